What follows belongs to an exercise in optimizing a design on an open flow for small area; a production flow would make more cautious choices. The RTL was checked by simulation tests, not by an equivalence proof against the original design. Runs are listed by start time; runs that overlapped did not see each other's results, and the first one shown may already differ from the original design. Some runs may be left out. An edit can pass the tests and still lose a function that they never use. Power is estimated from default activity; no workload was simulated.

$ cat run.sh
#!/bin/bash
# synth_recipe.tcl (not shown) runs the flow's synth.tcl, then flattens the netlist and writes it again
# the make line also repeats each setting of config.mk as NAME=value (left out here)
make -C /OpenROAD-flow-scripts/flow DESIGN_CONFIG=/design/flow/config.mk WORK_HOME=/design/flow/orfs CLKGATE_MAP_FILE= SYNTH_SCRIPT=/design/flow/synth_recipe.tcl finish
$ cat config.mk
export PLATFORM = sky130hd
export DESIGN_NAME = pwm_multi_generator
export DESIGN_NICKNAME = pwm_multi_generator
export VERILOG_FILES = /design/flow/design.v
export SDC_FILE = /design/flow/constraint.sdc
export NUM_CORES = 4
export LEC_CHECK = 0
export CAP_MARGIN = 20
export CORE_MARGIN = 2
export CORE_UTILIZATION = 40
export SLEW_MARGIN = 20
$ cat constraint.sdc
create_clock -name core_clock -period 8.0 [get_ports {clk}]
set_input_delay 1.6000 -clock core_clock [delete_from_list [all_inputs] [get_ports {clk}]]
set_output_delay 1.6000 -clock core_clock [all_outputs]
set_load 0.01 [all_outputs]
$ cat design.v
module pwm_multi_generator #(
    parameter int N_CH       = 16,
    parameter int CNT_WIDTH  = 9,
    parameter int CYCLE      = 512,
    parameter int DATA_WIDTH = 8
) (
    input  logic                                      clk,
    input  logic                                      rst_n,
    input  logic                                      sync,
    input  logic                                      we,
    input  logic [((N_CH > 1) ? $clog2(N_CH) : 1)-1:0] addr,
    input  logic [DATA_WIDTH-1:0]                     wduty,
    input  logic [DATA_WIDTH-1:0]                     wphase,
    input  logic [CNT_WIDTH-1:0]                      duty_offset,
    input  logic                                      out_en,
    output logic [CNT_WIDTH-1:0]                      cyc_time,
    output logic                                      update,
    output logic [N_CH-1:0]                           pwm_out
);
    logic [8:0]  time_q;
    logic [15:0] pwm_q;
    logic [15:0] sh_vld_q, act_vld_q;
    logic        wrap;
    logic [7:0]  tu;
    logic [8:0]  k;
    logic [8:0]  m;
    logic        neg;
    logic [8:0]  wsum;
    logic [15:0] pwm_d;
    function automatic logic lt8(input logic [7:0] a, input logic [7:0] b);
        logic c;
        c = 1'b0;
        for (int j = 0; j < 8; j++)
            c = (~a[j] & b[j]) | (~a[j] & c) | (b[j] & c);
        lt8 = c;
    endfunction
    assign wrap = sync | (time_q == 9'd511);
    assign tu   = time_q[8:1];
    assign k    = {1'b0, duty_offset[8:1]} + {8'd0, ~time_q[0] & duty_offset[0]};
    assign m    = {1'b0, tu} - k;
    assign neg  = m[8];
    assign wsum = {1'b0, wphase} + {1'b0, wduty};
    always_ff @(posedge clk or negedge rst_n) begin
        if (!rst_n) begin
            time_q    <= '0;
            pwm_q     <= '0;
            sh_vld_q  <= '0;
            act_vld_q <= '0;
        end else begin
            time_q <= wrap ? 9'd0 : time_q + 9'd1;
            pwm_q  <= pwm_d;
            if (we) sh_vld_q[addr] <= 1'b1;
            if (wrap) act_vld_q <= sh_vld_q;
        end
    end
    for (genvar i = 0; i < 16; i++) begin : g_ch
        logic [7:0] sh_ph_q, act_ph_q;
        logic [8:0] sh_sum_q, act_sum_q;
        logic       c1, lt;
        always_ff @(posedge clk) begin
            if (we && addr == 4'(i)) begin
                sh_ph_q  <= wphase;
                sh_sum_q <= wsum;
            end
            if (wrap) begin
                act_ph_q  <= sh_ph_q;
                act_sum_q <= sh_sum_q;
            end
        end
        assign c1 = ~lt8(tu, act_ph_q);
        assign lt = lt8(m[7:0], act_sum_q[7:0]);
        assign pwm_d[i] = out_en & (act_vld_q[i]
            ? ((c1 & neg) | ((c1 | neg) & (act_sum_q[8] | lt)) | (act_sum_q[8] & lt))
            : neg);
    end
    assign cyc_time = time_q;
    assign update   = (time_q == 9'd511);
    assign pwm_out  = pwm_q;
endmodule
==> run summary, run 1 <==
Power and ir drop
The share of total power dissipated in combinational logic is 9.8%. VDD sags by at most 0.000164 V. For this design the total switching power over the nets is 1.66 mW.

In this run the static leakage power is 9.43 nW. Power spread over the standard cell area amounts to 262 nW/um2. Net switching is 23.4% of the power. The design draws 7.09 mW.

The portion of total power attributed to the clock network is about two fifths. The cell internal power dissipation is 5.43 mW. Sequential cells burn 51.7% of the power.

Timing
At the pin with the least slew margin, the transition time is 1.12 ns. The total count of max-transition violations in the final report was 0. The post-layout minimum cycle time is 5.40 ns. The count of final hold-check violations is 0. The normalized max-slew margin is approximately a quarter. The number of endpoints failing setup at the final stage is 0.

Timing would allow up to 185 MHz. Of the available clock period, the critical path in the final layout requires between 60% and 70%. Setup repair after global routing left no endpoint under its margin. The final setup TNS is 0 ns. The clock skew after layout is 0.0216 ns.

Global route
The total global routing track utilization is between 10% and 20%. The overflow left after global routing is 0. The initial antenna violation count was 1. The number of global-route vias before repair came to 12700. The first global-routing pass estimated 79400 um of wire. Entering global routing, the biggest net connects 140 pins.

CTS
The tree is rooted in a sky130_fd_sc_hd__clkbuf_16. The clock reaches the later pin of the worst-skew pair after 0.62 ns. In this run the number of H-tree levels came out at 2. TritonCTS built the clock tree.

Counting the buffers created by CTS gives just under 60. The number of buffers added to fix hold violations after cts is 0. The number of gates resized after CTS was 0. No sink is reached through more buffers than the 3 on the longest clock path.

The clock-pin slew reported for the worst setup and hold paths after clock tree synthesis is 0.06 ns. The number of sinks driven by the clock tree is 601. Buffers added to address setup during post-CTS repair amount to 0.

Synth
The flop and latch count out of synthesis is roughly 600. The post-synthesis cell area is 23300 um2. The fraction of registers with async set/reset is 9.48%. The top cell type by total area after synthesis is sky130_fd_sc_hd__edfxtp_1. In the synthesized netlist the dominant register cell turns out to be sky130_fd_sc_hd__edfxtp_1. The cell count after synthesis came out at 1491. The post-synthesis net count is ~1600. The warning count from the yosys run is 1.

The number of enable flip-flop cells after synthesis is 544. The sequential fraction of the synthesis area is 76.1%. In this run the biggest area consumer among cell types represents 70.0% of the synthesized area. Ranked by total cell area, the synthesized netlist is headed by sky130_fd_sc_hd__edfxtp_1 70%, sky130_fd_sc_hd__dfrtp_1 6.1%, sky130_fd_sc_hd__nand2_1 1.8%. The post-synthesis cell type count is 72. The mean area per synthesized cell is 15.7 um2.

Floorplanning
The I/O pin count is 60. The full die area is 60300 um2. Once the floorplan was initialized, standard cells occupied 40.5% of the core. From bottom edge to top edge, the die measures 246 um. The area inside the core boundary is 57700 um2.

The die boundary width is 246 um. The floorplan row count is 88.

Critical path
The worst setup path category is input pin to flip-flop. Along the worst path, the maximum fanout reaches 32. The data arrival at the endpoint of the critical path is 5.91 ns. The critical path contains buffers and inverters numbering 3 combined. The critical path goes through clkdlybuf4s50_1 -> inv_1 -> fa_1 -> fa_1 -> nand2b_1 -> a311oi_1 -> o21ba_2 -> xnor2_2 -> buf_4 -> nor2_1 -> a2111oi_0 -> o21ai_0 -> o211a_1 -> nor3_1. The cell with the largest stage delay on the worst path is sky130_fd_sc_hd__a2111oi_0. The element type at the critical path start is an input pin. The family with the most delay on the worst path is compound AO/OA/AOI/OAI gates.

STA puts the critical path data required time at 8.51 ns. STA classifies the critical path endpoint as a flip-flop. The delay of the slowest cell on the worst path is 0.66 ns. The cell repeated most along the worst path is sky130_fd_sc_hd__fa_1.

Detailed routing
The post-detailed-route DRC marker count is 0. The routed layout has roughly 13000 vias. Dividing the detail-routed via count by the number of cells gives 5.28. The final wirelength is 53600 um. The count of nets left with antenna violations once routing finished came out at 0.

The number of detailed-route iterations in the first pass is 7. The detailed router finished its first iteration with 1166 violations. Dividing the detail-routed wire length by the instance count gives 22.2 um.

Run
The tool flagged a number of max-cap violations equal to 0.

Cells and area
Cells with a size suffix above 1 make up 12.4% of the layout. The repair_antennas step left the layout with diodes totalling 0. The area growth from synthesis to layout is 15.8%. The layout has 4977 filler cells. The post-layout instance count excluding filler cells is 2414. The footprint of the multi-input gates is 5180 um2.

Across the whole layout, storage elements account for 17800 um2. The number of nets in the layout is 1665.

Outcome
The run finished with no timing, DRC or antenna violations.

Place
The number of placed instances with taps included is 2302. The half-perimeter wire length of the detailed placement result is roughly 34000 um. The count of input and output buffers is 59. The weighted congestion at the end of routability-driven global placement is 0.804.

Min path
The tightest min-delay check is of the flip-flop to flip-flop type.
logic make-up after synthesis:
group,share of synthesized area [%]
and+or+nand+nor,6.91
adders and majority gates,4.64
muxes,0.0429
AOI/OAI and AO/OA,8.95
buffers and inverters,2.21
xor gates and xnor gates,1.15
DFF,76.1
cells in the final DEF (no fill, tap or decap), drive strengths merged, types with 9 or more instances in the layout:
| cell | Yosys | final |
|---|---|---|
| clkdlybuf4s50 | 0 | 58 |
| inv | 82 | 83 |
| nor2b | 32 | 32 |
| a211oi | 12 | 12 |
| nor3 | 20 | 20 |
| maj3 | 62 | 62 |
| o22ai | 20 | 20 |
| a21oi | 50 | 50 |
| clkinv | 2 | 33 |
| and2 | 9 | 9 |
| nor2 | 71 | 71 |
| o221ai | 22 | 22 |
| clkbuf | 32 | 72 |
| o21ai | 61 | 61 |
| dfrtp | 57 | 57 |
| a31oi | 15 | 15 |
| xnor2 | 20 | 20 |
| a21o | 16 | 16 |
| a41o | 10 | 10 |
| and3 | 9 | 9 |
| ha | 29 | 29 |
| edfxtp | 544 | 544 |
| buf | 15 | 36 |
| nand3 | 33 | 33 |
| nand2b | 26 | 26 |
| a22oi | 14 | 14 |
| nand2 | 115 | 115 |
sequential cells by signal (all words and copies together), names as in the netlist:
register	cells
time_q	9
pwm_q	16
g_ch.sh_ph_q	128
g_ch.act_sum_q	144
act_vld_q	16
g_ch.sh_sum_q	144
g_ch.act_ph_q	128
sh_vld_q	16
cell usage after synthesis (7+ instances only):
cell type / n
sky130_fd_sc_hd__and3_1: 9
sky130_fd_sc_hd__and2_1: 9
sky130_fd_sc_hd__nor2_1: 71
sky130_fd_sc_hd__maj3_1: 31
sky130_fd_sc_hd__maj3_2: 31
sky130_fd_sc_hd__o221ai_1: 22
sky130_fd_sc_hd__edfxtp_1: 544
sky130_fd_sc_hd__o22ai_1: 20
sky130_fd_sc_hd__xnor2_1: 16
sky130_fd_sc_hd__a211oi_1: 12
sky130_fd_sc_hd__o21ai_0: 48
sky130_fd_sc_hd__inv_1: 80
sky130_fd_sc_hd__o21ai_1: 13
sky130_fd_sc_hd__dfrtp_1: 57
sky130_fd_sc_hd__buf_2: 10
sky130_fd_sc_hd__ha_1: 29
sky130_fd_sc_hd__nand3_1: 33
sky130_fd_sc_hd__nor2b_1: 32
sky130_fd_sc_hd__nand3b_1: 7
sky130_fd_sc_hd__a41oi_1: 8
sky130_fd_sc_hd__o31ai_1: 8
sky130_fd_sc_hd__a21oi_1: 50
sky130_fd_sc_hd__a21o_1: 16
sky130_fd_sc_hd__a41o_1: 10
sky130_fd_sc_hd__clkbuf_1: 31
sky130_fd_sc_hd__a22oi_1: 12
sky130_fd_sc_hd__nand2b_1: 26
sky130_fd_sc_hd__nor3_1: 20
sky130_fd_sc_hd__o21a_1: 7
sky130_fd_sc_hd__nand2_1: 115
sky130_fd_sc_hd__a31oi_1: 15
power by group through the flow:
stage | Sequential (mW) | Combinational [mW] | Clock, mW
6_report | 3.67 | 0.695 | 2.73
5_1_grt | 3.68 | 0.763 | 2.91
4_1_cts | 3.67 | 0.701 | 2.79
3_5_place_dp | 3.73 | 0.698 | 0
3_3_place_gp | 3.73 | 0.685 | 0
2_1_floorplan | 3.72 | 0.429 | 0
layer usage:
metal  track usage [%]  routed length [um]  vias to the layer above  share of wire (%)
met5                 0                   0                        -                  0
met4              6.27                1770                        0                3.3
met3              2.94                2490                       89                4.6
met2              28.9               25300                      298                 47
met1              24.3               24000                     6454                 45
li1                  -                   -                     5908                  -
metrics by stage:
| step | util (%) | hold slack, ns | cell area, um2 | setup WS [ns] |
|---|---|---|---|---|
| global route | 46.9 | 0.417 | 27000 | 2.27 |
| CTS | 46.8 | 0.411 | 27000 | 2.57 |
| finish | 46.9 | 0.406 | 27000 | 2.60 |
| floorplan | - | 0.400 | 23300 | 1.68 |
| global placement | 43.4 | 0.400 | 25100 | 2.03 |
| detailed placement | 43.4 | 0.405 | 25100 | 2.00 |
cell type report:
class                   instances  area share [%]
clock buffers                  72            6.06
flip-flops and latches        601            65.7
multi-input cells             759            19.2
clock inverters                39            1.11
inverters                      84            1.19
well taps                     765            3.54
repair buffers                 94            3.21
final timing paths:
path	cells past startpoint	start	end	slack (ns)
min	0	g_ch[11].sh_sum_q[0]$_DFFE_PP_	g_ch[11].act_sum_q[0]$_DFFE_PN_	0.41
max reg2reg	13	time_q[3]$_DFF_PN0_	pwm_q[4]$_DFF_PN0_	3.09
max	14	duty_offset[1]	pwm_q[4]$_DFF_PN0_	2.60
max in group asynchronous	2	rst_n	pwm_q[10]$_DFF_PN0_	6.29
min in group asynchronous	2	rst_n	time_q[4]$_DFF_PN0_	1.15
min reg2reg	0	g_ch[11].sh_sum_q[0]$_DFFE_PP_	g_ch[11].act_sum_q[0]$_DFFE_PN_	0.41
==> run 2, diff against run 1 <==
--- a/design.v
+++ b/design.v
@@ -69,8 +69,10 @@
         end
         assign c1 = ~lt8(tu, act_ph_q);
         assign lt = lt8(m[7:0], act_sum_q[7:0]);
+        wire x = c1 | neg;
+        wire top = (x & act_sum_q[8]) | (x & lt) | (act_sum_q[8] & lt);
         assign pwm_d[i] = out_en & (act_vld_q[i]
-            ? ((c1 & neg) | ((c1 | neg) & (act_sum_q[8] | lt)) | (act_sum_q[8] & lt))
+            ? ((c1 & neg) | top)
             : neg);
     end
     assign cyc_time = time_q;
--- a/config.mk
+++ b/config.mk
@@ -8,4 +8,5 @@
 export CAP_MARGIN = 20
 export CORE_MARGIN = 2
 export CORE_UTILIZATION = 40
+export CTS_BUF_LIST = sky130_fd_sc_hd__clkbuf_4
 export SLEW_MARGIN = 20
==> run summary, run 2 <==
Outcome
Status: no timing/DRC/antenna violations (unchanged).

Synth
The post-synthesis net count came to 1464 (was 1557). The post-synthesis cell area is 22800 um2 (was 23300 um2). The post-synthesis instance total came to 1398 (was 1491).

The top cell type by total area after synthesis is sky130_fd_sc_hd__edfxtp_1 (unchanged). The number of enable flip-flop cells after synthesis is 544 (unchanged). The most common cell in the netlist is sky130_fd_sc_hd__edfxtp_1 (unchanged). The area share of the largest cell type after synthesis came to 71.6% (was 70.0%).

Ranking of synthesized cells by instance count: 544 x sky130_fd_sc_hd__edfxtp_1, 90 x sky130_fd_sc_hd__inv_1, 81 x sky130_fd_sc_hd__maj3_1 (was 544 x sky130_fd_sc_hd__edfxtp_1, 115 x sky130_fd_sc_hd__nand2_1, 80 x sky130_fd_sc_hd__inv_1). The mean area per synthesized cell is 16.3 um2 (was 15.7 um2). The warning count from the yosys run is 1 (unchanged). The dominant register cell in the synthesized netlist was sky130_fd_sc_hd__edfxtp_1 (unchanged).

The post-synthesis cell type count is 47 (was 72). The flop and latch count out of synthesis is 601 (unchanged). The fraction of registers with async set/reset is 9.48% (unchanged).

Area contributors post-synth: sky130_fd_sc_hd__edfxtp_1 72%, sky130_fd_sc_hd__dfrtp_1 6.2%, sky130_fd_sc_hd__maj3_1 3.6% (was sky130_fd_sc_hd__edfxtp_1 70%, sky130_fd_sc_hd__dfrtp_1 6.1%, sky130_fd_sc_hd__nand2_1 1.8%). The sequential fraction of the synthesis area came to 77.8% (was 76.1%).

Min path
The path type of the worst min-delay path is flip-flop to flip-flop (unchanged).

CTS
The number of buffers inserted during clock tree synthesis is 152 (was 59). The number of buffers added to fix hold violations after cts is 0 (unchanged). The clock insertion delay at the later pin of the skew report came to 0.96 ns (was 0.62 ns). The CTS H-tree depth is 4 (was 2). The number of sinks driven by the clock tree came to 601 (unchanged). The number of buffers added for setup after CTS is 0 (unchanged). The number of gates given a new drive strength after cts is 0 (unchanged). The number of buffers on the longest clock path is 3 (unchanged). The clock tree root buffer cell is sky130_fd_sc_hd__clkbuf_4 (was sky130_fd_sc_hd__clkbuf_16).

The clock-pin slew reported for the worst setup and hold paths after clock tree synthesis is 0.07 ns (was 0.06 ns). The clock tree from TritonCTS was built (unchanged).

Global route
The number of global-route vias before repair is 13000 (was 12700). The first-pass GRT wire length is 78800 um (was 79400 um). The total global routing track utilization came to 18.1% (was 17.8%). The initial antenna violation count is 2 (was 1).

The overflow left after global routing is 0 (unchanged). The maximum number of pins on one net before global-route repair is 125 (was 140).

Power and ir drop
The portion of total power attributed to the clock network came to 36.8% (was 38.5%). The cell internal power dissipation came to 5.20 mW (was 5.43 mW). The net switching power of the design is 1.70 mW (was 1.66 mW). The power after layout is 6.90 mW (was 7.09 mW).

The maximum vdd ir drop is 0.000141 V (was 0.000164 V). The leakage power of the design is 9.37 nW (was 9.43 nW). The cell area power density is 259 nW/um2 (was 262 nW/um2). The combinational share of power is 10.1% (was 9.8%). The sequential power share is 53.1% (was 51.7%). The switching power share of the total is 24.6% (was 23.4%).

Cells and area
Largest registers: g_ch.act_sum_q x144, g_ch.sh_sum_q x144 (unchanged). The number of nets in the layout is 1676 (was 1665). The utilization of the core after routing is 47.3% (was 46.9%). The most common cell after layout, fill and taps aside was sky130_fd_sc_hd__edfxtp_1 (unchanged).

The post-layout instance count excluding filler cells came to 2474 (was 2414). Most frequent cells in the layout: 544 x sky130_fd_sc_hd__edfxtp_1, 226 x sky130_fd_sc_hd__clkbuf_4, 89 x sky130_fd_sc_hd__inv_1 (was 544 x sky130_fd_sc_hd__edfxtp_1, 115 x sky130_fd_sc_hd__nand2_1, 79 x sky130_fd_sc_hd__inv_1). The area growth from synthesis to layout is 16.7% (was 15.8%).

The fraction of final layout cells with drive strength greater than 1 is 20.1% (was 12.4%).

Detailed routing
The total via count in the routed design came to 12700 (about the same). The count of nets left with antenna violations after detail routing is 0 (unchanged). The via count normalized by instance count is 5.15 (was 5.28).

The number of detailed-route iterations in the first pass was 5 (was 7). The number of DRC markers after the initial detailed-route iteration came to 1011 (was 1166). The detailed-route wire length per cell came to 21.1 um (was 22.2 um). The post-detailed-route DRC marker count was 0 (unchanged). The final wirelength is 52200 um (was 53600 um).

Floorplanning
The overall die height is 243 um (was 246 um). The effective utilization at floorplan is 40.5% (about the same). The full die area is 59000 um2 (was 60300 um2). The I/O pin count came to 60 (unchanged). The floorplan row count was 87 (was 88). The die boundary width is 243 um (was 246 um).

The area inside the core boundary is 56400 um2 (was 57700 um2).

Critical path
The element type at the critical path start is a flip-flop (was input pin). The required time of the worst setup path is 8.80 ns (was 8.51 ns). The cell repeated most along the worst path is sky130_fd_sc_hd__ha_1 (was sky130_fd_sc_hd__fa_1). The maximum fanout along the worst path is 18 (was 32). The delay of the slowest cell on the worst path is 0.83 ns (was 0.66 ns).

The data arrival at the endpoint of the critical path came to 6.21 ns (was 5.91 ns). The worst setup path category is flip-flop to flip-flop (was input pin to flip-flop). The cell with the largest stage delay on the worst path is sky130_fd_sc_hd__xnor2_1 (was sky130_fd_sc_hd__a2111oi_0).

List of cells traversed by the critical path: clkinv_1 -> ha_1 -> inv_1 -> ha_1 -> a2111oi_0 -> nor3_1 -> a21o_1 -> a21oi_1 -> xnor2_1 -> o21ai_0 -> o31ai_1 -> a31oi_1 (was clkdlybuf4s50_1 -> inv_1 -> fa_1 -> fa_1 -> nand2b_1 -> a311oi_1 -> o21ba_2 -> xnor2_2 -> buf_4 -> nor2_1 -> a2111oi_0 -> o21ai_0 -> o211a_1 -> nor3_1). The critical path capture point type is a flip-flop (unchanged). The family with the most delay on the worst path is compound AO/OA/AOI/OAI gates (unchanged). The number of buffers and inverters on the critical path was 2 (was 3).

Timing
The fraction of the cycle the final worst path needs is 67.7% (was 67.5%). The post-layout minimum cycle time is 5.41 ns (was 5.40 ns). The total count of max-transition violations in the final report is 0 (unchanged). The normalized max-slew margin was 27.3% (was 24.6%). The worst hold margin was 0.380 ns (was 0.406 ns). The final setup TNS came to 0 ns (unchanged).

Unrepaired setup endpoints after global routing: false (unchanged). The fmax is 185 MHz (about the same). The actual transition at the worst max-transition pin was 1.09 ns (was 1.12 ns). The count of final hold-check violations is 0 (unchanged).

The clock skew after layout is 0.0574 ns (was 0.0216 ns). The number of endpoints failing setup at the final stage is 0 (unchanged).

Place
The weighted congestion at the end of routability-driven global placement is 0.803 (was 0.804). The number of placed instances with taps included is 2211 (was 2302). The half-perimeter wire length of the detailed placement result came to 32700 um (was 34300 um). The count of input and output buffers is 59 (unchanged).

Run
The number of violations of the max-capacitance limit came to 0 (unchanged).
-- run 2: cell families (layout without fill, tap and decap cells) --
group | count (synthesis) | after routing | synth area share [%]
DFF | 601 | 601 | 77.8
and+or+nand+nor | 249 | 249 | 5.21
AOI/OAI and AO/OA | 248 | 248 | 7.20
buffers and inverters | 140 | 457 | 2.30
adders and majority gates | 136 | 136 | 6.54
xor gates and xnor gates | 23 | 23 | 0.883
muxes | 1 | 1 | 0.0439
other | 0 | 3 | 0
-- run 2: worst paths after layout --
path | from | endpoint | slack, ns | cells after the start
max | time_q[4]$_DFF_PN0_ | pwm_q[0]$_DFF_PN0_ | 2.59 | 12
min | g_ch[10].sh_sum_q[4]$_DFFE_PP_ | g_ch[10].act_sum_q[4]$_DFFE_PN_ | 0.38 | 0
max reg2reg | time_q[4]$_DFF_PN0_ | pwm_q[0]$_DFF_PN0_ | 2.59 | 12
min reg2reg | g_ch[10].sh_sum_q[4]$_DFFE_PP_ | g_ch[10].act_sum_q[4]$_DFFE_PN_ | 0.38 | 0
max in group asynchronous | rst_n | time_q[8]$_DFF_PN0_ | 6.63 | 2
min in group asynchronous | rst_n | act_vld_q[3]$_DFFE_PN0N_ | 0.82 | 2
-- run 2: per-layer routing --
metal	wire, um	part of all wire (%)	track usage, %	up-vias
met4	1080	2.1	7.65	0
li1	-	-	-	5839
met3	3550	6.8	4.72	74
met1	23800	46	25.0	6380
met2	23800	46	27.3	445
met5	0	0	0	-
-- run 2: stage by stage --
stage                     setup WS, ns  instance area (um2)
after floorplan                   2.08                22800
after global placement            1.62                24700
after detailed placement          1.70                24700
after CTS                         2.44                26600
after global routing              2.26                26600
final                             2.59                26600
-- run 2: cell type report --
| cell class | count | area [um2] |
|---|---|---|
| sequential | 601 | 17800 |
| antenna | 3 | 7.51 |
| inverter | 95 | 364 |
| fill | 4930 | 29700 |
| multi-input combinational | 657 | 4710 |
| tap | 756 | 946 |
| timing repair buffer | 103 | 952 |
| clock inverter | 33 | 208 |
| clock buffer | 226 | 1700 |
-- run 2: power by group through the flow --
stage / sequential, mW / clock [mW] / combinational [mW]
6_report: 3.66 / 2.54 / 0.700
5_1_grt: 3.68 / 2.79 / 0.769
4_1_cts: 3.66 / 2.63 / 0.700
3_5_place_dp: 3.73 / 0 / 0.698
3_3_place_gp: 3.73 / 0 / 0.683
2_1_floorplan: 3.72 / 0 / 0.405
==> run 3, diff against run 2 <==
--- a/config.mk
+++ b/config.mk
@@ -5,8 +5,9 @@
 export SDC_FILE = /design/flow/constraint.sdc
 export NUM_CORES = 4
 export LEC_CHECK = 0
-export CAP_MARGIN = 20
+export CAP_MARGIN = 0
 export CORE_MARGIN = 2
 export CORE_UTILIZATION = 40
-export CTS_BUF_LIST = sky130_fd_sc_hd__clkbuf_4
-export SLEW_MARGIN = 20
+export CTS_CLUSTER_DIAMETER = 100
+export CTS_CLUSTER_SIZE = 30
+export SLEW_MARGIN = 0
==> run summary, run 3 <==
Cells and area
Largest registers: g_ch.act_sum_q x144, g_ch.sh_sum_q x144 (unchanged). Most frequent cells in the layout: 544 x sky130_fd_sc_hd__edfxtp_1, 89 x sky130_fd_sc_hd__inv_1, 81 x sky130_fd_sc_hd__maj3_1 (was 544 x sky130_fd_sc_hd__edfxtp_1, 226 x sky130_fd_sc_hd__clkbuf_4, 89 x sky130_fd_sc_hd__inv_1). The antenna diode count is 0 (was 3).

The post-layout instance count excluding filler cells is 2254 (was 2474). The most common cell after layout, fill and taps aside is sky130_fd_sc_hd__edfxtp_1 (unchanged). The area growth from synthesis to layout is 11.3% (was 16.7%). The footprint of the multi-input gates is 4670 um2 (was 4710 um2). The utilization of the core after routing came to 45.1% (was 47.3%).

The storage element area is 17800 um2 (unchanged). The fraction of final layout cells with drive strength greater than 1 is 8.48% (was 20.1%). The count of filler cells inserted in the layout was 4984 (was 4930). The number of nets in the layout is 1546 (was 1676). The area of all placed cells without fillers is 25400 um2 (was 26600 um2).

CTS
The clock-pin slew reported for the worst setup and hold paths after clock tree synthesis is 0.11 ns (was 0.07 ns). The number of sinks driven by the clock tree is 601 (unchanged). The clock tree root buffer cell is sky130_fd_sc_hd__clkbuf_16 (was sky130_fd_sc_hd__clkbuf_4).

The number of buffers on the longest clock path is 3 (unchanged). The number of buffers added for setup after CTS is 0 (unchanged). The number of buffers added to fix hold violations after cts came to 0 (unchanged). The number of buffers inserted during clock tree synthesis is 24 (was 152). The clock tree from TritonCTS is built (unchanged). The number of gates given a new drive strength after cts is 0 (unchanged). The clock insertion delay at the later pin of the skew report is 0.59 ns (was 0.96 ns). The CTS H-tree depth came to 1 (was 4).

Power and ir drop
The maximum vdd ir drop is 0.000131 V (was 0.000141 V). The power after layout is 5.88 mW (was 6.90 mW). The cell area power density was 231 nW/um2 (was 259 nW/um2). The leakage power of the design came to 8.57 nW (was 9.37 nW).

Timing
The clock skew after layout is 0.0364 ns (was 0.0574 ns). The normalized max-slew margin is 17.7% (was 27.3%). The final setup TNS is 0 ns (unchanged). The total count of max-transition violations in the final report is 0 (unchanged). The worst hold margin is 0.396 ns (was 0.380 ns). Unrepaired setup endpoints after global routing: false (unchanged). The fraction of the cycle the final worst path needs is 72.4% (was 67.7%). The number of endpoints failing setup at the final stage is 0 (unchanged). The count of final hold-check violations was 0 (unchanged). The fmax was 173 MHz (was 185 MHz). The worst setup slack after layout is 2.21 ns (was 2.59 ns). The post-layout minimum cycle time came to 5.79 ns (was 5.41 ns). The actual transition at the worst max-transition pin is 1.23 ns (was 1.09 ns).

Floorplanning
The floorplan row count is 87 (unchanged). The effective utilization at floorplan is 40.5% (unchanged). The I/O pin count came to 60 (unchanged). The die boundary width is 243 um (unchanged).

The area inside the core boundary is 56400 um2 (unchanged). The overall die height was 243 um (unchanged). The full die area is 59000 um2 (unchanged).

Synth
The fraction of registers with async set/reset is 9.48% (unchanged). The sequential fraction of the synthesis area came to 77.8% (unchanged). The area share of the largest cell type after synthesis came to 71.6% (unchanged). The most common cell in the netlist is sky130_fd_sc_hd__edfxtp_1 (unchanged).

The mean area per synthesized cell is 16.3 um2 (unchanged). The post-synthesis cell area came to 22800 um2 (unchanged). The flop and latch count out of synthesis is 601 (unchanged).

Area contributors post-synth: sky130_fd_sc_hd__edfxtp_1 72%, sky130_fd_sc_hd__dfrtp_1 6.2%, sky130_fd_sc_hd__maj3_1 3.6% (unchanged). The post-synthesis cell type count is 47 (unchanged). The post-synthesis instance total is 1398 (unchanged). The number of enable flip-flop cells after synthesis came to 544 (unchanged). The top cell type by total area after synthesis is sky130_fd_sc_hd__edfxtp_1 (unchanged).

Ranking of synthesized cells by instance count: 544 x sky130_fd_sc_hd__edfxtp_1, 90 x sky130_fd_sc_hd__inv_1, 81 x sky130_fd_sc_hd__maj3_1 (unchanged). The dominant register cell in the synthesized netlist is sky130_fd_sc_hd__edfxtp_1 (unchanged). The post-synthesis net count is 1464 (unchanged). The warning count from the yosys run is 1 (unchanged).

Global route
The overflow left after global routing came to 0 (unchanged). The total global routing track utilization is 17.0% (was 18.1%). The initial antenna violation count came to 1 (was 2). The global routing usage on met1 is 24.9% (was 25.0%). The first-pass GRT wire length is 75200 um (was 78800 um).

The number of global-route vias before repair was 11800 (was 13000). The met2 capacity usage during global routing is 26.6% (was 27.3%). The most used routing layer is met2 (unchanged). The maximum number of pins on one net before global-route repair is 125 (unchanged). The routing usage on met3 came to 2.47% (was 4.72%).

Critical path
The data arrival at the endpoint of the critical path was 6.25 ns (was 6.21 ns). The required time of the worst setup path was 8.47 ns (was 8.80 ns). The startpoint of the lowest-slack register-to-register path is time_q[4]$_DFF_PN0_ (unchanged). The register-to-register setup slack is 2.35 ns (was 2.59 ns). The terminus of the critical flop-to-flop path was pwm_q[9]$_DFF_PN0_ (was pwm_q[0]$_DFF_PN0_). The worst setup path category is input pin to flip-flop (was flip-flop to flip-flop). The critical path capture point type is a flip-flop (unchanged). The maximum fanout along the worst path is 23 (was 18). The element type at the critical path start is an input pin (was flip-flop). The logic depth of the worst register-to-register path came to 14 (was 12).

Detailed routing
The final wirelength is 50200 um (was 52200 um). The total via count in the routed design is 11900 (was 12700). The post-detailed-route DRC marker count is 0 (unchanged). The detailed-route wire length per cell is 22.3 um (was 21.1 um). The number of DRC markers after the initial detailed-route iteration is 1045 (was 1011). The number of detailed-route iterations in the first pass is 5 (unchanged). The count of nets left with antenna violations after detail routing was 0 (unchanged). The via count normalized by instance count was 5.26 (was 5.15).

Place
The number of placed instances with taps included is 2210 (was 2211). The placement-stage cell area is 24700 um2 (about the same). The count of input and output buffers was 59 (unchanged).

The worst slack at placement came to 1.61 ns (was 1.70 ns). The weighted congestion at the end of routability-driven global placement is 0.803 (unchanged). The half-perimeter wire length of the detailed placement result was 32600 um (was 32700 um).

Run
The number of violations of the max-capacitance limit came to 0 (unchanged).

Min path
The path type of the worst min-delay path is flip-flop to flip-flop (unchanged). The startpoint of the tightest hold check path is g_ch[5].sh_sum_q[2]$_DFFE_PP_ (was g_ch[10].sh_sum_q[4]$_DFFE_PP_). The worst min-delay path endpoint is g_ch[5].act_sum_q[2]$_DFFE_PN_ (was g_ch[10].act_sum_q[4]$_DFFE_PN_). The worst hold path depth is 0 (unchanged).

Outcome
Status: no timing/DRC/antenna violations (unchanged).
## run 3: cell type report
cell class / count / area share, %
clock inverter: 2 / 0.138
sequential: 601 / 69.9
timing repair buffer: 101 / 3.60
inverter: 95 / 1.43
clock buffer: 42 / 2.80
multi-input combinational: 657 / 18.4
tap: 756 / 3.72
## run 3: per-layer routing
layer	part of all wire, %	routed length (um)
met5	0	0
met1	46	23100
met4	2.2	1130
met2	46	23000
met3	5.8	2930
## run 3: worst max path at each step
stage,to,from,depth (start not counted)
global route,pwm_q[11]$_DFF_PN0_,duty_offset[1],15
floorplan,g_ch[0].act_ph_q[0]$_DFFE_PN_,sync,3
detailed placement,pwm_q[9]$_DFF_PN0_,duty_offset[1],15
CTS,pwm_q[9]$_DFF_PN0_,duty_offset[1],15
global placement,pwm_q[9]$_DFF_PN0_,duty_offset[1],15
finish,pwm_q[9]$_DFF_PN0_,duty_offset[1],15
## run 3: critical path: stages
cell and delay [ns]:
sky130_fd_sc_hd__clkdlybuf4s50_1 0.46, sky130_fd_sc_hd__inv_1 0.05, sky130_fd_sc_hd__fa_1 0.51, sky130_fd_sc_hd__fa_1 0.46, sky130_fd_sc_hd__nand2b_1 0.20, sky130_fd_sc_hd__a21oi_1 0.23
sky130_fd_sc_hd__xor2_2 0.96, sky130_fd_sc_hd__buf_4 0.34, sky130_fd_sc_hd__o22ai_1 0.09, sky130_fd_sc_hd__nor2_1 0.10, sky130_fd_sc_hd__a2111oi_0 0.08, sky130_fd_sc_hd__nor3_1 0.39
sky130_fd_sc_hd__maj3_1 0.28, sky130_fd_sc_hd__o22ai_1 0.08, sky130_fd_sc_hd__a221oi_1 0.40
## run 3: cell families (layout without fill, tap and decap cells)
kind of cell	Yosys count	in the layout	share of synthesized area, %
compound gates	248	248	7.20
flops	601	601	77.8
mux	1	1	0.0439
fa+ha+maj	136	136	6.54
buf+inv	140	240	2.30
simple gates	249	249	5.21
xor+xnor	23	23	0.883
## run 3: report_power, final
group / switching (mW) / internal [mW] / leakage [nW]
Clock: 0.909 / 0.623 / 0.355
Combinational: 0.441 / 0.248 / 2.41
Sequential: 0.0687 / 3.59 / 5.80
==> run 4, diff against run 3 <==
--- a/config.mk
+++ b/config.mk
@@ -5,9 +5,9 @@
 export SDC_FILE = /design/flow/constraint.sdc
 export NUM_CORES = 4
 export LEC_CHECK = 0
-export CAP_MARGIN = 0
+export CAP_MARGIN = 20
 export CORE_MARGIN = 2
 export CORE_UTILIZATION = 40
 export CTS_CLUSTER_DIAMETER = 100
 export CTS_CLUSTER_SIZE = 30
-export SLEW_MARGIN = 0
+export SLEW_MARGIN = 20
==> run summary, run 4 <==
Timing
The normalized max-slew margin was 28.2% (was 17.7%). The final setup TNS is 0 ns (unchanged). The number of endpoints failing setup at the final stage was 0 (unchanged). The clock skew after layout is 0.0297 ns (was 0.0364 ns). The actual transition at the worst max-transition pin is 1.08 ns (was 1.23 ns). The count of final hold-check violations was 0 (unchanged). The worst hold margin was 0.397 ns (was 0.396 ns). The fmax was 176 MHz (was 173 MHz). The fraction of the cycle the final worst path needs is 71.1% (was 72.4%). The post-layout minimum cycle time was 5.69 ns (was 5.79 ns). The total count of max-transition violations in the final report is 0 (unchanged). Unrepaired setup endpoints after global routing: false (unchanged).

Synth
Ranking of synthesized cells by instance count: 544 x sky130_fd_sc_hd__edfxtp_1, 90 x sky130_fd_sc_hd__inv_1, 81 x sky130_fd_sc_hd__maj3_1 (unchanged). The area share of the largest cell type after synthesis was 71.6% (unchanged). The mean area per synthesized cell is 16.3 um2 (unchanged). The most common cell in the netlist is sky130_fd_sc_hd__edfxtp_1 (unchanged). The top cell type by total area after synthesis was sky130_fd_sc_hd__edfxtp_1 (unchanged). The warning count from the yosys run is 1 (unchanged). The number of enable flip-flop cells after synthesis is 544 (unchanged).

The post-synthesis cell type count is 47 (unchanged). The fraction of registers with async set/reset is 9.48% (unchanged). The post-synthesis cell area is 22800 um2 (unchanged).

The dominant register cell in the synthesized netlist is sky130_fd_sc_hd__edfxtp_1 (unchanged). The flop and latch count out of synthesis is 601 (unchanged). The post-synthesis net count is 1464 (unchanged). The post-synthesis instance total came to 1398 (unchanged). Area contributors post-synth: sky130_fd_sc_hd__edfxtp_1 72%, sky130_fd_sc_hd__dfrtp_1 6.2%, sky130_fd_sc_hd__maj3_1 3.6% (unchanged).

The sequential fraction of the synthesis area was 77.8% (unchanged).

CTS
The number of buffers added to fix hold violations after cts is 0 (unchanged). The number of gates given a new drive strength after cts is 0 (unchanged). The clock-pin slew reported for the worst setup and hold paths after clock tree synthesis came to 0.11 ns (about the same). The number of buffers inserted during clock tree synthesis is 24 (unchanged). The clock insertion delay at the later pin of the skew report is 0.59 ns (about the same). The clock tree root buffer cell is sky130_fd_sc_hd__clkbuf_16 (unchanged). The clock tree from TritonCTS is built (unchanged). The number of buffers added for setup after CTS came to 0 (unchanged).

The number of buffers on the longest clock path is 3 (unchanged). The CTS H-tree depth is 1 (unchanged). The number of sinks driven by the clock tree is 601 (unchanged).

Cells and area
The most common cell after layout, fill and taps aside is sky130_fd_sc_hd__edfxtp_1 (unchanged). The utilization of the core after routing is 45.1% (about the same). The antenna diode count is 0 (unchanged). The fraction of final layout cells with drive strength greater than 1 is 8.60% (was 8.48%). Largest registers: g_ch.act_sum_q x144, g_ch.sh_sum_q x144 (unchanged). The area growth from synthesis to layout is 11.5% (was 11.3%). Most frequent cells in the layout: 544 x sky130_fd_sc_hd__edfxtp_1, 89 x sky130_fd_sc_hd__inv_1, 81 x sky130_fd_sc_hd__maj3_1 (unchanged). The number of nets in the layout is 1548 (was 1546). The post-layout instance count excluding filler cells is 2256 (was 2254). The count of filler cells inserted in the layout is 4946 (was 4984).

Critical path
The maximum fanout along the worst path was 15 (was 23). The worst setup path category was input pin to flip-flop (unchanged). The critical path capture point type is a flip-flop (unchanged). The logic depth of the worst register-to-register path is 14 (unchanged).

The terminus of the critical flop-to-flop path is pwm_q[9]$_DFF_PN0_ (unchanged). The register-to-register setup slack is 2.55 ns (was 2.35 ns). The required time of the worst setup path was 8.47 ns (about the same).

The data arrival at the endpoint of the critical path came to 6.16 ns (was 6.25 ns). The startpoint of the lowest-slack register-to-register path is time_q[4]$_DFF_PN0_ (unchanged). The element type at the critical path start was an input pin (unchanged).

Detailed routing
The number of detailed-route iterations in the first pass is 6 (was 5). The number of DRC markers after the initial detailed-route iteration came to 1077 (was 1045). The total via count in the routed design was 11800 (was 11900). The detailed-route wire length per cell is 22.2 um (was 22.3 um).

The post-detailed-route DRC marker count is 0 (unchanged). The count of nets left with antenna violations after detail routing is 0 (unchanged). The final wirelength is 50000 um (was 50200 um). The via count normalized by instance count is 5.25 (was 5.26).

Global route
The total global routing track utilization is 17.0% (about the same). The maximum number of pins on one net before global-route repair came to 125 (unchanged). The overflow left after global routing is 0 (unchanged). The initial antenna violation count was 1 (unchanged). The first-pass GRT wire length is 75100 um (was 75200 um). The number of global-route vias before repair is 11800 (about the same).

Floorplanning
The effective utilization at floorplan came to 40.5% (unchanged). The I/O pin count is 60 (unchanged). The overall die height is 243 um (unchanged). The die boundary width is 243 um (unchanged).

The full die area was 59000 um2 (unchanged). The area inside the core boundary was 56400 um2 (unchanged). The floorplan row count was 87 (unchanged).

Power and ir drop
The maximum vdd ir drop is 0.000143 V (was 0.000131 V). The cell area power density is 231 nW/um2 (about the same). The leakage power of the design is 8.58 nW (was 8.57 nW).

Place
The number of placed instances with taps included is 2211 (was 2210). The weighted congestion at the end of routability-driven global placement is 0.803 (unchanged). The count of input and output buffers is 59 (unchanged). The half-perimeter wire length of the detailed placement result is 32700 um (was 32600 um).

Run
The number of violations of the max-capacitance limit is 0 (unchanged).

Outcome
Status: no timing/DRC/antenna violations (unchanged).

Min path
The worst min-delay path endpoint is g_ch[8].act_ph_q[3]$_DFFE_PN_ (was g_ch[5].act_sum_q[2]$_DFFE_PN_). The startpoint of the tightest hold check path was g_ch[8].sh_ph_q[3]$_DFFE_PP_ (was g_ch[5].sh_sum_q[2]$_DFFE_PP_). The path type of the worst min-delay path is flip-flop to flip-flop (unchanged). The worst hold path depth is 0 (unchanged).
==> run 4: worst max-delay path, cell delays in order <==
cell and delay, ns:
sky130_fd_sc_hd__clkdlybuf4s50_1 0.45, sky130_fd_sc_hd__inv_1 0.06, sky130_fd_sc_hd__fa_1 0.50, sky130_fd_sc_hd__fa_1 0.56
sky130_fd_sc_hd__inv_1 0.05, sky130_fd_sc_hd__buf_4 0.19, sky130_fd_sc_hd__nor2_1 0.68, sky130_fd_sc_hd__a2111oi_0 0.19
sky130_fd_sc_hd__a221oi_1 0.25, sky130_fd_sc_hd__o21ai_0 0.18, sky130_fd_sc_hd__maj3_1 0.38, sky130_fd_sc_hd__maj3_1 0.36
sky130_fd_sc_hd__maj3_1 0.37, sky130_fd_sc_hd__a211oi_1 0.23, sky130_fd_sc_hd__nor4_1 0.09
==> run 4: cells by family after synthesis <==
group                      Yosys count  synth area share [%]
AOI/OAI and AO/OA                  248                  7.20
and+or+nand+nor                    249                  5.21
DFF                                601                  77.8
muxes                                1                0.0439
xor gates and xnor gates            23                 0.883
buffers and inverters              140                  2.30
adders and majority gates          136                  6.54
==> run 4: worst max path at each step <==
stage | from | to | slack (ns)
2_1_floorplan | sync | g_ch[0].act_ph_q[0]$_DFFE_PN_ | 2.08
3_3_place_gp | duty_offset[1] | pwm_q[9]$_DFF_PN0_ | 1.62
3_5_place_dp | duty_offset[1] | pwm_q[9]$_DFF_PN0_ | 1.70
4_1_cts | duty_offset[1] | pwm_q[9]$_DFF_PN0_ | 2.32
5_1_grt | duty_offset[1] | pwm_q[1]$_DFF_PN0_ | 1.95
6_report | duty_offset[1] | pwm_q[12]$_DFF_PN0_ | 2.31
==> run 4: per-layer routing <==
| layer | global-route usage (%) | vias to the layer above | wire [um] | part of all wire (%) |
|---|---|---|---|---|
| met5 | 0 | - | 0 | 0 |
| met4 | 3.66 | 0 | 921 | 1.8 |
| met3 | 2.68 | 44 | 2880 | 5.8 |
| met2 | 26.5 | 307 | 22900 | 46 |
| met1 | 25.2 | 6038 | 23300 | 47 |
| li1 | - | 5456 | - | - |
==> run 4: area by class of cell <==
type / count / area, um2 / area share (%)
Clock buffer: 41 / 686 / 2.69
Clock inverter: 3 / 40.0 / 0.157
Inverter: 95 / 364 / 1.43
Multi-Input combinational cell: 657 / 4710 / 18.5
Sequential cell: 601 / 17800 / 69.8
Tap cell: 756 / 946 / 3.72
Timing Repair Buffer: 103 / 952 / 3.74
==> run 4: stage by stage <==
step,setup slack (ns),power [mW],area [um2]
after detailed placement,1.70,4.43,24700
final,2.31,5.87,25500
after global placement,1.62,4.41,24700
after global routing,1.95,6.10,25500
after CTS,2.32,5.92,25400
after floorplan,2.08,4.12,22800
==> run 4: report_power, final <==
part           internal, mW  switching (mW)  total, mW
Sequential             3.59          0.0686       3.66
Combinational         0.255           0.444      0.698
Clock                 0.603           0.910       1.51
Total                  4.45            1.42       5.87
==> run 5, diff against run 4 <==
==> flow/run.sh (new file) <==
#!/bin/bash
# Own layout flow: the standard flow (standard.sh) with
#  - the standard synthesis, but an area-oriented ABC mapping script,
#  - port buffers of the smallest buffer cell,
#  - larger clock-tree sink clusters and no CTS dummy loads,
#  - power (area) recovery after global routing.
# Each step's full output is in orfs/logs/; make's output is in standard.log.
set -euo pipefail
export FLOW_WORK="$PWD"
bash standard.sh \
  SYNTH_SCRIPT="$PWD/flow/my_synth.tcl" \
  BUFFER_PORTS_ARGS="-buffer_cell sky130_fd_sc_hd__buf_1" \
  CTS_ARGS="-sink_clustering_enable -repair_clock_nets -sink_clustering_size 25 -sink_clustering_max_diameter 80 -dont_use_dummy_load" \
  RECOVER_POWER=100 \
  finish > standard.log 2>&1
==> flow/area.abc (new file) <==
strash
&get -n
&fraig -x
&put
scorr
dc2
strash
&get -n
&dch -f
&nf
&put
==> flow/my_synth.tcl (new file) <==
# The standard synthesis (synth_recipe.tcl) with only the final ABC technology
# mapping script replaced by an area-oriented one (flow/area.abc). Registers
# are mapped before ABC runs, so they are the same as the standard synthesis's.
proc abc {args} {
  set i [lsearch -exact $args -script]
  if {$i >= 0} {
    set args [lreplace $args [expr {$i + 1}] [expr {$i + 1}] $::env(FLOW_WORK)/flow/area.abc]
  }
  puts "abc with area script: $args"
  yosys abc {*}$args
}
source $::env(FLOW_WORK)/synth_recipe.tcl
==> standard.sh (new file) <==
#!/bin/bash
# synth_recipe.tcl (not shown) runs the flow's synth.tcl, then flattens the netlist and writes it again
# the make line also repeats each setting of config.mk as NAME=value (left out here)
make -C /OpenROAD-flow-scripts/flow DESIGN_CONFIG=/design/flow/config.mk WORK_HOME=/design/flow/orfs CLKGATE_MAP_FILE= SYNTH_SCRIPT=/design/flow/synth_recipe.tcl "${@:-finish}"
--- a/config.mk
+++ b/config.mk
@@ -8,6 +8,4 @@
 export CAP_MARGIN = 20
 export CORE_MARGIN = 2
 export CORE_UTILIZATION = 40
-export CTS_CLUSTER_DIAMETER = 100
-export CTS_CLUSTER_SIZE = 30
 export SLEW_MARGIN = 20
removed: run.sh
==> run summary, run 5 <==
Synth
The warning count from the yosys run was 1 (unchanged). The number of enable flip-flop cells after synthesis is 544 (unchanged). The area share of the largest cell type after synthesis is 73.6% (was 71.6%).

Area contributors post-synth: sky130_fd_sc_hd__edfxtp_1 74%, sky130_fd_sc_hd__dfrtp_1 6.4%, sky130_fd_sc_hd__a22oi_1 2.1% (was sky130_fd_sc_hd__edfxtp_1 72%, sky130_fd_sc_hd__dfrtp_1 6.2%, sky130_fd_sc_hd__maj3_1 3.6%). The post-synthesis net count is 1393 (was 1464). The post-synthesis cell area is 22200 um2 (was 22800 um2). The flop and latch count out of synthesis was 601 (unchanged).

The mean area per synthesized cell is 16.7 um2 (was 16.3 um2). The post-synthesis cell type count is 42 (was 47). Ranking of synthesized cells by instance count: 544 x sky130_fd_sc_hd__edfxtp_1, 115 x sky130_fd_sc_hd__nand2_1, 76 x sky130_fd_sc_hd__o21ai_0 (was 544 x sky130_fd_sc_hd__edfxtp_1, 90 x sky130_fd_sc_hd__inv_1, 81 x sky130_fd_sc_hd__maj3_1).

The sequential fraction of the synthesis area was 80.1% (was 77.8%). The fraction of registers with async set/reset is 9.48% (unchanged). The post-synthesis instance total is 1327 (was 1398). The top cell type by total area after synthesis is sky130_fd_sc_hd__edfxtp_1 (unchanged).

The most common cell in the netlist is sky130_fd_sc_hd__edfxtp_1 (unchanged). The dominant register cell in the synthesized netlist is sky130_fd_sc_hd__edfxtp_1 (unchanged).

Detailed routing
The total via count in the routed design is 11800 (about the same). The post-detailed-route DRC marker count was 0 (unchanged). The via count normalized by instance count is 5.37 (was 5.25). The number of DRC markers after the initial detailed-route iteration is 1181 (was 1077). The count of nets left with antenna violations after detail routing is 0 (unchanged). The number of detailed-route iterations in the first pass was 5 (was 6). The final wirelength is 47700 um (was 50000 um). The detailed-route wire length per cell came to 21.7 um (was 22.2 um).

Cells and area
The storage element area is 17800 um2 (unchanged). The area growth from synthesis to layout is 9.75% (was 11.5%). The most common cell after layout, fill and taps aside is sky130_fd_sc_hd__edfxtp_1 (unchanged). The count of filler cells inserted in the layout was 4788 (was 4946). Most frequent cells in the layout: 544 x sky130_fd_sc_hd__edfxtp_1, 115 x sky130_fd_sc_hd__nand2_1, 75 x sky130_fd_sc_hd__o21ai_0 (was 544 x sky130_fd_sc_hd__edfxtp_1, 89 x sky130_fd_sc_hd__inv_1, 81 x sky130_fd_sc_hd__maj3_1). The fraction of final layout cells with drive strength greater than 1 is 3.92% (was 8.60%). The antenna diode count was 0 (unchanged). Largest registers: g_ch.act_sum_q x144, g_ch.sh_sum_q x144 (unchanged). The footprint of the multi-input gates is 4300 um2 (was 4710 um2). The area of all placed cells without fillers was 24400 um2 (was 25500 um2). The number of nets in the layout came to 1523 (was 1548).

Critical path
The instance count on the critical path is 14 (was 15). The terminus of the critical flop-to-flop path is g_ch[6].act_ph_q[5]$_DFFE_PN_ (was pwm_q[9]$_DFF_PN0_). The element type at the critical path start is an input pin (unchanged). The start point of the critical path is duty_offset[1] (unchanged). The register-to-register setup slack is 2.00 ns (was 2.55 ns).

The required time of the worst setup path is 8.55 ns (was 8.47 ns). The worst setup path category is input pin to flip-flop (unchanged). The data arrival at the endpoint of the critical path came to 6.72 ns (was 6.16 ns). The startpoint of the lowest-slack register-to-register path is time_q[1]$_DFF_PN0_ (was time_q[4]$_DFF_PN0_). The number of buffers and inverters on the critical path is 2 (was 4).

The cell repeated most along the worst path is sky130_fd_sc_hd__a21oi_1 (was sky130_fd_sc_hd__maj3_1). List of cells traversed by the critical path: buf_1 -> clkinv_1 -> fa_1 -> fa_1 -> nand2b_1 -> a21oi_1 -> o21bai_1 -> a21oi_1 -> o21ai_0 -> a21oi_1 -> xor2_1 -> o21ai_0 -> a31oi_1 -> o21a_1 (was clkdlybuf4s50_1 -> inv_1 -> fa_1 -> fa_1 -> inv_1 -> buf_4 -> nor2_1 -> a2111oi_0 -> a221oi_1 -> o21ai_0 -> maj3_1 -> maj3_1 -> maj3_1 -> a211oi_1 -> nor4_1). The end of the critical path is pwm_q[2]$_DFF_PN0_ (was pwm_q[12]$_DFF_PN0_). The critical path capture point type is a flip-flop (unchanged). The cell with the largest stage delay on the worst path is sky130_fd_sc_hd__xor2_1 (was sky130_fd_sc_hd__nor2_1).

The logic depth of the worst register-to-register path was 9 (was 14). The delay of the slowest cell on the worst path is 1.67 ns (was 0.68 ns). The maximum fanout along the worst path is 30 (was 15). The family with the most delay on the worst path is compound AO/OA/AOI/OAI gates (was adder cells).

Place
The count of input and output buffers was 59 (unchanged). The half-perimeter wire length of the detailed placement result is 29000 um (was 32700 um). The worst slack at placement is 2.25 ns (was 1.70 ns). The weighted congestion at the end of routability-driven global placement is 0.792 (was 0.803). The placement-stage cell area is 23800 um2 (was 24700 um2).

CTS
The number of buffers added for setup after CTS is 0 (unchanged). The clock insertion delay at the later pin of the skew report is 0.61 ns (was 0.59 ns). The clock-pin slew reported for the worst setup and hold paths after clock tree synthesis is 0.10 ns (was 0.11 ns).

The number of buffers inserted during clock tree synthesis is 28 (was 24). The clock tree from TritonCTS was built (unchanged). The number of gates given a new drive strength after cts is 0 (unchanged).

The number of sinks driven by the clock tree is 601 (unchanged). The clock tree root buffer cell is sky130_fd_sc_hd__clkbuf_16 (unchanged). The number of buffers added to fix hold violations after cts is 0 (unchanged). The CTS H-tree depth came to 1 (unchanged). The number of buffers on the longest clock path is 3 (unchanged).

Power and ir drop
The leakage power of the design came to 7.98 nW (was 8.58 nW). The maximum vdd ir drop is 0.000140 V (was 0.000143 V). The power after layout came to 5.74 mW (was 5.87 mW). The cell area power density came to 236 nW/um2 (was 231 nW/um2).

Timing
The final setup TNS was 0 ns (unchanged). The normalized max-slew margin is -110% (was 28.2%). The fraction of the cycle the final worst path needs is 77.2% (was 71.1%). The count of final hold-check violations was 0 (unchanged). The total count of max-transition violations in the final report is 334 (was 0). The worst setup slack after layout is 1.82 ns (was 2.31 ns). The post-layout minimum cycle time is 6.18 ns (was 5.69 ns). The actual transition at the worst max-transition pin is 3.15 ns (was 1.08 ns). The clock skew after layout was 0.0602 ns (was 0.0297 ns).

The number of endpoints failing setup at the final stage is 0 (unchanged). Unrepaired setup endpoints after global routing: false (unchanged). The fmax is 162 MHz (was 176 MHz).

Min path
The path type of the worst min-delay path is flip-flop to flip-flop (unchanged).

Global route
The maximum number of pins on one net before global-route repair is 207 (was 125). The initial antenna violation count was 3 (was 1). The first-pass GRT wire length came to 70600 um (was 75100 um).

The number of global-route vias before repair is 11400 (was 11800). The total global routing track utilization is 16.6% (was 17.0%). The overflow left after global routing came to 0 (unchanged).

Run
The number of violations of the max-capacitance limit came to 13 (was 0).

Floorplanning
The effective utilization at floorplan is 40.4% (was 40.5%). The overall die height came to 240 um (was 243 um). The die boundary width is 240 um (was 243 um).

The I/O pin count was 60 (unchanged). The full die area was 57400 um2 (was 59000 um2). The floorplan row count is 86 (was 87). The area inside the core boundary came to 55000 um2 (was 56400 um2).

Outcome
Status: complete, but fails checks (was no timing/DRC/antenna violations). The violated checks flagged are capacitance limit, slew limit.
[run 5: worst min path at each step]
stage                                   from                        endpoint  slack (ns)  depth (start not counted)
2_1_floorplan   g_ch[0].sh_ph_q[0]$_DFFE_PP_   g_ch[0].act_ph_q[0]$_DFFE_PN_        0.40                          0
3_3_place_gp   g_ch[6].sh_sum_q[6]$_DFFE_PP_  g_ch[6].act_sum_q[6]$_DFFE_PN_        0.40                          0
3_5_place_dp    g_ch[0].sh_ph_q[2]$_DFFE_PP_   g_ch[0].act_ph_q[2]$_DFFE_PN_        0.40                          0
4_1_cts         g_ch[2].sh_ph_q[1]$_DFFE_PP_   g_ch[2].act_ph_q[1]$_DFFE_PN_        0.37                          0
5_1_grt         g_ch[3].sh_ph_q[3]$_DFFE_PP_   g_ch[3].act_ph_q[3]$_DFFE_PN_        0.40                          0
6_report        g_ch[2].sh_ph_q[1]$_DFFE_PP_   g_ch[2].act_ph_q[1]$_DFFE_PN_        0.38                          0
[run 5: report_power, final]
| group | switching (mW) | internal (mW) | total [mW] |
|---|---|---|---|
| Sequential | 0.0734 | 3.59 | 3.67 |
| Clock | 0.874 | 0.624 | 1.50 |
| Combinational | 0.399 | 0.179 | 0.578 |
[run 5: final cells by class]
| type | count | share of cell area, % |
|---|---|---|
| timing repair buffer | 100 | 1.83 |
| multi-input combinational | 674 | 17.7 |
| sequential | 601 | 72.9 |
| clock buffer | 28 | 2.88 |
| inverter | 52 | 0.853 |
| tap | 748 | 3.84 |
[run 5: metrics by stage]
| stage | hold slack [ns] | cells | util (%) |
|---|---|---|---|
| finish | 0.377 | 2203 | 44.3 |
| global route | 0.396 | 2203 | 44.3 |
| CTS | 0.368 | 2202 | 44.6 |
| detailed placement | 0.405 | 2174 | 43.3 |
| global placement | 0.400 | 2174 | 43.3 |
| floorplan | 0.400 | 1327 | - |
[run 5: cells by family after synthesis]
logic type | count (synthesis) | synth area share, %
adder cells (fa/ha/maj) | 41 | 2.31
flip-flops | 601 | 80.1
buffers and inverters | 52 | 0.880
XOR/XNOR | 16 | 0.632
AO/OA/AOI/OAI | 409 | 12.1
AND/OR/NAND/NOR | 208 | 4.01
[run 5: layer usage]
layer	up-vias	routed length [um]	global-route usage, %
met5	-	16	0
met4	2	1350	5.09
met3	57	2610	1.81
met2	306	22100	26.8
met1	5976	21600	23.7
li1	5493	-	-
==> run 6, diff against run 5 <==
==> flow/run.sh (replaced) <==
#!/bin/bash
# Own layout flow: the standard flow (standard.sh) with
#  - the standard synthesis, but an area-oriented ABC mapping script,
#  - port buffers of the smallest buffer cell,
#  - larger clock-tree sink clusters and no CTS dummy loads.
# Each step's full output is in orfs/logs/; make's output is in standard.log.
set -euo pipefail
export FLOW_WORK="$PWD"
bash standard.sh \
  SYNTH_SCRIPT="$PWD/flow/my_synth.tcl" \
  BUFFER_PORTS_ARGS="-buffer_cell sky130_fd_sc_hd__buf_1" \
  CTS_ARGS="-sink_clustering_enable -repair_clock_nets -sink_clustering_size 25 -sink_clustering_max_diameter 80 -dont_use_dummy_load" \
  finish > standard.log 2>&1
==> run summary, run 6 <==
Min path
The path type of the worst min-delay path is flip-flop to flip-flop (unchanged).

Synth
The fraction of registers with async set/reset was 9.48% (unchanged). The post-synthesis net count is 1393 (unchanged). The number of enable flip-flop cells after synthesis is 544 (unchanged). The flop and latch count out of synthesis is 601 (unchanged). Area contributors post-synth: sky130_fd_sc_hd__edfxtp_1 74%, sky130_fd_sc_hd__dfrtp_1 6.4%, sky130_fd_sc_hd__a22oi_1 2.1% (unchanged). The top cell type by total area after synthesis is sky130_fd_sc_hd__edfxtp_1 (unchanged).

The mean area per synthesized cell is 16.7 um2 (unchanged). The post-synthesis instance total is 1327 (unchanged). The post-synthesis cell area is 22200 um2 (unchanged). The warning count from the yosys run is 1 (unchanged). The area share of the largest cell type after synthesis is 73.6% (unchanged). The most common cell in the netlist is sky130_fd_sc_hd__edfxtp_1 (unchanged). Ranking of synthesized cells by instance count: 544 x sky130_fd_sc_hd__edfxtp_1, 115 x sky130_fd_sc_hd__nand2_1, 76 x sky130_fd_sc_hd__o21ai_0 (unchanged). The post-synthesis cell type count is 42 (unchanged). The dominant register cell in the synthesized netlist is sky130_fd_sc_hd__edfxtp_1 (unchanged). The sequential fraction of the synthesis area is 80.1% (unchanged).

CTS
The clock tree from TritonCTS is built (unchanged). The number of gates given a new drive strength after cts was 0 (unchanged). The number of buffers added for setup after CTS is 0 (unchanged). The number of buffers added to fix hold violations after cts came to 0 (unchanged). The number of sinks driven by the clock tree is 601 (unchanged). The clock insertion delay at the later pin of the skew report is 0.60 ns (was 0.61 ns). The number of buffers on the longest clock path is 3 (unchanged).

The number of buffers inserted during clock tree synthesis is 28 (unchanged). The clock-pin slew reported for the worst setup and hold paths after clock tree synthesis came to 0.10 ns (about the same). The CTS H-tree depth came to 1 (unchanged).

The clock tree root buffer cell is sky130_fd_sc_hd__clkbuf_16 (unchanged).

Critical path
The register-to-register setup slack was 3.36 ns (was 2.00 ns). The startpoint of the lowest-slack register-to-register path is time_q[0]$_DFF_PN0_ (was time_q[1]$_DFF_PN0_). The delay of the slowest cell on the worst path is 0.66 ns (was 1.67 ns). The start point of the critical path is duty_offset[1] (unchanged). List of cells traversed by the critical path: buf_1 -> clkinv_1 -> fa_1 -> fa_1 -> nand2b_1 -> a21oi_1 -> o21bai_1 -> a21oi_1 -> o21ai_0 -> a21oi_1 -> xor2_4 -> o21ai_0 -> a31oi_1 -> o21a_1 (was buf_1 -> clkinv_1 -> fa_1 -> fa_1 -> nand2b_1 -> a21oi_1 -> o21bai_1 -> a21oi_1 -> o21ai_0 -> a21oi_1 -> xor2_1 -> o21ai_0 -> a31oi_1 -> o21a_1).

The cell with the largest stage delay on the worst path was sky130_fd_sc_hd__xor2_4 (was sky130_fd_sc_hd__xor2_1). The required time of the worst setup path was 8.54 ns (was 8.55 ns). The critical path capture point type is a flip-flop (unchanged).

The data arrival at the endpoint of the critical path is 5.80 ns (was 6.72 ns). The terminus of the critical flop-to-flop path is pwm_q[2]$_DFF_PN0_ (was g_ch[6].act_ph_q[5]$_DFFE_PN_). The maximum fanout along the worst path is 30 (unchanged). The cell repeated most along the worst path was sky130_fd_sc_hd__a21oi_1 (unchanged). The worst setup path category is input pin to flip-flop (unchanged). The end of the critical path is pwm_q[2]$_DFF_PN0_ (unchanged). The logic depth of the worst register-to-register path came to 13 (was 9). The element type at the critical path start is an input pin (unchanged).

Place
The weighted congestion at the end of routability-driven global placement was 0.792 (unchanged). The half-perimeter wire length of the detailed placement result is 29000 um (unchanged). The number of placed instances with taps included is 2174 (unchanged). The count of input and output buffers came to 59 (unchanged).

The placement-stage cell area is 23800 um2 (unchanged).

Detailed routing
The final wirelength was 47600 um (was 47700 um). The total via count in the routed design is 11800 (about the same). The detailed-route wire length per cell is 21.6 um (was 21.7 um). The post-detailed-route DRC marker count came to 0 (unchanged). The count of nets left with antenna violations after detail routing was 0 (unchanged). The via count normalized by instance count is 5.36 (was 5.37). The number of DRC markers after the initial detailed-route iteration is 1203 (was 1181). The number of detailed-route iterations in the first pass is 5 (unchanged).

Timing
Unrepaired setup endpoints after global routing: false (unchanged). The normalized max-slew margin is 24.4% (was -110%). The post-layout minimum cycle time is 5.26 ns (was 6.18 ns).

The number of endpoints failing setup at the final stage is 0 (unchanged). The fmax is 190 MHz (was 162 MHz). The actual transition at the worst max-transition pin is 1.13 ns (was 3.15 ns). The count of final hold-check violations is 0 (unchanged). The final setup TNS is 0 ns (unchanged). The clock skew after layout came to 0.0577 ns (was 0.0602 ns).

The worst hold margin is 0.377 ns (about the same). The fraction of the cycle the final worst path needs is 65.7% (was 77.2%). The total count of max-transition violations in the final report is 0 (was 334).

Global route
The number of global-route vias before repair was 11400 (unchanged). The overflow left after global routing is 0 (unchanged). The initial antenna violation count came to 3 (unchanged). The maximum number of pins on one net before global-route repair is 207 (unchanged). The total global routing track utilization is 16.6% (unchanged). The first-pass GRT wire length is 70600 um (unchanged).

Cells and area
The area of all placed cells without fillers is 24600 um2 (was 24400 um2). Largest registers: g_ch.act_sum_q x144, g_ch.sh_sum_q x144 (unchanged). Most frequent cells in the layout: 544 x sky130_fd_sc_hd__edfxtp_1, 115 x sky130_fd_sc_hd__nand2_1, 75 x sky130_fd_sc_hd__o21ai_0 (unchanged).

The post-layout instance count excluding filler cells is 2203 (unchanged). The area growth from synthesis to layout was 10.7% (was 9.75%). The number of nets in the layout came to 1523 (unchanged). The antenna diode count is 0 (unchanged). The most common cell after layout, fill and taps aside is sky130_fd_sc_hd__edfxtp_1 (unchanged). The fraction of final layout cells with drive strength greater than 1 came to 6.74% (was 3.92%).

Floorplanning
The full die area is 57400 um2 (unchanged). The area inside the core boundary was 55000 um2 (unchanged). The die boundary width is 240 um (unchanged). The effective utilization at floorplan is 40.4% (unchanged).

The floorplan row count is 86 (unchanged). The overall die height is 240 um (unchanged). The I/O pin count is 60 (unchanged).

Power and ir drop
The maximum vdd ir drop came to 0.000139 V (was 0.000140 V). The leakage power of the design is 8.12 nW (was 7.98 nW). The power after layout is 5.75 mW (was 5.74 mW).

The cell area power density is 234 nW/um2 (was 236 nW/um2). The cell internal power dissipation came to 4.40 mW (about the same). The switching power share of the total was 23.4% (about the same). The portion of total power attributed to the clock network came to 26.0% (was 26.1%). The net switching power of the design was 1.35 mW (about the same). The sequential power share is 63.7% (was 63.9%). The combinational share of power is 10.3% (was 10.1%).

Run
The number of violations of the max-capacitance limit is 0 (was 13).

Outcome
Status: no timing/DRC/antenna violations (was complete, but fails checks).
run 6: cell counts after synthesis:
Identical to the previous run, type by type.
run 6: kinds of logic (layout without fill, tap and decap cells):
kind of cell,Yosys count,in the layout,share of synthesized area [%]
flip-flops,601,601,80.1
AO/OA/AOI/OAI,409,409,12.1
AND/OR/NAND/NOR,208,208,4.01
buffers and inverters,52,180,0.880
adder cells (fa/ha/maj),41,41,2.31
XOR/XNOR,16,16,0.632
run 6: worst min-delay path by stage:
stage | cells past startpoint | startpoint | slack, ns | to
floorplan | 0 | g_ch[0].sh_ph_q[0]$_DFFE_PP_ | 0.40 | g_ch[0].act_ph_q[0]$_DFFE_PN_
finish | 0 | g_ch[2].sh_ph_q[1]$_DFFE_PP_ | 0.38 | g_ch[2].act_ph_q[1]$_DFFE_PN_
global placement | 0 | g_ch[6].sh_sum_q[6]$_DFFE_PP_ | 0.40 | g_ch[6].act_sum_q[6]$_DFFE_PN_
global route | 0 | g_ch[3].sh_ph_q[3]$_DFFE_PP_ | 0.40 | g_ch[3].act_ph_q[3]$_DFFE_PN_
CTS | 0 | g_ch[2].sh_ph_q[1]$_DFFE_PP_ | 0.37 | g_ch[2].act_ph_q[1]$_DFFE_PN_
detailed placement | 0 | g_ch[0].sh_ph_q[2]$_DFFE_PP_ | 0.40 | g_ch[0].act_ph_q[2]$_DFFE_PN_
run 6: final cells by class:
cell class	instances	area, um2
Clock buffer	28	701
Fill cell	4739	30400
Inverter	52	208
Multi-Input combinational cell	674	4400
Sequential cell	601	17800
Tap cell	748	936
Timing Repair Buffer	100	551
run 6: stage by stage:
| stage | utilization [%] | worst slack (ns) |
|---|---|---|
| final | 44.7 | 2.74 |
| after global routing | 44.7 | 2.48 |
| after CTS | 44.6 | 2.82 |
| after detailed placement | 43.3 | 2.25 |
| after global placement | 43.3 | 2.08 |
| after floorplan | - | 1.63 |
run 6: metal layers:
metal	track usage, %	vias up	wire [um]
li1	-	5499	-
met1	23.7	5939	21700
met2	26.8	312	22000
met3	1.81	56	2520
met4	5.09	2	1400
met5	0	-	2
run 6: power by group through the flow:
| stage | clock network, mW | logic (mW) | registers (mW) |
|---|---|---|---|
| 6_report | 1.50 | 0.591 | 3.66 |
| 5_1_grt | 1.64 | 0.659 | 3.68 |
| 4_1_cts | 1.54 | 0.595 | 3.67 |
| 3_5_place_dp | 0 | 0.593 | 3.74 |
| 3_3_place_gp | 0 | 0.579 | 3.73 |
| 2_1_floorplan | 0 | 0.346 | 3.72 |
run 6: worst max-delay path, delay by kind of cell:
family          cells  cell delay (ns)
fa+ha+maj           2             0.97
buf+inv             2             0.28
simple gates        1             0.17
xor+xnor            1             0.66
compound gates      8             2.11
==> run 7, diff against run 6 <==
--- a/design.v
+++ b/design.v
@@ -27,12 +27,12 @@
     logic        neg;
     logic [8:0]  wsum;
     logic [15:0] pwm_d;
-    function automatic logic lt8(input logic [7:0] a, input logic [7:0] b);
+    function automatic logic ge8(input logic [7:0] a, input logic [7:0] nb);
         logic c;
-        c = 1'b0;
+        c = 1'b1;
         for (int j = 0; j < 8; j++)
-            c = (~a[j] & b[j]) | (~a[j] & c) | (b[j] & c);
-        lt8 = c;
+            c = (a[j] & nb[j]) | (a[j] & c) | (nb[j] & c);
+        ge8 = c;
     endfunction
     assign wrap = sync | (time_q == 9'd511);
     assign tu   = time_q[8:1];
@@ -59,18 +59,18 @@
         logic       c1, lt;
         always_ff @(posedge clk) begin
             if (we && addr == 4'(i)) begin
-                sh_ph_q  <= wphase;
-                sh_sum_q <= wsum;
+                sh_ph_q  <= ~wphase;
+                sh_sum_q <= ~wsum;
             end
             if (wrap) begin
                 act_ph_q  <= sh_ph_q;
                 act_sum_q <= sh_sum_q;
             end
         end
-        assign c1 = ~lt8(tu, act_ph_q);
-        assign lt = lt8(m[7:0], act_sum_q[7:0]);
+        assign c1 = ge8(tu, act_ph_q);
+        assign lt = ~ge8(m[7:0], act_sum_q[7:0]);
         wire x = c1 | neg;
-        wire top = (x & act_sum_q[8]) | (x & lt) | (act_sum_q[8] & lt);
+        wire top = (x & ~act_sum_q[8]) | (x & lt) | (~act_sum_q[8] & lt);
         assign pwm_d[i] = out_en & (act_vld_q[i]
             ? ((c1 & neg) | top)
             : neg);
==> flow/run.sh (replaced) <==
#!/bin/bash
# Own layout flow: the standard flow (standard.sh) with
#  - the standard synthesis, but with adders left to ABC (no ADDER_MAP_FILE
#    full/half-adder cells) and an area-oriented ABC mapping script,
#  - port buffers of the smallest buffer cell,
#  - larger clock-tree sink clusters and no CTS dummy loads.
# Each step's full output is in orfs/logs/; make's output is in standard.log.
set -euo pipefail
export FLOW_WORK="$PWD"
bash standard.sh \
  SYNTH_SCRIPT="$PWD/flow/my_synth.tcl" \
  ADDER_MAP_FILE= \
  BUFFER_PORTS_ARGS="-buffer_cell sky130_fd_sc_hd__buf_1" \
  CTS_ARGS="-sink_clustering_enable -repair_clock_nets -sink_clustering_size 25 -sink_clustering_max_diameter 80 -dont_use_dummy_load" \
  finish > standard.log 2>&1
==> run summary, run 7 <==
Outcome
Status: no timing/DRC/antenna violations (unchanged).

Detailed routing
The met1 wire length is 20900 um (was 21700 um). The number of detailed-route iterations in the first pass is 5 (unchanged). The detailed-route wire length per cell is 22.7 um (was 21.6 um). The number of DRC markers after the initial detailed-route iteration is 944 (was 1203).

The wire length on met2 came to 21800 um (was 22000 um). The final wirelength is 45900 um (was 47600 um). The total length of routed met3 wires is 2520 um (about the same). The total via count in the routed design is 11000 (was 11800). The post-detailed-route DRC marker count was 0 (unchanged).

The count of nets left with antenna violations after detail routing is 0 (unchanged). The via count normalized by instance count is 5.43 (was 5.36). The uppermost layer routed is met5 (unchanged).

Global route
The overflow left after global routing is 0 (unchanged). The number of global-route vias before repair is 10900 (was 11400). The total global routing track utilization is 16.3% (was 16.6%). The maximum number of pins on one net before global-route repair is 190 (was 207). The first-pass GRT wire length is 68900 um (was 70600 um). The initial antenna violation count came to 1 (was 3).

CTS
The number of sinks driven by the clock tree is 601 (unchanged). The clock tree root buffer cell is sky130_fd_sc_hd__clkbuf_16 (unchanged). The number of buffers added to fix hold violations after cts is 0 (unchanged). The number of buffers inserted during clock tree synthesis is 28 (unchanged). The number of buffers on the longest clock path is 3 (unchanged). The clock insertion delay at the later pin of the skew report came to 0.59 ns (was 0.60 ns).

The number of gates given a new drive strength after cts is 0 (unchanged). The CTS H-tree depth came to 1 (unchanged). The clock tree from TritonCTS is built (unchanged).

The clock-pin slew reported for the worst setup and hold paths after clock tree synthesis is 0.10 ns (about the same). The number of buffers added for setup after CTS is 0 (unchanged).

Synth
The post-synthesis instance total was 1211 (was 1327). The most common cell in the netlist is sky130_fd_sc_hd__edfxtp_1 (unchanged). The top cell type by total area after synthesis is sky130_fd_sc_hd__edfxtp_1 (unchanged).

Area contributors post-synth: sky130_fd_sc_hd__edfxtp_1 75%, sky130_fd_sc_hd__dfrtp_1 6.6%, sky130_fd_sc_hd__maj3_1 3.3% (was sky130_fd_sc_hd__edfxtp_1 74%, sky130_fd_sc_hd__dfrtp_1 6.4%, sky130_fd_sc_hd__a22oi_1 2.1%). Ranking of synthesized cells by instance count: 544 x sky130_fd_sc_hd__edfxtp_1, 95 x sky130_fd_sc_hd__a21oi_1, 71 x sky130_fd_sc_hd__maj3_1, 71 x sky130_fd_sc_hd__nand2_1, 68 x sky130_fd_sc_hd__o22ai_1 (was 544 x sky130_fd_sc_hd__edfxtp_1, 115 x sky130_fd_sc_hd__nand2_1, 76 x sky130_fd_sc_hd__o21ai_0). The post-synthesis cell type count is 40 (was 42). The sequential fraction of the synthesis area is 81.8% (was 80.1%). The share of synthesized cell area in and, or, nand and nor gates is 3.84% (was 4.01%). The mean area per synthesized cell was 17.9 um2 (was 16.7 um2).

The share of synthesized area spent on multiplexers is 0% (unchanged). The fraction of registers with async set/reset was 9.48% (unchanged). The post-synthesis compound-gate area fraction is 9.36% (was 12.1%).

The post-synthesis cell area is 21700 um2 (was 22200 um2). The largest family of logic cells by synthesized area is compound AO/OA/AOI/OAI gates (unchanged). The arithmetic-cell share of the synthesized area counting full adders, half adders and majority gates is 3.27% (was 2.31%).

The post-synthesis net count was 1245 (was 1393). The warning count from the yosys run is 1 (unchanged). The area share of the largest cell type after synthesis is 75.3% (was 73.6%).

The number of enable flip-flop cells after synthesis is 544 (unchanged). The flop and latch count out of synthesis is 601 (unchanged). The dominant register cell in the synthesized netlist was sky130_fd_sc_hd__edfxtp_1 (unchanged). The share of the synthesized netlist area taken by xor and xnor gates is 1.30% (was 0.632%).

Floorplanning
The area inside the core boundary was 53700 um2 (was 55000 um2). The full die area is 56100 um2 (was 57400 um2). The effective utilization at floorplan is 40.4% (about the same). The die boundary width is 237 um (was 240 um).

The overall die height was 237 um (was 240 um). The I/O pin count is 60 (unchanged). The floorplan row count is 85 (was 86).

Timing
The final setup TNS came to 0 ns (unchanged). The worst hold margin is 0.378 ns (was 0.377 ns). The count of final hold-check violations was 0 (unchanged). The actual transition at the worst max-transition pin is 1.04 ns (was 1.13 ns). The number of endpoints failing setup at the final stage is 0 (unchanged).

The normalized max-slew margin came to 30.1% (was 24.4%). The fraction of the cycle the final worst path needs is 61.6% (was 65.7%). Unrepaired setup endpoints after global routing: false (unchanged). The post-layout minimum cycle time is 4.92 ns (was 5.26 ns).

The clock skew after layout came to 0.0502 ns (was 0.0577 ns). The fmax was 203 MHz (was 190 MHz). The worst setup slack after layout came to 3.08 ns (was 2.74 ns). The total count of max-transition violations in the final report was 0 (unchanged).

Cells and area
The antenna diode count is 0 (unchanged). Largest registers: g_ch.act_sum_q x144, g_ch.sh_sum_q x144 (unchanged). The most common cell after layout, fill and taps aside was sky130_fd_sc_hd__edfxtp_1 (unchanged).

The number of nets in the layout came to 1367 (was 1523). Most frequent cells in the layout: 544 x sky130_fd_sc_hd__edfxtp_1, 95 x sky130_fd_sc_hd__a21oi_1, 71 x sky130_fd_sc_hd__nand2_1, 71 x sky130_fd_sc_hd__maj3_1, 68 x sky130_fd_sc_hd__o22ai_1 (was 544 x sky130_fd_sc_hd__edfxtp_1, 115 x sky130_fd_sc_hd__nand2_1, 75 x sky130_fd_sc_hd__o21ai_0). The utilization of the core after routing came to 44.5% (was 44.7%).

The fraction of final layout cells with drive strength greater than 1 is 6.61% (was 6.74%). The area growth from synthesis to layout came to 10.1% (was 10.7%).

Power and ir drop
The leakage power of the design was 7.59 nW (was 8.12 nW). The portion of total power attributed to the clock network is 26.9% (was 26.0%). The cell internal power dissipation is 4.37 mW (was 4.40 mW). The cell area power density is 236 nW/um2 (was 234 nW/um2). The combinational share of power is 8.7% (was 10.3%). The sequential power share is 64.4% (was 63.7%). The maximum vdd ir drop came to 0.000180 V (was 0.000139 V).

The net switching power of the design was 1.27 mW (was 1.35 mW). The switching power share of the total is 22.6% (was 23.4%). The power after layout came to 5.64 mW (was 5.75 mW).

Critical path
The element type at the critical path start is an input pin (unchanged). The register-to-register setup slack is 3.53 ns (was 3.36 ns). The cell repeated most along the worst path is sky130_fd_sc_hd__maj3_1 (was sky130_fd_sc_hd__a21oi_1). The cell with the largest stage delay on the worst path is sky130_fd_sc_hd__xnor2_2 (was sky130_fd_sc_hd__xor2_4). The required time of the worst setup path is 8.24 ns (was 8.54 ns).

The number of buffers and inverters on the critical path is 1 (was 2). The family with the most delay on the worst path is adder cells (was compound AO/OA/AOI/OAI gates). The critical path capture point type is a flip-flop (unchanged). The delay of the slowest cell on the worst path is 0.77 ns (was 0.66 ns). List of cells traversed by the critical path: buf_1 -> xnor2_1 -> o21ai_0 -> maj3_1 -> maj3_1 -> maj3_1 -> maj3_1 -> maj3_1 -> xnor2_2 (was buf_1 -> clkinv_1 -> fa_1 -> fa_1 -> nand2b_1 -> a21oi_1 -> o21bai_1 -> a21oi_1 -> o21ai_0 -> a21oi_1 -> xor2_4 -> o21ai_0 -> a31oi_1 -> o21a_1). The worst setup path category is input pin to flip-flop (unchanged). The data arrival at the endpoint of the critical path came to 5.16 ns (was 5.80 ns). The maximum fanout along the worst path was 16 (was 30).

Min path
The path type of the worst min-delay path is flip-flop to flip-flop (unchanged).

Place
The weighted congestion at the end of routability-driven global placement is 0.761 (was 0.792). The worst slack at placement is 2.40 ns (was 2.25 ns). The half-perimeter wire length of the detailed placement result is 27200 um (was 29000 um). The count of input and output buffers was 59 (unchanged).

Run
The number of violations of the max-capacitance limit came to 0 (unchanged).
[run 7: changes by cell type after synthesis, moves of 12 or more]
cell / change
sky130_fd_sc_hd__nand2_1: -44
sky130_fd_sc_hd__a22oi_1: -28
sky130_fd_sc_hd__ha_1: -29
sky130_fd_sc_hd__a21oi_1: +25
sky130_fd_sc_hd__a31oi_1: -17
sky130_fd_sc_hd__clkinv_1: -29
sky130_fd_sc_hd__o2bb2ai_1: -15
sky130_fd_sc_hd__maj3_1: +62
sky130_fd_sc_hd__o21ai_0: -53
sky130_fd_sc_hd__a221o_1: +12
sky130_fd_sc_hd__o21a_1: -17
sky130_fd_sc_hd__or2_0: +13
sky130_fd_sc_hd__o31ai_1: -15
[run 7: area by class of cell]
class / count / area, um2
fill: 4583 / 29800
sequential: 601 / 17800
multi-input combinational: 587 / 3980
tap: 696 / 871
clock buffer: 28 / 701
timing repair buffer: 92 / 483
inverter: 23 / 98.8
[run 7: routing by layer]
layer / global-route usage [%] / up-vias
met4: 3.61 / 2
met5: 0 / -
met3: 1.57 / 44
li1: - / 5039
met2: 26.7 / 310
met1: 23.8 / 5603
[run 7: path summary, 6_finish.rpt]
check	startpoint	endpoint	depth (start not counted)
min in group asynchronous	rst_n	act_vld_q[11]$_DFFE_PN0N_	2
worst min register to register	g_ch[11].sh_ph_q[0]$_DFFE_PP_	g_ch[11].act_ph_q[0]$_DFFE_PN_	0
worst min-delay path	g_ch[11].sh_ph_q[0]$_DFFE_PP_	g_ch[11].act_ph_q[0]$_DFFE_PN_	0
worst max register to register	time_q[0]$_DFF_PN0_	pwm_q[9]$_DFF_PN0_	12
max in group asynchronous	rst_n	act_vld_q[2]$_DFFE_PN0N_	2
worst max-delay path	wphase[1]	g_ch[8].sh_sum_q[7]$_DFFE_PP_	9
[run 7: kinds of logic after synthesis]
group | after synthesis
xor+xnor | 29
compound gates | 309
simple gates | 178
buf+inv | 23
fa+ha+maj | 71
flops | 601
[run 7: worst reg2reg max path, stage by stage (launching register included)]
cell                        delay [ns]
sky130_fd_sc_hd__dfrtp_1          0.55
sky130_fd_sc_hd__nand2b_1         0.23
sky130_fd_sc_hd__maj3_1           0.40
sky130_fd_sc_hd__xnor3_1          0.54
sky130_fd_sc_hd__maj3_1           0.49
sky130_fd_sc_hd__maj3_1           0.37
sky130_fd_sc_hd__maj3_1           0.36
sky130_fd_sc_hd__maj3_1           0.42
sky130_fd_sc_hd__maj3_1           0.39
sky130_fd_sc_hd__a21oi_1          0.12
sky130_fd_sc_hd__a2bb2oi_1        0.24
sky130_fd_sc_hd__o211ai_1         0.12
sky130_fd_sc_hd__a21boi_0         0.18
[run 7: power groups by stage]
stage | logic (mW) | registers, mW | clock network, mW
2_1_floorplan | 0.291 | 3.70 | 0
3_3_place_gp | 0.487 | 3.70 | 0
3_5_place_dp | 0.499 | 3.71 | 0
4_1_cts | 0.500 | 3.64 | 1.55
5_1_grt | 0.544 | 3.65 | 1.65
6_report | 0.491 | 3.63 | 1.52
[run 7: stage by stage]
step           instance area (um2)  instances
3_5_place_dp                 23200       1999
6_report                     23900       2027
4_1_cts                      23900       2027
2_1_floorplan                21700       1211
3_3_place_gp                 23200       1999
5_1_grt                      23900       2027
==> run 8, diff against run 7 <==
--- a/flow/run.sh
+++ b/flow/run.sh
@@ -11,5 +11,5 @@
   SYNTH_SCRIPT="$PWD/flow/my_synth.tcl" \
   ADDER_MAP_FILE= \
   BUFFER_PORTS_ARGS="-buffer_cell sky130_fd_sc_hd__buf_1" \
-  CTS_ARGS="-sink_clustering_enable -repair_clock_nets -sink_clustering_size 25 -sink_clustering_max_diameter 80 -dont_use_dummy_load" \
+  CTS_ARGS="-sink_clustering_enable -repair_clock_nets -sink_clustering_size 15 -sink_clustering_max_diameter 60 -buf_list sky130_fd_sc_hd__clkbuf_8 -dont_use_dummy_load" \
   finish > standard.log 2>&1
--- a/config.mk
+++ b/config.mk
@@ -5,7 +5,8 @@
 export SDC_FILE = /design/flow/constraint.sdc
 export NUM_CORES = 4
 export LEC_CHECK = 0
-export CAP_MARGIN = 20
+export CAP_MARGIN = 0
 export CORE_MARGIN = 2
-export CORE_UTILIZATION = 40
-export SLEW_MARGIN = 20
+export CORE_UTILIZATION = 60
+export PLACE_DENSITY = 0.75
+export SLEW_MARGIN = 0
==> run summary, run 8 <==
Timing
The total count of max-transition violations in the final report came to 0 (unchanged). The worst hold margin is 0.408 ns (was 0.378 ns). The clock skew after layout came to 0.0608 ns (was 0.0502 ns). Unrepaired setup endpoints after global routing: false (unchanged).

The actual transition at the worst max-transition pin is 1.16 ns (was 1.04 ns). The post-layout minimum cycle time is 4.93 ns (was 4.92 ns). The number of endpoints failing setup at the final stage was 0 (unchanged).

The count of final hold-check violations was 0 (unchanged). The normalized max-slew margin is 22.6% (was 30.1%). The final setup TNS is 0 ns (unchanged). The fmax is 203 MHz (about the same). The fraction of the cycle the final worst path needs was 61.7% (was 61.6%).

Place
The half-perimeter wire length of the detailed placement result is 25900 um (was 27200 um). The count of input and output buffers is 59 (unchanged). The weighted congestion at the end of routability-driven global placement is 0.820 (was 0.761). The number of placed instances with taps included was 1766 (was 1999).

Cells and area
The number of nets in the layout is 1387 (was 1367). Largest registers: g_ch.act_sum_q x144, g_ch.sh_sum_q x144 (unchanged). The area growth from synthesis to layout is 8.34% (was 10.1%). The most common cell after layout, fill and taps aside was sky130_fd_sc_hd__edfxtp_1 (unchanged). Most frequent cells in the layout: 544 x sky130_fd_sc_hd__edfxtp_1, 95 x sky130_fd_sc_hd__a21oi_1, 71 x sky130_fd_sc_hd__nand2_1, 71 x sky130_fd_sc_hd__maj3_1, 68 x sky130_fd_sc_hd__o22ai_1 (unchanged). The fraction of final layout cells with drive strength greater than 1 was 7.92% (was 6.61%). The post-layout instance count excluding filler cells was 1813 (was 2027).

Min path
The worst hold path depth is 0 (unchanged). The path type of the worst min-delay path is flip-flop to flip-flop (unchanged).

Power and ir drop
The leakage power of the design is 7.57 nW (was 7.59 nW). The maximum vdd ir drop is 0.000137 V (was 0.000180 V). The cell area power density came to 234 nW/um2 (was 236 nW/um2).

Global route
The total global routing track utilization was 23.4% (was 16.3%). The maximum number of pins on one net before global-route repair came to 160 (was 190). The first-pass GRT wire length is 66600 um (was 68900 um). The initial antenna violation count is 1 (unchanged). The overflow left after global routing is 0 (unchanged). The number of global-route vias before repair is 11100 (was 10900).

Critical path
The maximum fanout along the worst path is 17 (was 16). The element type at the critical path start is an input pin (unchanged). The start point of the critical path was duty_offset[1] (was wphase[1]). The end of the critical path is pwm_q[6]$_DFF_PN0_ (was g_ch[8].sh_sum_q[7]$_DFFE_PP_). The critical path capture point type is a flip-flop (unchanged). The data arrival at the endpoint of the critical path is 5.38 ns (was 5.16 ns). The logic depth of the worst register-to-register path came to 12 (unchanged). The terminus of the critical flop-to-flop path is pwm_q[6]$_DFF_PN0_ (was pwm_q[9]$_DFF_PN0_). The register-to-register setup slack is 3.57 ns (was 3.53 ns). The startpoint of the lowest-slack register-to-register path is time_q[0]$_DFF_PN0_ (unchanged). The worst setup path category is input pin to flip-flop (unchanged). The required time of the worst setup path is 8.45 ns (was 8.24 ns).

Floorplanning
The I/O pin count is 60 (unchanged). The floorplan row count is 69 (was 85). The effective utilization at floorplan is 61.0% (was 40.4%). The area inside the core boundary was 35600 um2 (was 53700 um2).

The full die area was 37700 um2 (was 56100 um2). The overall die height came to 194 um (was 237 um). The die boundary width is 194 um (was 237 um).

Synth
The top cell type by total area after synthesis is sky130_fd_sc_hd__edfxtp_1 (unchanged). The mean area per synthesized cell is 17.9 um2 (unchanged). The post-synthesis net count was 1245 (unchanged). The sequential fraction of the synthesis area was 81.8% (unchanged).

The dominant register cell in the synthesized netlist is sky130_fd_sc_hd__edfxtp_1 (unchanged). Area contributors post-synth: sky130_fd_sc_hd__edfxtp_1 75%, sky130_fd_sc_hd__dfrtp_1 6.6%, sky130_fd_sc_hd__maj3_1 3.3% (unchanged). The warning count from the yosys run was 1 (unchanged). The post-synthesis cell type count is 40 (unchanged). The number of enable flip-flop cells after synthesis is 544 (unchanged).

The area share of the largest cell type after synthesis came to 75.3% (unchanged). Ranking of synthesized cells by instance count: 544 x sky130_fd_sc_hd__edfxtp_1, 95 x sky130_fd_sc_hd__a21oi_1, 71 x sky130_fd_sc_hd__maj3_1, 71 x sky130_fd_sc_hd__nand2_1, 68 x sky130_fd_sc_hd__o22ai_1 (unchanged). The fraction of registers with async set/reset is 9.48% (unchanged). The flop and latch count out of synthesis is 601 (unchanged). The post-synthesis cell area is 21700 um2 (unchanged). The most common cell in the netlist was sky130_fd_sc_hd__edfxtp_1 (unchanged). The post-synthesis instance total came to 1211 (unchanged).

Run
The number of violations of the max-capacitance limit is 0 (unchanged).

CTS
The clock tree root buffer cell is sky130_fd_sc_hd__clkbuf_8 (was sky130_fd_sc_hd__clkbuf_16). The number of buffers inserted during clock tree synthesis is 46 (was 28). The clock tree from TritonCTS is built (unchanged).

The number of sinks driven by the clock tree was 601 (unchanged). The clock-pin slew reported for the worst setup and hold paths after clock tree synthesis was 0.09 ns (was 0.10 ns). The number of buffers added to fix hold violations after cts is 0 (unchanged).

The clock insertion delay at the later pin of the skew report was 0.58 ns (was 0.59 ns). The number of gates given a new drive strength after cts is 0 (unchanged). The number of buffers on the longest clock path was 3 (unchanged).

The number of buffers added for setup after CTS is 0 (unchanged). The CTS H-tree depth is 2 (was 1).

Detailed routing
The total length of routed met3 wires is 3760 um (was 2520 um). The number of detailed-route iterations in the first pass came to 5 (unchanged). The count of nets left with antenna violations after detail routing is 0 (unchanged). The total via count in the routed design is 11400 (was 11000). The final wirelength is 44000 um (was 45900 um). The via count normalized by instance count was 6.27 (was 5.43). The number of DRC markers after the initial detailed-route iteration was 1350 (was 944). The met1 wire length was 18500 um (was 20900 um). The wire length on met2 is 20700 um (was 21800 um). The post-detailed-route DRC marker count is 0 (unchanged).

The detailed-route wire length per cell was 24.3 um (was 22.7 um). The uppermost layer routed is met4 (was met5).

Outcome
Status: no timing/DRC/antenna violations (unchanged).
[run 8: cell count changes in the layout (fill, tap and decap cells not counted), sizes merged]
cell / change
buf: +2
clkbuf: +18
diode: +1
[run 8: worst max-delay path, cell delays in order]
cell and delay, ns:
sky130_fd_sc_hd__buf_1 0.13, sky130_fd_sc_hd__clkinv_1 0.08, sky130_fd_sc_hd__maj3_1 0.37, sky130_fd_sc_hd__xnor3_1 0.51, sky130_fd_sc_hd__maj3_1 0.47, sky130_fd_sc_hd__maj3_1 0.37, sky130_fd_sc_hd__maj3_1 0.37, sky130_fd_sc_hd__maj3_1 0.37
sky130_fd_sc_hd__maj3_1 0.42, sky130_fd_sc_hd__a21oi_1 0.15, sky130_fd_sc_hd__a2bb2oi_1 0.18, sky130_fd_sc_hd__o211ai_1 0.10, sky130_fd_sc_hd__a21boi_0 0.25
[run 8: metrics by stage]
stage | area, um2 | worst slack, ns | utilization, % | power, mW
2_1_floorplan | 21700 | 1.42 | - | 3.99
3_3_place_gp | 22900 | 2.58 | 64.3 | 4.17
3_5_place_dp | 22900 | 2.51 | 64.3 | 4.19
4_1_cts | 23500 | 3.09 | 66.1 | 5.53
5_1_grt | 23500 | 2.91 | 66.1 | 5.69
6_report | 23500 | 3.07 | 66.1 | 5.50
[run 8: metal layers]
metal,vias up,GRT usage [%]
li1,5066,-
met1,5698,34.9
met2,533,36.8
met3,65,3.79
met4,0,6.29
met5,-,0
[run 8: cell families (layout without fill, tap and decap cells)]
group / Yosys count / count (layout) / synth area share [%]
adders and majority gates: 71 / 71 / 3.27
and+or+nand+nor: 178 / 178 / 3.84
AOI/OAI and AO/OA: 309 / 309 / 9.36
DFF: 601 / 601 / 81.8
buffers and inverters: 23 / 163 / 0.398
xor gates and xnor gates: 29 / 29 / 1.30
other: 0 / 1 / 0
[run 8: power by group]
part           internal (mW)  switching, mW
combinational          0.166          0.319
sequential              3.58         0.0567
clock                  0.516          0.862
[run 8: final cells by class]
class | count | area (um2)
flip-flops and latches | 601 | 17800
inverters | 23 | 98.8
diodes | 1 | 2.50
well taps | 461 | 577
repair buffers | 94 | 485
multi-input cells | 587 | 3960
clock buffers | 46 | 633
fillers | 2359 | 12100
[run 8: worst min path at each step]
stage	to	startpoint	slack, ns
finish	g_ch[1].act_sum_q[7]$_DFFE_PN_	g_ch[1].sh_sum_q[7]$_DFFE_PP_	0.41
global route	g_ch[12].act_sum_q[8]$_DFFE_PN_	g_ch[12].sh_sum_q[8]$_DFFE_PP_	0.42
CTS	g_ch[1].act_sum_q[7]$_DFFE_PN_	g_ch[1].sh_sum_q[7]$_DFFE_PP_	0.41
detailed placement	g_ch[0].act_ph_q[0]$_DFFE_PN_	g_ch[0].sh_ph_q[0]$_DFFE_PP_	0.40
global placement	g_ch[4].act_ph_q[2]$_DFFE_PN_	g_ch[4].sh_ph_q[2]$_DFFE_PP_	0.40
floorplan	g_ch[0].act_ph_q[0]$_DFFE_PN_	g_ch[0].sh_ph_q[0]$_DFFE_PP_	0.40
==> run 9, diff against run 8 <==
--- a/config.mk
+++ b/config.mk
@@ -5,8 +5,8 @@
 export SDC_FILE = /design/flow/constraint.sdc
 export NUM_CORES = 4
 export LEC_CHECK = 0
-export CAP_MARGIN = 0
+export CAP_MARGIN = 20
 export CORE_MARGIN = 2
 export CORE_UTILIZATION = 60
 export PLACE_DENSITY = 0.75
-export SLEW_MARGIN = 0
+export SLEW_MARGIN = 20
==> run summary, run 9 <==
Critical path
The data arrival at the endpoint of the critical path is 5.35 ns (was 5.38 ns). The family with the most delay on the worst path was adder cells (unchanged). The cell repeated most along the worst path is sky130_fd_sc_hd__maj3_1 (unchanged).

The critical path capture point type is a flip-flop (unchanged). The number of buffers and inverters on the critical path is 2 (unchanged). The maximum fanout along the worst path was 17 (unchanged). The cell with the largest stage delay on the worst path is sky130_fd_sc_hd__xnor3_1 (unchanged).

The element type at the critical path start was an input pin (unchanged). List of cells traversed by the critical path: buf_1 -> clkinv_1 -> maj3_1 -> xnor3_1 -> maj3_1 -> maj3_1 -> maj3_1 -> maj3_1 -> maj3_1 -> a21oi_1 -> a2bb2oi_1 -> o211ai_1 -> a21boi_0 (unchanged). The worst setup path category is input pin to flip-flop (unchanged). The delay of the slowest cell on the worst path is 0.51 ns (about the same). The required time of the worst setup path is 8.45 ns (about the same). The register-to-register setup slack is 3.61 ns (was 3.57 ns).

Power and ir drop
The sequential power share came to 66.1% (about the same). The cell internal power dissipation is 4.26 mW (about the same). The leakage power of the design came to 7.57 nW (about the same).

The net switching power of the design is 1.24 mW (about the same). The cell area power density came to 234 nW/um2 (about the same). The switching power share of the total came to 22.6% (was 22.5%). The maximum vdd ir drop is 0.000137 V (about the same).

The combinational share of power is 8.8% (about the same). The portion of total power attributed to the clock network is 25.1% (about the same). The power after layout is 5.50 mW (about the same).

Floorplanning
The die boundary width is 194 um (unchanged). The area inside the core boundary came to 35600 um2 (unchanged). The floorplan row count was 69 (unchanged). The overall die height is 194 um (unchanged).

The I/O pin count was 60 (unchanged). The effective utilization at floorplan is 61.0% (unchanged). The full die area is 37700 um2 (unchanged).

Synth
The top cell type by total area after synthesis is sky130_fd_sc_hd__edfxtp_1 (unchanged). The post-synthesis net count is 1245 (unchanged). The post-synthesis cell area was 21700 um2 (unchanged). The dominant register cell in the synthesized netlist is sky130_fd_sc_hd__edfxtp_1 (unchanged). Area contributors post-synth: sky130_fd_sc_hd__edfxtp_1 75%, sky130_fd_sc_hd__dfrtp_1 6.6%, sky130_fd_sc_hd__maj3_1 3.3% (unchanged). The mean area per synthesized cell is 17.9 um2 (unchanged). The area share of the largest cell type after synthesis is 75.3% (unchanged).

The sequential fraction of the synthesis area is 81.8% (unchanged). Ranking of synthesized cells by instance count: 544 x sky130_fd_sc_hd__edfxtp_1, 95 x sky130_fd_sc_hd__a21oi_1, 71 x sky130_fd_sc_hd__maj3_1, 71 x sky130_fd_sc_hd__nand2_1, 68 x sky130_fd_sc_hd__o22ai_1 (unchanged). The most common cell in the netlist is sky130_fd_sc_hd__edfxtp_1 (unchanged). The warning count from the yosys run is 1 (unchanged).

The post-synthesis cell type count is 40 (unchanged). The post-synthesis instance total is 1211 (unchanged). The fraction of registers with async set/reset is 9.48% (unchanged). The number of enable flip-flop cells after synthesis is 544 (unchanged).

The flop and latch count out of synthesis is 601 (unchanged).

CTS
The clock tree root buffer cell is sky130_fd_sc_hd__clkbuf_8 (unchanged). The clock-pin slew reported for the worst setup and hold paths after clock tree synthesis is 0.09 ns (about the same). The number of buffers added for setup after CTS is 0 (unchanged). The clock tree from TritonCTS is built (unchanged). The number of gates given a new drive strength after cts is 0 (unchanged). The number of buffers on the longest clock path came to 3 (unchanged). The CTS H-tree depth is 2 (unchanged).

The clock insertion delay at the later pin of the skew report is 0.58 ns (about the same). The number of buffers added to fix hold violations after cts is 0 (unchanged). The number of sinks driven by the clock tree is 601 (unchanged). The number of buffers inserted during clock tree synthesis is 46 (unchanged).

Timing
The fmax came to 204 MHz (was 203 MHz). The worst setup slack after layout is 3.10 ns (was 3.07 ns). The actual transition at the worst max-transition pin is 1.08 ns (was 1.16 ns). Unrepaired setup endpoints after global routing: false (unchanged). The clock skew after layout was 0.0591 ns (was 0.0608 ns). The total count of max-transition violations in the final report is 0 (unchanged). The count of final hold-check violations is 0 (unchanged).

The fraction of the cycle the final worst path needs is 61.3% (was 61.7%). The post-layout minimum cycle time is 4.90 ns (was 4.93 ns). The normalized max-slew margin is 28.2% (was 22.6%).

The worst hold margin came to 0.407 ns (was 0.408 ns). The final setup TNS came to 0 ns (unchanged). The number of endpoints failing setup at the final stage is 0 (unchanged).

Detailed routing
The total via count in the routed design is 11400 (about the same). The detailed-route wire length per cell came to 24.2 um (was 24.3 um). The post-detailed-route DRC marker count is 0 (unchanged).

The number of detailed-route iterations in the first pass came to 5 (unchanged). The final wirelength is 43800 um (was 44000 um). The count of nets left with antenna violations after detail routing is 0 (unchanged). The number of DRC markers after the initial detailed-route iteration was 1299 (was 1350). The via count normalized by instance count is 6.27 (about the same).

Run
The number of violations of the max-capacitance limit is 0 (unchanged).

Cells and area
The storage element area is 17800 um2 (unchanged). The number of nets in the layout came to 1387 (unchanged). The count of filler cells inserted in the layout is 2355 (was 2359). The most common cell after layout, fill and taps aside is sky130_fd_sc_hd__edfxtp_1 (unchanged). The footprint of the multi-input gates was 3970 um2 (was 3960 um2). The fraction of final layout cells with drive strength greater than 1 was 7.92% (unchanged). Largest registers: g_ch.act_sum_q x144, g_ch.sh_sum_q x144 (unchanged). Most frequent cells in the layout: 544 x sky130_fd_sc_hd__edfxtp_1, 95 x sky130_fd_sc_hd__a21oi_1, 71 x sky130_fd_sc_hd__nand2_1, 71 x sky130_fd_sc_hd__maj3_1, 68 x sky130_fd_sc_hd__o22ai_1 (unchanged). The area growth from synthesis to layout was 8.39% (was 8.34%).

Min path
The path type of the worst min-delay path is flip-flop to flip-flop (unchanged).

Place
The half-perimeter wire length of the detailed placement result is 25900 um (unchanged). The worst slack at placement is 2.51 ns (unchanged). The count of input and output buffers is 59 (unchanged).

The weighted congestion at the end of routability-driven global placement is 0.820 (unchanged).

Global route
The total global routing track utilization is 23.4% (unchanged). The maximum number of pins on one net before global-route repair is 160 (unchanged). The first-pass GRT wire length came to 66600 um (unchanged).

The most used routing layer is met2 (unchanged). The global routing usage on met1 is 34.9% (unchanged). The initial antenna violation count is 1 (unchanged). The routing usage on met3 is 3.79% (unchanged). The number of global-route vias before repair was 11100 (unchanged). The met2 capacity usage during global routing came to 36.8% (unchanged).

The overflow left after global routing was 0 (unchanged).

Outcome
Status: no timing/DRC/antenna violations (unchanged).
==> run 9: changes by cell type in the layout (fill, tap and decap cells not counted) <==
cell	change
sky130_fd_sc_hd__nor2_2	-2
sky130_fd_sc_hd__nor2_4	+2
==> run 9: layer usage <==
layer / vias up / part of all wire (%)
met5: - / 0
met2: 508 / 47
li1: 5062 / -
met4: 0 / 2.4
met1: 5720 / 42
met3: 70 / 8.5
==> run 9: area by class of cell <==
type | instances | area share (%)
multi-input cells | 587 | 16.9
inverters | 23 | 0.420
well taps | 461 | 2.45
diodes | 1 | 0.0106
repair buffers | 94 | 2.06
flip-flops and latches | 601 | 75.5
clock buffers | 46 | 2.69
==> run 9: power by group through the flow <==
stage | logic, mW | clock network (mW) | registers, mW
after global routing | 0.535 | 1.51 | 3.65
final | 0.484 | 1.38 | 3.63
after floorplan | 0.291 | 0 | 3.70
after global placement | 0.472 | 0 | 3.70
after detailed placement | 0.488 | 0 | 3.71
after CTS | 0.489 | 1.41 | 3.63
==> run 9: metrics by stage <==
| stage | instances | area [um2] | util, % |
|---|---|---|---|
| floorplan | 1211 | 21700 | - |
| global placement | 1766 | 22900 | 64.3 |
| detailed placement | 1766 | 22900 | 64.3 |
| CTS | 1812 | 23500 | 66.1 |
| global route | 1813 | 23500 | 66.1 |
| finish | 1813 | 23500 | 66.1 |
==> run 9: final timing paths <==
check                                              start                              to  cells after the start
hold reg to reg            g_ch[1].sh_sum_q[7]$_DFFE_PP_  g_ch[1].act_sum_q[7]$_DFFE_PN_                      0
min in group asynchronous                          rst_n             time_q[5]$_DFF_PN0_                      2
setup reg to reg                     time_q[0]$_DFF_PN0_              pwm_q[9]$_DFF_PN0_                     12
max in group asynchronous                          rst_n       act_vld_q[13]$_DFFE_PN0N_                      2
hold / removal             g_ch[1].sh_sum_q[7]$_DFFE_PP_  g_ch[1].act_sum_q[7]$_DFFE_PN_                      0
setup / recovery                          duty_offset[1]              pwm_q[9]$_DFF_PN0_                     13
==> run 9: kinds of logic after synthesis <==
| family | count (synthesis) | synth area share [%] |
|---|---|---|
| buffers and inverters | 23 | 0.398 |
| flip-flops | 601 | 81.8 |
| XOR/XNOR | 29 | 1.30 |
| AO/OA/AOI/OAI | 309 | 9.36 |
| AND/OR/NAND/NOR | 178 | 3.84 |
| adder cells (fa/ha/maj) | 71 | 3.27 |
==> run 10, diff against run 9 <==
==> flow/area.abc (replaced) <==
strash
&get -n
&fraig -x
&put
scorr
dc2
balance
rewrite
refactor
balance
rewrite
rewrite -z
balance
refactor -z
rewrite -z
balance
strash
&get -n
&dch -f
&nf -R 1000
&put
==> run summary, run 10 <==
Outcome
Status: no timing/DRC/antenna violations (unchanged).

Timing
The post-layout minimum cycle time is 5.39 ns (was 4.90 ns). The final setup TNS is 0 ns (unchanged). The number of endpoints failing setup at the final stage came to 0 (unchanged).

The normalized max-slew margin is 25.2% (was 28.2%). The fmax is 185 MHz (was 204 MHz). The total count of max-transition violations in the final report is 0 (unchanged). The worst hold margin is 0.404 ns (was 0.407 ns).

Unrepaired setup endpoints after global routing: false (unchanged). The fraction of the cycle the final worst path needs was 67.4% (was 61.3%). The actual transition at the worst max-transition pin is 1.12 ns (was 1.08 ns).

The count of final hold-check violations is 0 (unchanged). The clock skew after layout came to 0.0631 ns (was 0.0591 ns).

Min path
The path type of the worst min-delay path is flip-flop to flip-flop (unchanged).

Synth
Area contributors post-synth: sky130_fd_sc_hd__edfxtp_1 76%, sky130_fd_sc_hd__dfrtp_1 6.6%, sky130_fd_sc_hd__o22ai_1 2.8% (was sky130_fd_sc_hd__edfxtp_1 75%, sky130_fd_sc_hd__dfrtp_1 6.6%, sky130_fd_sc_hd__maj3_1 3.3%). The number of enable flip-flop cells after synthesis is 544 (unchanged). The top cell type by total area after synthesis is sky130_fd_sc_hd__edfxtp_1 (unchanged). Ranking of synthesized cells by instance count: 544 x sky130_fd_sc_hd__edfxtp_1, 118 x sky130_fd_sc_hd__nand2_1, 98 x sky130_fd_sc_hd__o22ai_1 (was 544 x sky130_fd_sc_hd__edfxtp_1, 95 x sky130_fd_sc_hd__a21oi_1, 71 x sky130_fd_sc_hd__maj3_1, 71 x sky130_fd_sc_hd__nand2_1, 68 x sky130_fd_sc_hd__o22ai_1). The flop and latch count out of synthesis is 601 (unchanged). The sequential fraction of the synthesis area is 82.2% (was 81.8%). The fraction of registers with async set/reset came to 9.48% (unchanged). The dominant register cell in the synthesized netlist is sky130_fd_sc_hd__edfxtp_1 (unchanged).

The warning count from the yosys run is 1 (unchanged). The post-synthesis instance total is 1260 (was 1211). The most common cell in the netlist is sky130_fd_sc_hd__edfxtp_1 (unchanged). The post-synthesis cell type count was 33 (was 40). The area share of the largest cell type after synthesis came to 75.6% (was 75.3%).

The mean area per synthesized cell is 17.1 um2 (was 17.9 um2). The post-synthesis cell area is 21600 um2 (was 21700 um2). The post-synthesis net count is 1294 (was 1245).

Detailed routing
The via count normalized by instance count was 6.26 (was 6.27). The total via count in the routed design is 11700 (was 11400). The number of DRC markers after the initial detailed-route iteration was 1218 (was 1299).

The final wirelength was 45200 um (was 43800 um). The detailed-route wire length per cell is 24.2 um (about the same). The count of nets left with antenna violations after detail routing is 0 (unchanged).

The number of detailed-route iterations in the first pass is 6 (was 5). The post-detailed-route DRC marker count was 0 (unchanged).

Critical path
The maximum fanout along the worst path is 18 (was 17). The data arrival at the endpoint of the critical path is 5.85 ns (was 5.35 ns). The critical path capture point type is a flip-flop (unchanged). The worst setup path category is input pin to flip-flop (unchanged). List of cells traversed by the critical path: buf_1 -> nor2b_1 -> maj3_1 -> xnor2_1 -> nor2_1 -> nor3_1 -> maj3_1 -> maj3_1 -> maj3_1 -> xnor2_2 -> buf_4 -> a22oi_1 -> o21ai_0 -> o221ai_1 -> nand2_1 -> o21ai_0 -> nand3_1 -> a21boi_0 (was buf_1 -> clkinv_1 -> maj3_1 -> xnor3_1 -> maj3_1 -> maj3_1 -> maj3_1 -> maj3_1 -> maj3_1 -> a21oi_1 -> a2bb2oi_1 -> o211ai_1 -> a21boi_0). The cell with the largest stage delay on the worst path is sky130_fd_sc_hd__xnor2_2 (was sky130_fd_sc_hd__xnor3_1). The element type at the critical path start is an input pin (unchanged). The delay of the slowest cell on the worst path is 0.66 ns (was 0.51 ns). The cell repeated most along the worst path is sky130_fd_sc_hd__maj3_1 (unchanged).

The required time of the worst setup path is 8.46 ns (was 8.45 ns).

CTS
The number of buffers on the longest clock path came to 3 (unchanged). The clock tree from TritonCTS is built (unchanged). The clock insertion delay at the later pin of the skew report is 0.60 ns (was 0.58 ns). The number of buffers added for setup after CTS is 0 (unchanged). The number of buffers inserted during clock tree synthesis was 46 (unchanged). The clock-pin slew reported for the worst setup and hold paths after clock tree synthesis is 0.09 ns (about the same). The number of sinks driven by the clock tree is 601 (unchanged). The number of gates given a new drive strength after cts is 0 (unchanged).

The clock tree root buffer cell is sky130_fd_sc_hd__clkbuf_8 (unchanged). The CTS H-tree depth is 2 (unchanged). The number of buffers added to fix hold violations after cts is 0 (unchanged).

Floorplanning
The area inside the core boundary is 35500 um2 (was 35600 um2). The full die area was 37500 um2 (was 37700 um2). The effective utilization at floorplan was 60.9% (was 61.0%). The overall die height is 194 um (about the same).

The die boundary width is 194 um (about the same). The I/O pin count is 60 (unchanged). The floorplan row count is 69 (unchanged).

Place
The weighted congestion at the end of routability-driven global placement is 0.910 (was 0.820). The half-perimeter wire length of the detailed placement result came to 28100 um (was 25900 um). The count of input and output buffers is 59 (unchanged).

Power and ir drop
The switching power share of the total is 23.2% (was 22.6%). The maximum vdd ir drop is 0.000177 V (was 0.000137 V). The cell area power density came to 236 nW/um2 (was 234 nW/um2). The sequential power share is 65.6% (was 66.1%). The power after layout came to 5.55 mW (was 5.50 mW). The combinational share of power is 9.3% (was 8.8%). The net switching power of the design came to 1.29 mW (was 1.24 mW).

The leakage power of the design came to 7.50 nW (was 7.57 nW). The portion of total power attributed to the clock network is 25.0% (was 25.1%). The cell internal power dissipation came to 4.26 mW (about the same).

Cells and area
The number of nets in the layout is 1441 (was 1387). The area growth from synthesis to layout is 8.72% (was 8.39%). The storage element area came to 17800 um2 (unchanged). The count of filler cells inserted in the layout is 2287 (was 2355).

Most frequent cells in the layout: 544 x sky130_fd_sc_hd__edfxtp_1, 118 x sky130_fd_sc_hd__nand2_1, 97 x sky130_fd_sc_hd__o22ai_1 (was 544 x sky130_fd_sc_hd__edfxtp_1, 95 x sky130_fd_sc_hd__a21oi_1, 71 x sky130_fd_sc_hd__nand2_1, 71 x sky130_fd_sc_hd__maj3_1, 68 x sky130_fd_sc_hd__o22ai_1). Largest registers: g_ch.act_sum_q x144, g_ch.sh_sum_q x144 (unchanged). The footprint of the multi-input gates came to 3860 um2 (was 3970 um2). The most common cell after layout, fill and taps aside is sky130_fd_sc_hd__edfxtp_1 (unchanged). The fraction of final layout cells with drive strength greater than 1 was 7.97% (was 7.92%).

Global route
The number of global-route vias before repair came to 11400 (was 11100). The overflow left after global routing is 0 (unchanged). The initial antenna violation count was 2 (was 1). The maximum number of pins on one net before global-route repair is 208 (was 160). The first-pass GRT wire length was 68100 um (was 66600 um). The total global routing track utilization is 24.1% (was 23.4%).

Run
The number of violations of the max-capacitance limit is 0 (unchanged).
## run 10: cell count changes after synthesis, moves of 11 or more
cell / previous run / this run
sky130_fd_sc_hd__o22ai_1: 68 / 98
sky130_fd_sc_hd__maj3_1: 71 / 24
sky130_fd_sc_hd__nand2b_1: 19 / 4
sky130_fd_sc_hd__nand2_1: 71 / 118
sky130_fd_sc_hd__a21oi_1: 95 / 43
sky130_fd_sc_hd__o21ai_0: 23 / 58
sky130_fd_sc_hd__nor2_1: 34 / 70
sky130_fd_sc_hd__a221oi_1: 8 / 32
sky130_fd_sc_hd__a22oi_1: 35 / 24
sky130_fd_sc_hd__a31oi_1: 0 / 16
## run 10: worst max-delay path: cells and delay by family
family,cells,cell delay (ns)
AOI/OAI and AO/OA,5,0.60
xor gates and xnor gates,2,0.87
adders and majority gates,4,1.73
buffers and inverters,2,0.40
and+or+nand+nor,5,0.64
## run 10: logic make-up (layout without fill, tap and decap cells)
group | count (synthesis) | in the layout | synth area share, %
xor+xnor | 34 | 34 | 1.38
compound gates | 320 | 320 | 9.71
flops | 601 | 601 | 82.2
simple gates | 255 | 255 | 5.10
buf+inv | 25 | 170 | 0.434
mux | 1 | 1 | 0.0521
fa+ha+maj | 24 | 24 | 1.11
other cells | 0 | 1 | 0
## run 10: area by class of cell
class | count | share of cell area (%)
sequential | 601 | 75.6
multi-input combinational | 634 | 16.4
clock buffer | 46 | 2.70
tap | 461 | 2.46
timing repair buffer | 99 | 2.31
inverter | 25 | 0.453
antenna | 1 | 0.0107
## run 10: routing by layer
metal | global-route usage [%] | up-vias | share of wire, %
li1 | - | 5255 | -
met1 | 35.5 | 5828 | 42
met2 | 38.1 | 529 | 48
met3 | 3.77 | 81 | 7.9
met4 | 7.27 | 2 | 2.4
met5 | 0 | - | 0.024
## run 10: final timing paths
check	start	end	slack (ns)	cells after the start
worst max-delay path	duty_offset[0]	pwm_q[12]$_DFF_PN0_	2.61	18
worst max register to register	time_q[1]$_DFF_PN0_	pwm_q[12]$_DFF_PN0_	3.04	18
min in group asynchronous	rst_n	pwm_q[1]$_DFF_PN0_	1.18	2
max in group asynchronous	rst_n	sh_vld_q[5]$_DFFE_PN0P_	6.27	2
worst min register to register	g_ch[8].sh_ph_q[7]$_DFFE_PP_	g_ch[8].act_ph_q[7]$_DFFE_PN_	0.40	0
worst min-delay path	g_ch[8].sh_ph_q[7]$_DFFE_PP_	g_ch[8].act_ph_q[7]$_DFFE_PN_	0.40	0
## run 10: metrics by stage
stage / worst slack [ns] / cell area, um2 / utilization (%) / instances
after global placement: 2.24 / 22800 / 64.3 / 1819
after floorplan: 0.977 / 21600 / - / 1260
after detailed placement: 2.03 / 22800 / 64.3 / 1819
final: 2.61 / 23500 / 66.2 / 1867
after CTS: 2.67 / 23500 / 66.1 / 1865
after global routing: 2.34 / 23500 / 66.2 / 1866
## run 10: power by group through the flow
stage / Clock (mW) / Sequential [mW] / Combinational [mW]
6_report: 1.39 / 3.64 / 0.519
5_1_grt: 1.52 / 3.65 / 0.566
4_1_cts: 1.41 / 3.64 / 0.516
3_5_place_dp: 0 / 3.71 / 0.515
3_3_place_gp: 0 / 3.71 / 0.494
2_1_floorplan: 0 / 3.71 / 0.297
==> run 11, diff against run 10 <==
==> flow/run.sh (replaced) <==
#!/bin/bash
# Own layout flow: the standard flow (standard.sh) with
#  - the standard synthesis, but with adders left to ABC (no ADDER_MAP_FILE
#    full/half-adder cells) and an area-oriented ABC mapping script,
#  - port buffers of the smallest buffer cell,
#  - clock-tree leaf clusters of up to 18 sinks on clkbuf_8, no CTS dummy loads.
# Each step's full output is in orfs/logs/; make's output is in standard.log.
set -euo pipefail
export FLOW_WORK="$PWD"
bash standard.sh \
  SYNTH_SCRIPT="$PWD/flow/my_synth.tcl" \
  ADDER_MAP_FILE= \
  BUFFER_PORTS_ARGS="-buffer_cell sky130_fd_sc_hd__buf_1" \
  CTS_ARGS="-sink_clustering_enable -repair_clock_nets -sink_clustering_size 18 -sink_clustering_max_diameter 60 -buf_list sky130_fd_sc_hd__clkbuf_8 -dont_use_dummy_load" \
  finish > standard.log 2>&1
==> run summary, run 11 <==
Detailed routing
The number of DRC markers after the initial detailed-route iteration came to 1291 (was 1218). The detailed-route wire length per cell is 24.2 um (about the same). The via count normalized by instance count is 6.26 (about the same).

The count of nets left with antenna violations after detail routing is 0 (unchanged). The final wirelength is 45000 um (was 45200 um). The number of detailed-route iterations in the first pass is 5 (was 6).

The post-detailed-route DRC marker count was 0 (unchanged). The total via count in the routed design came to 11600 (was 11700).

Global route
The overflow left after global routing was 0 (unchanged). The met2 capacity usage during global routing is 38.6% (was 38.1%). The number of global-route vias before repair is 11300 (was 11400). The routing usage on met3 is 3.46% (was 3.77%).

The global routing usage on met1 is 35.5% (about the same). The most used routing layer is met2 (unchanged). The initial antenna violation count is 1 (was 2). The total global routing track utilization is 24.1% (about the same). The maximum number of pins on one net before global-route repair is 208 (unchanged).

The first-pass GRT wire length is 68000 um (was 68100 um).

Synth
The flop and latch count out of synthesis is 601 (unchanged). The sequential fraction of the synthesis area is 82.2% (unchanged). The dominant register cell in the synthesized netlist is sky130_fd_sc_hd__edfxtp_1 (unchanged). The warning count from the yosys run is 1 (unchanged). The post-synthesis cell area is 21600 um2 (unchanged). Ranking of synthesized cells by instance count: 544 x sky130_fd_sc_hd__edfxtp_1, 118 x sky130_fd_sc_hd__nand2_1, 98 x sky130_fd_sc_hd__o22ai_1 (unchanged). The fraction of registers with async set/reset is 9.48% (unchanged). The top cell type by total area after synthesis is sky130_fd_sc_hd__edfxtp_1 (unchanged). The post-synthesis cell type count is 33 (unchanged). The post-synthesis net count was 1294 (unchanged). The number of enable flip-flop cells after synthesis came to 544 (unchanged). The post-synthesis instance total is 1260 (unchanged). The area share of the largest cell type after synthesis is 75.6% (unchanged). The mean area per synthesized cell is 17.1 um2 (unchanged). Area contributors post-synth: sky130_fd_sc_hd__edfxtp_1 76%, sky130_fd_sc_hd__dfrtp_1 6.6%, sky130_fd_sc_hd__o22ai_1 2.8% (unchanged). The most common cell in the netlist is sky130_fd_sc_hd__edfxtp_1 (unchanged).

Timing
The post-layout minimum cycle time is 5.40 ns (was 5.39 ns). The clock skew after layout is 0.0593 ns (was 0.0631 ns). The normalized max-slew margin was 23.0% (was 25.2%).

The fmax came to 185 MHz (about the same). The count of final hold-check violations was 0 (unchanged). Unrepaired setup endpoints after global routing: false (unchanged).

The final setup TNS is 0 ns (unchanged). The actual transition at the worst max-transition pin is 1.15 ns (was 1.12 ns). The fraction of the cycle the final worst path needs is 67.6% (was 67.4%). The number of endpoints failing setup at the final stage was 0 (unchanged). The total count of max-transition violations in the final report is 0 (unchanged).

Floorplanning
The floorplan row count is 69 (unchanged). The area inside the core boundary came to 35500 um2 (unchanged). The overall die height is 194 um (unchanged). The effective utilization at floorplan is 60.9% (unchanged). The I/O pin count was 60 (unchanged). The full die area is 37500 um2 (unchanged).

The die boundary width is 194 um (unchanged).

Power and ir drop
The cell area power density is 233 nW/um2 (was 236 nW/um2). The maximum vdd ir drop is 0.000182 V (was 0.000177 V). The leakage power of the design came to 7.44 nW (was 7.50 nW).

Cells and area
Largest registers: g_ch.act_sum_q x144, g_ch.sh_sum_q x144 (unchanged). The area growth from synthesis to layout is 8.14% (was 8.72%). The fraction of final layout cells with drive strength greater than 1 was 7.44% (was 7.97%). The post-layout instance count excluding filler cells came to 1859 (was 1867). The most common cell after layout, fill and taps aside is sky130_fd_sc_hd__edfxtp_1 (unchanged). The number of nets in the layout is 1433 (was 1441). The count of filler cells inserted in the layout is 2309 (was 2287). Most frequent cells in the layout: 544 x sky130_fd_sc_hd__edfxtp_1, 118 x sky130_fd_sc_hd__nand2_1, 97 x sky130_fd_sc_hd__o22ai_1 (unchanged).

CTS
The number of buffers added to fix hold violations after cts is 0 (unchanged). The number of buffers on the longest clock path is 3 (unchanged). The clock insertion delay at the later pin of the skew report is 0.60 ns (about the same). The clock-pin slew reported for the worst setup and hold paths after clock tree synthesis is 0.10 ns (was 0.09 ns). The clock tree root buffer cell is sky130_fd_sc_hd__clkbuf_8 (unchanged).

The number of gates given a new drive strength after cts is 0 (unchanged). The clock tree from TritonCTS is built (unchanged). The number of buffers inserted during clock tree synthesis is 39 (was 46). The number of sinks driven by the clock tree is 601 (unchanged). The number of buffers added for setup after CTS came to 0 (unchanged). The CTS H-tree depth is 2 (unchanged).

Critical path
The data arrival at the endpoint of the critical path is 5.88 ns (was 5.85 ns). The critical path capture point type was a flip-flop (unchanged). The element type at the critical path start was an input pin (unchanged). The maximum fanout along the worst path is 18 (unchanged).

The required time of the worst setup path was 8.48 ns (was 8.46 ns). The worst setup path category is input pin to flip-flop (unchanged). The register-to-register setup slack is 3.03 ns (was 3.04 ns).

Run
The number of violations of the max-capacitance limit is 0 (unchanged).

Place
The weighted congestion at the end of routability-driven global placement is 0.910 (unchanged). The number of placed instances with taps included is 1819 (unchanged). The half-perimeter wire length of the detailed placement result is 28100 um (unchanged). The count of input and output buffers is 59 (unchanged).

Outcome
Status: no timing/DRC/antenna violations (unchanged).

Min path
The path type of the worst min-delay path is flip-flop to flip-flop (unchanged).
## run 11: cell counts after synthesis
Identical to the previous run, type by type.
## run 11: power by group
| group | switching, mW | total, mW | internal, mW | leakage [nW] |
|---|---|---|---|---|
| clock network | 0.848 | 1.29 | 0.442 | 0.280 |
| registers | 0.0616 | 3.64 | 3.58 | 5.78 |
| logic | 0.351 | 0.516 | 0.165 | 1.38 |
## run 11: cell families after synthesis
group                      synth area share [%]
DFF                                        82.2
AOI/OAI and AO/OA                          9.71
and+or+nand+nor                            5.10
xor gates and xnor gates                   1.38
buffers and inverters                     0.434
adders and majority gates                  1.11
muxes                                    0.0521
## run 11: critical path, stage by stage
cell,delay [ns]
sky130_fd_sc_hd__buf_1,0.06
sky130_fd_sc_hd__nor2b_1,0.15
sky130_fd_sc_hd__maj3_1,0.46
sky130_fd_sc_hd__xnor2_1,0.21
sky130_fd_sc_hd__nor2_1,0.14
sky130_fd_sc_hd__nor3_1,0.10
sky130_fd_sc_hd__maj3_1,0.42
sky130_fd_sc_hd__maj3_1,0.44
sky130_fd_sc_hd__maj3_1,0.42
sky130_fd_sc_hd__xnor2_2,0.67
sky130_fd_sc_hd__buf_4,0.34
sky130_fd_sc_hd__a22oi_1,0.10
sky130_fd_sc_hd__o21ai_0,0.15
sky130_fd_sc_hd__o221ai_1,0.18
sky130_fd_sc_hd__nand2_1,0.17
sky130_fd_sc_hd__o21ai_0,0.10
sky130_fd_sc_hd__nand3_1,0.08
sky130_fd_sc_hd__a21boi_0,0.08
## run 11: routing by layer
layer  part of all wire (%)  up-vias  wire length [um]
met2                     48      514             21600
met4                    2.1        0               961
met3                    7.9       65              3560
met1                     42     5805             18900
li1                       -     5248                 -
met5                      0        -                 0
## run 11: path summary, 6_finish.rpt
| path | start | to | cells after the start |
|---|---|---|---|
| worst max-delay path | duty_offset[0] | pwm_q[12]$_DFF_PN0_ | 18 |
| worst min-delay path | g_ch[10].sh_sum_q[7]$_DFFE_PP_ | g_ch[10].act_sum_q[7]$_DFFE_PN_ | 0 |
| worst max register to register | time_q[1]$_DFF_PN0_ | pwm_q[12]$_DFF_PN0_ | 18 |
| worst min register to register | g_ch[10].sh_sum_q[7]$_DFFE_PP_ | g_ch[10].act_sum_q[7]$_DFFE_PN_ | 0 |
| max in group asynchronous | rst_n | pwm_q[11]$_DFF_PN0_ | 2 |
| min in group asynchronous | rst_n | pwm_q[1]$_DFF_PN0_ | 2 |
## run 11: layout make-up
class | instances | area, um2 | share of cell area, %
Antenna cell | 1 | 2.50 | 0.0107
Clock buffer | 39 | 537 | 2.30
Inverter | 25 | 106 | 0.455
Multi-Input combinational cell | 634 | 3860 | 16.5
Sequential cell | 601 | 17800 | 76.0
Tap cell | 461 | 577 | 2.47
Timing Repair Buffer | 98 | 515 | 2.21
## run 11: per-stage QoR
step | setup WS [ns] | cell area, um2 | power (mW) | util (%) | hold slack [ns]
after floorplan | 0.977 | 21600 | 4.00 | - | 0.400
after global placement | 2.24 | 22800 | 4.20 | 64.3 | 0.400
after detailed placement | 2.03 | 22800 | 4.23 | 64.3 | 0.405
after CTS | 2.68 | 23400 | 5.47 | 65.8 | 0.409
after global routing | 2.40 | 23400 | 5.64 | 65.8 | 0.409
final | 2.60 | 23400 | 5.45 | 65.8 | 0.402
==> run 12, diff against run 11 <==
--- a/config.mk
+++ b/config.mk
@@ -7,6 +7,6 @@
 export LEC_CHECK = 0
 export CAP_MARGIN = 20
 export CORE_MARGIN = 2
-export CORE_UTILIZATION = 60
-export PLACE_DENSITY = 0.75
+export CORE_UTILIZATION = 75
+export PLACE_DENSITY = 0.9
 export SLEW_MARGIN = 20
==> run summary, run 12 <==
Synth
The flop and latch count out of synthesis came to 601 (unchanged). The post-synthesis net count was 1294 (unchanged). The most common cell in the netlist is sky130_fd_sc_hd__edfxtp_1 (unchanged). The top cell type by total area after synthesis is sky130_fd_sc_hd__edfxtp_1 (unchanged). Area contributors post-synth: sky130_fd_sc_hd__edfxtp_1 76%, sky130_fd_sc_hd__dfrtp_1 6.6%, sky130_fd_sc_hd__o22ai_1 2.8% (unchanged). The mean area per synthesized cell came to 17.1 um2 (unchanged). The dominant register cell in the synthesized netlist was sky130_fd_sc_hd__edfxtp_1 (unchanged). The warning count from the yosys run was 1 (unchanged). The post-synthesis cell area was 21600 um2 (unchanged).

The sequential fraction of the synthesis area was 82.2% (unchanged). The post-synthesis instance total is 1260 (unchanged). The number of enable flip-flop cells after synthesis was 544 (unchanged).

The area share of the largest cell type after synthesis was 75.6% (unchanged). Ranking of synthesized cells by instance count: 544 x sky130_fd_sc_hd__edfxtp_1, 118 x sky130_fd_sc_hd__nand2_1, 98 x sky130_fd_sc_hd__o22ai_1 (unchanged). The fraction of registers with async set/reset is 9.48% (unchanged).

The post-synthesis cell type count is 33 (unchanged).

CTS
The clock tree root buffer cell is sky130_fd_sc_hd__clkbuf_8 (unchanged). The number of buffers added to fix hold violations after cts is 0 (unchanged). The clock-pin slew reported for the worst setup and hold paths after clock tree synthesis is 0.11 ns (was 0.10 ns). The clock insertion delay at the later pin of the skew report is 0.59 ns (was 0.60 ns). The number of buffers added for setup after CTS came to 0 (unchanged).

The number of buffers inserted during clock tree synthesis is 39 (unchanged). The number of sinks driven by the clock tree came to 601 (unchanged). The CTS H-tree depth was 2 (unchanged). The number of buffers on the longest clock path was 3 (unchanged). The clock tree from TritonCTS is built (unchanged).

The number of gates given a new drive strength after cts is 0 (unchanged).

Cells and area
The most common cell after layout, fill and taps aside is sky130_fd_sc_hd__edfxtp_1 (unchanged). Largest registers: g_ch.act_sum_q x144, g_ch.sh_sum_q x144 (unchanged). Most frequent cells in the layout: 544 x sky130_fd_sc_hd__edfxtp_1, 118 x sky130_fd_sc_hd__nand2_1, 97 x sky130_fd_sc_hd__o22ai_1 (unchanged). The count of filler cells inserted in the layout is 1304 (was 2309). The fraction of final layout cells with drive strength greater than 1 is 7.31% (was 7.44%).

The number of nets in the layout is 1432 (was 1433). The area growth from synthesis to layout is 7.68% (was 8.14%). The area of all placed cells without fillers is 23300 um2 (was 23400 um2).

Detailed routing
The total via count in the routed design is 12500 (was 11600). The count of nets left with antenna violations after detail routing is 0 (unchanged). The number of DRC markers after the initial detailed-route iteration is 2272 (was 1291). The post-detailed-route DRC marker count is 0 (unchanged). The number of detailed-route iterations in the first pass came to 8 (was 5). The final wirelength is 48200 um (was 45000 um). The detailed-route wire length per cell is 27.1 um (was 24.2 um). The via count normalized by instance count is 6.99 (was 6.26).

Global route
The overflow left after global routing is 0 (unchanged). The first-pass GRT wire length is 72400 um (was 68000 um). The total global routing track utilization is 32.5% (was 24.1%). The maximum number of pins on one net before global-route repair is 158 (was 208). The number of global-route vias before repair is 12200 (was 11300).

The initial antenna violation count is 2 (was 1).

Critical path
The worst setup path category is input pin to flip-flop (unchanged). The required time of the worst setup path came to 8.44 ns (was 8.48 ns). List of cells traversed by the critical path: buf_1 -> nor2b_1 -> maj3_1 -> xnor2_1 -> nor2_1 -> nor3_1 -> maj3_1 -> maj3_1 -> xor2_2 -> o22ai_1 -> a21oi_1 -> a221oi_1 -> o21ai_0 -> o21ai_0 -> nand3_1 -> a21boi_0 (was buf_1 -> nor2b_1 -> maj3_1 -> xnor2_1 -> nor2_1 -> nor3_1 -> maj3_1 -> maj3_1 -> maj3_1 -> xnor2_2 -> buf_4 -> a22oi_1 -> o21ai_0 -> o221ai_1 -> nand2_1 -> o21ai_0 -> nand3_1 -> a21boi_0). The cell with the largest stage delay on the worst path is sky130_fd_sc_hd__xor2_2 (was sky130_fd_sc_hd__xnor2_2).

The delay of the slowest cell on the worst path was 0.82 ns (was 0.67 ns). The start point of the critical path is duty_offset[0] (unchanged). The end of the critical path is pwm_q[15]$_DFF_PN0_ (was pwm_q[12]$_DFF_PN0_).

The element type at the critical path start is an input pin (unchanged). The startpoint of the lowest-slack register-to-register path is time_q[1]$_DFF_PN0_ (unchanged). The logic depth of the worst register-to-register path is 16 (was 18).

The data arrival at the endpoint of the critical path is 6.25 ns (was 5.88 ns). The terminus of the critical flop-to-flop path is pwm_q[15]$_DFF_PN0_ (was pwm_q[12]$_DFF_PN0_). The cell repeated most along the worst path is sky130_fd_sc_hd__maj3_1 (unchanged). The maximum fanout along the worst path is 21 (was 18).

The critical path capture point type is a flip-flop (unchanged). The register-to-register setup slack is 2.71 ns (was 3.03 ns).

Timing
The normalized max-slew margin is 25.7% (was 23.0%). The number of endpoints failing setup at the final stage was 0 (unchanged). The fraction of the cycle the final worst path needs is 72.6% (was 67.6%). The total count of max-transition violations in the final report was 0 (unchanged).

The clock skew after layout came to 0.0601 ns (was 0.0593 ns). The post-layout minimum cycle time is 5.81 ns (was 5.40 ns). The actual transition at the worst max-transition pin was 1.11 ns (was 1.15 ns).

The final setup TNS was 0 ns (unchanged). The fmax is 172 MHz (was 185 MHz). Unrepaired setup endpoints after global routing: false (unchanged).

The count of final hold-check violations was 0 (unchanged).

Power and ir drop
The sequential power share came to 66.6% (was 66.9%). The cell area power density was 236 nW/um2 (was 233 nW/um2). The combinational share of power came to 9.8% (was 9.5%). The portion of total power attributed to the clock network was 23.6% (was 23.7%). The net switching power of the design was 1.29 mW (was 1.26 mW).

The switching power share of the total is 23.6% (was 23.1%). The leakage power of the design came to 7.43 nW (was 7.44 nW). The cell internal power dissipation is 4.19 mW (about the same). The maximum vdd ir drop is 0.000142 V (was 0.000182 V).

Min path
The path type of the worst min-delay path is flip-flop to flip-flop (unchanged). The worst hold path depth is 0 (unchanged).

Run
The number of violations of the max-capacitance limit was 0 (unchanged).

Place
The placement-stage cell area was 22700 um2 (was 22800 um2). The count of input and output buffers is 59 (unchanged). The half-perimeter wire length of the detailed placement result is 29900 um (was 28100 um). The weighted congestion at the end of routability-driven global placement is 0.876 (was 0.910).

Floorplanning
The I/O pin count was 60 (unchanged). The full die area is 30200 um2 (was 37500 um2). The floorplan row count is 62 (was 69).

The effective utilization at floorplan is 75.7% (was 60.9%). The die boundary width is 174 um (was 194 um). The area inside the core boundary came to 28500 um2 (was 35500 um2). The overall die height was 174 um (was 194 um).

Outcome
Status: no timing/DRC/antenna violations (unchanged).
-- run 12: critical path: cells and delay by family --
| family | cells | cell delay [ns] |
|---|---|---|
| AOI/OAI and AO/OA | 6 | 1.34 |
| xor gates and xnor gates | 2 | 1.15 |
| adders and majority gates | 3 | 1.10 |
| and+or+nand+nor | 4 | 0.99 |
| buffers and inverters | 1 | 0.06 |
-- run 12: worst min-delay path by stage --
stage	startpoint	to	slack, ns
5_1_grt	g_ch[1].sh_ph_q[3]$_DFFE_PP_	g_ch[1].act_ph_q[3]$_DFFE_PN_	0.40
4_1_cts	g_ch[13].sh_sum_q[0]$_DFFE_PP_	g_ch[13].act_sum_q[0]$_DFFE_PN_	0.39
2_1_floorplan	g_ch[0].sh_ph_q[0]$_DFFE_PP_	g_ch[0].act_ph_q[0]$_DFFE_PN_	0.40
3_5_place_dp	g_ch[0].sh_sum_q[4]$_DFFE_PP_	g_ch[0].act_sum_q[4]$_DFFE_PN_	0.40
6_report	g_ch[13].sh_sum_q[0]$_DFFE_PP_	g_ch[13].act_sum_q[0]$_DFFE_PN_	0.38
3_3_place_gp	g_ch[15].sh_ph_q[5]$_DFFE_PP_	g_ch[15].act_ph_q[5]$_DFFE_PN_	0.40
-- run 12: cell type report --
cell class | count | area [um2] | share of cell area, %
multi-input cells | 634 | 3860 | 16.6
well taps | 384 | 480 | 2.07
repair buffers | 97 | 512 | 2.20
inverters | 25 | 106 | 0.457
diodes | 2 | 5.00 | 0.0215
flip-flops and latches | 601 | 17800 | 76.4
clock buffers | 39 | 537 | 2.31
-- run 12: through the flow --
step                      worst slack (ns)  hold WS, ns  util (%)  power, mW  instances
final                                 2.19        0.385      81.5       5.48       1782
after global routing                  2.02        0.405      81.5       5.62       1781
after CTS                             2.35        0.386      81.4       5.46       1780
after detailed placement              1.77        0.405      79.5       4.24       1741
after global placement                2.12        0.400      79.5       4.19       1740
after floorplan                      0.977        0.400         -       4.00       1260
-- run 12: power by group through the flow --
stage               clock, mW  sequential, mW  combinational, mW
finish                   1.30            3.65              0.537
CTS                      1.29            3.65              0.527
detailed placement          0            3.72              0.522
global route             1.38            3.66              0.577
floorplan                   0            3.71              0.297
global placement            0            3.70              0.484
-- run 12: routing by layer --
layer | part of all wire [%] | track usage [%]
met1 | 36 | 46.5
met2 | 49 | 52.1
met3 | 12 | 5.70
met4 | 3.4 | 11.5
met5 | 0 | 0
-- run 12: cell families (layout without fill, tap and decap cells) --
kind of cell | count (synthesis) | in the layout | synth area share [%]
adders and majority gates | 24 | 24 | 1.11
buffers and inverters | 25 | 161 | 0.434
muxes | 1 | 1 | 0.0521
and+or+nand+nor | 255 | 255 | 5.10
other | 0 | 2 | 0
xor gates and xnor gates | 34 | 34 | 1.38
DFF | 601 | 601 | 82.2
AOI/OAI and AO/OA | 320 | 320 | 9.71

## port drivers added, routing unchanged
No port has a modelled driver above. Below, the same layouts with a new extraction and two added sets of constraints. Step 1: set_driving_cell puts a clkbuf_16 on clk and a buf_2 on each other input, an assumption about the parent block. Step 2 also shifts input and output timing later by t, the mid clock arrival at the registers, as if the neighbouring blocks saw the same clock. Three values: ideal, step 1, step 2; two values: the first two.
| run | shift t [ns] | setup slack, ns | worst hold slack (ns) | slew at the worst register clock pin (ns) | cell pins on the clock port's net |
|---|---|---|---|---|---|
| run 1 | 0.665 | 2.603 / 2.576 / 1.970 | 0.406 / 0.406 / 0.406 | 0.06 / 0.06 | 1 |
| run 2 | 0.986 | 2.587 / 2.587 / 1.736 | 0.380 / 0.380 / 0.380 | 0.07 / 0.07 | 1 |
| run 3 | 0.632 | 2.212 / 2.241 / 1.609 | 0.396 / 0.396 / 0.396 | 0.12 / 0.12 | 1 |
| run 4 | 0.625 | 2.309 / 2.338 / 1.713 | 0.397 / 0.397 / 0.397 | 0.12 / 0.12 | 1 |
| run 5 | 0.632 | 1.823 / 1.857 / 1.225 | 0.377 / 0.377 / 0.377 | 0.10 / 0.10 | 1 |
| run 6 | 0.631 | 2.744 / 2.777 / 2.145 | 0.377 / 0.377 / 0.377 | 0.10 / 0.10 | 1 |
| run 7 | 0.623 | 3.075 / 3.105 / 2.482 | 0.378 / 0.378 / 0.378 | 0.10 / 0.10 | 1 |
| run 8 | 0.603 | 3.067 / 3.084 / 2.481 | 0.408 / 0.408 / 0.408 | 0.10 / 0.10 | 1 |
| run 9 | 0.603 | 3.097 / 3.114 / 2.512 | 0.407 / 0.407 / 0.407 | 0.10 / 0.10 | 1 |
| run 10 | 0.619 | 2.606 / 2.633 / 2.014 | 0.404 / 0.404 / 0.404 | 0.10 / 0.10 | 1 |
| run 11 | 0.618 | 2.595 / 2.623 / 2.005 | 0.402 / 0.402 / 0.402 | 0.11 / 0.11 | 1 |
| run 12 | 0.606 | 2.193 / 2.203 / 1.597 | 0.385 / 0.385 / 0.385 | 0.11 / 0.11 | 1 |
For run 2, which loses most, drivers alone change the setup slack by 0.000 ns; drivers and shift together by -0.851 ns.
